This is an optimization exercise on Yosys and OpenROAD, whose aim is small area, not a production implementation. RTL that was checked went through simulation tests only; none was proved equivalent to the original. Runs are listed by start time; runs that overlapped did not see each other's results, and the first one shown may already differ from the original design. Not every run is shown, and edits may drop behaviour that the tests do not exercise. For runs 1 and 3, only the layout was checked, not whether the RTL still works. No activity file was given, so power comes from the tool's default toggle rates.

## design/flow/run.sh

```bash
#!/bin/bash
# synth_recipe.tcl (not shown) runs the flow's synth.tcl, then flattens the netlist and writes it again
# the make line also repeats each setting of config.mk as NAME=value (left out here)
make -C /OpenROAD-flow-scripts/flow DESIGN_CONFIG=/design/flow/config.mk WORK_HOME=/design/flow/orfs CLKGATE_MAP_FILE= SYNTH_SCRIPT=/design/flow/synth_recipe.tcl finish
```

## design/flow/config.mk

```make
export PLATFORM = sky130hd
export DESIGN_NAME = pcie_cfg_top
export DESIGN_NICKNAME = pcie_cfg_top
export VERILOG_FILES = /design/flow/design.v
export SDC_FILE = /design/flow/constraint.sdc
export NUM_CORES = 4
export LEC_CHECK = 0
export ABC_AREA = 1
export CAP_MARGIN = 20
export CORE_MARGIN = 2
export CORE_UTILIZATION = 40
export SLEW_MARGIN = 20
```

## design/flow/constraint.sdc

```tcl
create_clock -name core_clock -period 5.0 [get_ports {clk_pcie}]
set_input_delay 1.0000 -clock core_clock [delete_from_list [all_inputs] [get_ports {clk_pcie}]]
set_output_delay 1.0000 -clock core_clock [all_outputs]
set_load 0.01 [all_outputs]
```

## design/flow/design.v

```verilog
`timescale 1ns/100ps
module pcie_cfg_top (
    input  logic        clk_pcie,
    input  logic        rst,
    input  logic [63:0] i_cmd,
    input  logic        i_cmd_valid,
    output logic        o_cmd_ready,
    output logic [31:0] o_resp,
    output logic        o_resp_valid,
    input  logic        i_resp_ready,
    input  logic [63:0] i_stat,
    input  logic [31:0] i_cfg_mgmt_do,
    input  logic        i_cfg_mgmt_rd_wr_done,
    output logic [46:0] o_mgmt,
    output logic        o_cfg_mgmt_rd_en,
    output logic        o_cfg_mgmt_wr_en,
    output logic [63:0] o_cfg_dsn,
    output logic [15:0] o_pcie_id
);
    localparam logic [191:0] RW_RESET = {
        16'h0000,                        
        4'hf, 2'b00, 10'h000,            
        32'h0000_0000,                   
        64'h0000_0001_0200_0c17,         
        32'd24,                          
        16'h0000,                        
        16'h6745                         
    };
    localparam int DEPTH = 7;            
    logic [191:0] rw;
    logic         d_rd;                  
    logic         d_wr;                  
    logic [15:0]  d_addr;
    logic [15:0]  d_mask;                
    logic [15:0]  d_val;
    logic         st_rd;                 
    logic         st_wr;                 
    logic         res_valid;
    logic         res_any;               
    logic [9:0]   res_dwaddr;
    logic [3:0]   res_byte_en;
    logic [31:0]  res_data;
    logic [31:0]  mem [0:DEPTH-1];
    logic [2:0]   wp;                    
    logic [2:0]   rp;                    
    logic [2:0]   cnt;                   
    logic         pp;                    
    logic hold;
    logic accept;
    logic idle;
    assign idle        = ~st_rd & ~st_wr;
    assign hold        = rw[18] & (rw[16] | rw[17] | ~idle);
    assign o_cmd_ready = ~(cnt[2] & (cnt[1] | cnt[0])) & ~hold;
    assign accept      = i_cmd_valid & o_cmd_ready;
    always_ff @(posedge clk_pcie)
    begin
        d_rd   <= ~rst & accept & i_cmd[12];
        d_wr   <= ~rst & accept & i_cmd[13] & i_cmd[31];
        d_addr <= i_cmd[31:16];
        d_mask <= {i_cmd[39:32], i_cmd[47:40]};
        d_val  <= {i_cmd[55:48], i_cmd[63:56]};
    end
    logic done;
    logic start_ok;
    logic take_rd;
    logic take_wr;
    logic finish;
    assign done     = i_cfg_mgmt_rd_wr_done;
    assign start_ok = idle & ~done;
    assign take_rd  = start_ok & rw[16];
    assign take_wr  = start_ok & ~rw[16] & rw[17];
    assign finish   = ~idle & done;
    assign o_cfg_mgmt_rd_en = st_rd & ~done;
    assign o_cfg_mgmt_wr_en = st_wr & ~done;
    always_ff @(posedge clk_pcie)
    begin
        if (rst)
        begin
            st_rd     <= 1'b0;
            st_wr     <= 1'b0;
            res_valid <= 1'b0;
            res_any   <= 1'b0;
        end
        else
        begin
            st_rd <= take_rd | o_cfg_mgmt_rd_en;
            st_wr <= take_wr | o_cfg_mgmt_wr_en;
            if (take_rd | take_wr)
                res_valid <= 1'b0;
            else if (finish)
                res_valid <= 1'b1;
            if (finish)
                res_any <= 1'b1;
        end
    end
    always_ff @(posedge clk_pcie)
    begin
        if (finish)
        begin
            res_dwaddr  <= rw[169:160];
            res_byte_en <= rw[175:172];
            res_data    <= i_cfg_mgmt_do;
        end
    end
    logic [14:0]  off;
    logic         off_lo;                
    logic [23:0]  bsel;                  
    logic [7:0]   mask_e, mask_o;        
    logic [7:0]   val_e, val_o;
    logic [191:0] we;
    logic [191:0] wd;
    assign off    = d_addr[14:0];
    assign off_lo = (off[14:5] == 10'd0);
    assign mask_e = off[0] ? d_mask[15:8] : d_mask[7:0];
    assign mask_o = off[0] ? d_mask[7:0]  : d_mask[15:8];
    assign val_e  = off[0] ? d_val[15:8]  : d_val[7:0];
    assign val_o  = off[0] ? d_val[7:0]   : d_val[15:8];
    always_comb
    begin
        for (int b = 0; b < 24; b++)
        begin
            bsel[b] = d_wr & off_lo & ((off[4:0] == 5'(b)) | ((b > 0) && (off[4:0] == 5'(b - 1))));
            for (int j = 0; j < 8; j++)
            begin
                we[8*b+j] = bsel[b] & ((b % 2 == 0) ? mask_e[j] : mask_o[j]);
                wd[8*b+j] = (b % 2 == 0) ? val_e[j] : val_o[j];
            end
        end
    end
    always_ff @(posedge clk_pcie)
    begin
        for (int i = 0; i < 192; i++)
        begin
            if (rst)
                rw[i] <= RW_RESET[i];
            else if (we[i])
                rw[i] <= wd[i];
            else if ((i == 16 && take_rd) || (i == 17 && take_wr))
                rw[i] <= 1'b0;
        end
    end
    assign o_cfg_dsn = rw[127:64];
    assign o_mgmt    = {rw[158:128], rw[169:160], rw[175:172], rw[170], rw[171]};
    assign o_pcie_id = i_stat[63:48];
    logic [7:0]  rwe [0:11];             
    logic [7:0]  rwo [0:11];             
    logic [7:0]  roe [0:13];             
    logic [7:0]  roo [0:13];             
    logic [3:0]  h;
    logic [3:0]  g;
    logic        in_range;
    logic [7:0]  bx_e;
    logic [7:0]  bx_o;
    logic [15:0] rdata;
    always_comb
    begin
        for (int k = 0; k < 12; k++)
        begin
            rwe[k] = rw[16*k +: 8];
            rwo[k] = rw[16*k+8 +: 8];
        end
        roe[0]  = 8'h01;                roo[0]  = 8'h23;
        roe[1]  = {6'b0, o_cfg_mgmt_wr_en, o_cfg_mgmt_rd_en};
                                        roo[1]  = 8'h00;
        roe[2]  = 8'd28;                roo[2]  = 8'h00;
        roe[3]  = 8'h00;                roo[3]  = 8'h00;
        roe[4]  = i_stat[55:48];        roo[4]  = i_stat[63:56];
        roe[5]  = i_stat[39:32];        roo[5]  = i_stat[47:40];
        roe[6]  = i_cfg_mgmt_do[7:0];   roo[6]  = i_cfg_mgmt_do[15:8];
        roe[7]  = i_cfg_mgmt_do[23:16]; roo[7]  = i_cfg_mgmt_do[31:24];
        roe[8]  = i_stat[23:16];        roo[8]  = i_stat[31:24];
        roe[9]  = i_stat[7:0];          roo[9]  = i_stat[15:8];
        roe[10] = res_any ? res_dwaddr[7:0] : 8'h00;
        roo[10] = res_any ? {res_byte_en, res_valid, 1'b0, res_dwaddr[9:8]} : {4'h0, res_valid, 3'b000};
        roe[11] = 8'h00;                roo[11] = 8'h00;
        roe[12] = res_any ? res_data[7:0]   : 8'h00;
        roo[12] = res_any ? res_data[15:8]  : 8'h00;
        roe[13] = res_any ? res_data[23:16] : 8'h00;
        roo[13] = res_any ? res_data[31:24] : 8'h00;
    end
    assign h        = off[4:1];
    assign g        = 4'(({1'b0, off[4:0]} + 6'd1) >> 1);
    assign in_range = off_lo & (d_addr[15] ? (off[4:0] <= 5'd22) : (off[4:0] <= 5'd26));
    always_comb
    begin
        bx_e = 8'h00;
        bx_o = 8'h00;
        if (d_addr[15])
        begin
            if (g < 4'd12) bx_e = rwe[g];
            if (h < 4'd12) bx_o = rwo[h];
        end
        else
        begin
            if (g < 4'd14) bx_e = roe[g];
            if (h < 4'd14) bx_o = roo[h];
        end
        if (!in_range)
            rdata = 16'h0000;
        else if (off[0])
            rdata = {bx_o, bx_e};
        else
            rdata = {bx_e, bx_o};
    end
    logic pop;
    assign o_resp_valid = (cnt != 3'd0);
    assign o_resp       = mem[rp];
    assign pop          = o_resp_valid & i_resp_ready;
    always_ff @(posedge clk_pcie)
    begin
        if (rst)
        begin
            wp  <= '0;
            rp  <= '0;
            cnt <= '0;
            pp  <= 1'b0;
        end
        else
        begin
            pp <= d_rd;
            if (d_rd)
                wp <= (wp == 3'(DEPTH - 1)) ? '0 : wp + 1'b1;
            if (pop)
                rp <= (rp == 3'(DEPTH - 1)) ? '0 : rp + 1'b1;
            cnt <= cnt + 3'(pp) - 3'(pop);
        end
    end
    always_ff @(posedge clk_pcie)
    begin
        if (d_rd)
            mem[wp] <= {d_addr, rdata};
    end
endmodule
```

==> notes.md, run 1 <==
* Status: timing/DRC/antenna clean
* Clock skew at 25.7 ps
* IO Count at approximately 330
* Multi-input gate area at 0.00869 mm2
* Clock Pin Slew Worst Setup and Hold Paths at 60 ps
* Critical path arrival at 3420 ps
* Element type at the critical path start: flop
* Post-Syn Area at approximately 0.024 mm2
* Htree depth at 2
* FMAX at 0.226 GHz
* Max-slew headroom at 0.262
* Synthesized Nets at around 3000
* Initial antenna violation count at 2
* CP required at 4000 ps
* Max_cap viols at 0
* First DRT Iteration DRCs at 2017
* Post-DP HPWL at roughly 55000 um
* Detailed Routing Iterations Pass 1 at 7
* Worst Hold Class: flop to flop
* Worst-Margin Slew at 1110 ps
* Final hold violation count at 0
* Maximum vdd drop at 252 uV
* Layout Cells excl Fill at between 3000 and 4000
* All-layer global routing usage at 0.252
* Fin. max-slew vios at 0
* Count leader, synth: nand2_1
* CP most frequent cell: a21oi_1
* Core ar. at 0.0602 mm2
* Nature of the critical path endpoint: output port
* Power Density at about 360 mW/mm2
* CTS Root Cell: clkbuf_16
* Setup TNS at 0 ps
* Most used DFF post-synth: edfxtp_1
* Die ar. at roughly 0.063 mm2
* Sequential cell area at 0.0133 mm2
* Post-Syn Instances at 2795
* # DRC at 0
* Finished Cell Area at 0.0291 mm2
* Syn Area/Cell at between 8 and 9 um2
* Vias in the first global route at 20000
* Die height at approximately 250 um
* Sequential fraction of the synthesis area at 0.546
* Unrepaired setup endpoints after global routing: no
* Share of layout cells above drive strength 1 at 0.0634
* Clock buffer count from CTS at 56
* Vias at 20800
* Worst-Skew Late Latency at 620 ps
* Area grow syn2layout at 19.5%
* Largest net degree at the start of global routing at 97
* CTS tree: done
* Critical path's largest stage delay at 710 ps
* Die W at 251 um
* WL/cell at 21.5 um
* Post-CTS setup buffers at 0
* First-pass GRT wire length at ~120000 um
* CP max FO at 69
* EDFF count, synth at 270
* Placed cell area at 0.0272 mm2
* CTS sink cnt at 529
* Synth warn at 5
* Total gr overflow at 0
* Most area-hungry cell type in the Yosys netlist: edfxtp_1
* Placed insts at 3654
* R2r setup slk at about 1100 ps
* # resized after CTS at 0
* Top cells by area, synth: edfxtp_1 (33%), dfxtp_1 (21%), nand2_1 (9.3%)
* Synth cell types at a little over 40
* Number of synthesized register bits at between 500 and 600
* Tcrit/Tclk final at 0.884
* Final setup vio count at 0
* Routed wire length at 80900 um
* Crit-path cells: buf_4 -> nand2_1 -> a21oi_1 -> a21oi_1 -> o21ai_0 -> clkdlybuf4s50_1
* Area share of the largest cell type after synthesis at 0.333
* Hold buffer count at CTS at 0
* Post-DR vias/cell at 5.52
* Rows at 90
* Static Leak at 10.6 nW
* GPL Wtd Cong at 0.919
* Antenna viol nets, final at 0
* Initial core utilization at 0.404
* Nets at between 3000 and 4000
* Final min period at approximately 4400 ps
* Fill cells at 5650
* IO buf count at 313
* Ys async rst share at 0
* Clock Tree Buf Depth at 3
* CP max-delay cell: buf_4
* CP Class: flop to output port
* Post-synth top cells: nand2_1 (603), edfxtp_1 (270), dfxtp_1 (259)
[per-stage QoR]
stage                      util  power [mW]  setup slack [ps]  hold slack, ps
after global placement    0.451        6.25              1240             435
after CTS                 0.482        10.4               534             454
final                     0.482        10.4               578             459
after global routing      0.482        10.7               360             465
after detailed placement  0.451        6.28              1160             445
after floorplan               -        5.58              1480             424
[final timing paths]
kind | start | to | cells past startpoint
min | rw[191] | rw[191] | 2
min reg2reg | rw[191] | rw[191] | 2
max | flop | o_resp[31] | 6
max reg2reg | d_addr[2] | mem[1][11] | 15
[logic make-up after synthesis]
group,share of synthesized area
DFF,0.546
xor gates and xnor gates,0.000360
adders and majority gates,0.00494
buffers and inverters,0.0980
AOI/OAI and AO/OA,0.164
and+or+nand+nor,0.187
[cells in the final DEF (no fill, tap or decap), types with 15 or more instances in the layout]
master | netlist | layout
nand2_1 | 603 | 603
nand3_1 | 223 | 223
nor2_2 | 18 | 25
clkdlybuf4s50_1 | 0 | 312
buf_4 | 129 | 37
inv_1 | 212 | 211
o21ai_0 | 216 | 216
clkbuf_1 | 97 | 17
clkbuf_16 | 0 | 58
a21oi_2 | 13 | 15
o22ai_1 | 36 | 36
a21oi_1 | 253 | 251
nor2_1 | 185 | 176
nor3_1 | 20 | 20
edfxtp_1 | 270 | 270
o311ai_0 | 20 | 20
nand4_1 | 18 | 18
dfxtp_1 | 259 | 256
a311oi_1 | 94 | 94
[registers in the layout (all words and copies together) (netlist names), 4 cells and up, named ones only]
| name | count |
|---|---|
| res_data | 32 |
| res_byte_en | 4 |
| d_val | 16 |
| rw | 192 |
| mem | 224 |
| d_mask | 16 |
| res_dwaddr | 10 |
| d_addr | 16 |
[final cells by class]
type,instances,area share
Timing Repair Buffer,350,0.117
Clock inverter,20,0.00633
Sequential cell,529,0.457
Inverter,223,0.0288
Clock buffer,86,0.0573
Antenna cell,3,0.000258
Multi-Input combinational cell,1771,0.299
Tap cell,782,0.0337
[per-layer routing]
layer  GRT usage  share of wire
met1       0.328           0.41
met2       0.426           0.49
met3      0.0359          0.063
met4      0.0955          0.037
met5           0              0
[worst max-delay path: cells and delay by family, from the launching register on]
kind | cells | cell delay [ps]
buffers and inverters | 2 | 1340
flip-flops | 1 | 690
AO/OA/AOI/OAI | 3 | 680
AND/OR/NAND/NOR | 1 | 100
[power breakdown]
part           leakage [nW]  internal (mW)  total [mW]  switching, mW
Sequential             4.58           4.60        4.67         0.0702
Clock                 0.904           2.44        4.17           1.73
Combinational          5.15          0.559        1.51          0.950
Total                  10.6           7.60        10.4           2.75
==> inputs of run 2 (changes only) <==
--- a/design/flow/design.v
+++ b/design/flow/design.v
@@ -128,14 +128,24 @@
         end
     end
-    always_ff @(posedge clk_pcie)
+    logic [191:0] en;
+    logic [191:0] dd;
+    always_comb
     begin
         for (int i = 0; i < 192; i++)
         begin
-            if (rst)
-                rw[i] <= RW_RESET[i];
-            else if (we[i])
-                rw[i] <= wd[i];
-            else if ((i == 16 && take_rd) || (i == 17 && take_wr))
-                rw[i] <= 1'b0;
+            en[i] = (rst | bsel[i/8]) & (rst | (((i/8) % 2 == 0) ? mask_e[i%8] : mask_o[i%8]));
+            dd[i] = rst ? RW_RESET[i] : wd[i];
+        end
+        en[16] = rst | we[16] | take_rd;
+        en[17] = rst | we[17] | take_wr;
+        dd[16] = ~rst & we[16] & wd[16];
+        dd[17] = ~rst & we[17] & wd[17];
+    end
+    always_ff @(posedge clk_pcie)
+    begin
+        for (int i = 0; i < 192; i++)
+        begin
+            if (en[i])
+                rw[i] <= dd[i];
         end
     end
==> design/flow/flow/run.sh (new file) <==
#!/bin/bash
# Own layout flow: the standard synthesis, then the combinational logic re-mapped for area
# (flip-flops kept exactly as the standard synthesis made them), then the standard ORFS layout
# with small port buffers and a clock tree of smaller buffers without dummy loads.
set -euo pipefail
HERE=$(pwd)
FLOWDIR=$HERE/flow
RES=$HERE/orfs/results/$FLOW_PLATFORM/pcie_cfg_top/base
LIB=$FLOW_HOME/platforms/$FLOW_PLATFORM/lib/sky130_fd_sc_hd__tt_025C_1v80.lib
YOSYS=$FLOW_HOME/../tools/install/yosys/bin/yosys; [[ -x $YOSYS ]] || YOSYS=yosys

# 1. Standard synthesis
bash standard.sh synth > $HERE/flow_synth.log 2>&1

# 2. Re-map the combinational logic with a few area scripts and keep the smallest result
cp $RES/1_2_yosys.v $HERE/1_2_yosys.standard.v
DONT_USE=$(sed -n '/DONT_USE_CELLS/,/^$/p' $FLOW_HOME/platforms/$FLOW_PLATFORM/config.mk | grep -o 'sky130_fd_sc_hd__[A-Za-z0-9_]*' | tr '\n' ' ')
SCRIPTS=(
  "+strash;dc2;dc2;dch,-f;amap,-F,5;topo"
  "+strash;dch,-f;amap;topo"
  "+strash;&get,-n;&deepsyn,-T,60;&put;dch,-f;amap;topo"
  "+strash;&get,-n;&deepsyn,-T,60,-S,7;&put;dch,-f;amap,-F,5;topo"
)
for i in "${!SCRIPTS[@]}"; do
  LIB=$LIB IN_V=$HERE/1_2_yosys.standard.v OUT_V=$HERE/remap_$i.v TOP=$FLOW_TOP \
    DONT_USE="$DONT_USE" ABC_OPTS="-script ${SCRIPTS[$i]}" \
    $YOSYS -c $FLOWDIR/resynth.tcl > $HERE/flow_resynth_$i.log 2>&1 &
done
wait
best=""; best_area=""
for i in "${!SCRIPTS[@]}"; do
  a=$(grep -o "Chip area for module.*: [0-9.]*" $HERE/remap_$i.v.stat | awk '{print $NF}' || true)
  echo "script $i area $a" >> $HERE/flow_resynth_pick.log
  if [[ -n "$a" ]] && { [[ -z "$best" ]] || awk -v a=$a -v b=$best_area 'BEGIN{exit !(a<b)}'; }; then
    best=$i; best_area=$a
  fi
done
echo "picked $best" >> $HERE/flow_resynth_pick.log
cp $HERE/remap_$best.v $RES/1_2_yosys.v
rm -f $RES/1_synth.odb $RES/1_synth.sdc

# 3. The rest of the standard layout
export BUFFER_PORTS_ARGS="-buffer_cell sky130_fd_sc_hd__buf_1"
export CTS_ARGS="-sink_clustering_enable -repair_clock_nets -dont_use_dummy_load -buf_list sky130_fd_sc_hd__clkbuf_8 -sink_clustering_size 25 -sink_clustering_max_diameter 50"
bash standard.sh > $HERE/flow_layout.log 2>&1
==> design/flow/flow/resynth.tcl (new file) <==
yosys -import
# Re-map the combinational logic of a synthesized netlist; flip-flops stay the cells they are.
set lib $::env(LIB)
read_liberty -ignore_miss_func $lib
blackbox sky130_fd_sc_hd__*df* sky130_fd_sc_hd__dlx* sky130_fd_sc_hd__dlr* sky130_fd_sc_hd__*dlclkp* sky130_fd_sc_hd__*dlat*
read_verilog -overwrite $::env(IN_V)
hierarchy -top $::env(TOP)
flatten
opt -purge
set dont_use {}
foreach c $::env(DONT_USE) { lappend dont_use -dont_use $c }
abc -liberty $lib {*}$dont_use {*}$::env(ABC_OPTS)
opt_clean -purge
hilomap -singleton -hicell sky130_fd_sc_hd__conb_1 HI -locell sky130_fd_sc_hd__conb_1 LO
splitnets
opt_clean -purge
insbuf -buf sky130_fd_sc_hd__buf_4 A X
tee -o $::env(OUT_V).stat stat -liberty $lib
write_verilog -noattr -nohex -nodec $::env(OUT_V)
==> design/flow/standard.sh (new file) <==
#!/bin/bash
# synth_recipe.tcl (not shown) runs the flow's synth.tcl, then flattens the netlist and writes it again
# the make line also repeats each setting of config.mk as NAME=value (left out here)
make -C /OpenROAD-flow-scripts/flow DESIGN_CONFIG=/design/flow/config.mk WORK_HOME=/design/flow/orfs CLKGATE_MAP_FILE= SYNTH_SCRIPT=/design/flow/synth_recipe.tcl "${@:-finish}"
--- a/design/flow/config.mk
+++ b/design/flow/config.mk
@@ -6,5 +6,4 @@
 export NUM_CORES = 4
 export LEC_CHECK = 0
-export ABC_AREA = 1
 export CAP_MARGIN = 20
 export CORE_MARGIN = 2
removed: design/flow/run.sh
==> run 2 against run 1 <==
  * Synthesized area fell by 13%
  * Sequential share of layout area rose by 19 points
  * Combinational power fell by 24%
  * Utilization fell by 3.4 points
  * Global-route usage fell by 1.0 points
  * Critical path type is now flop to flop
  * Critical path depth rose by 4
  * Routed wire length fell by 16%
  * Still clean on timing, DRC and antenna
  * Worst hold slack got worse by 55 ps
  * First-iteration DRC count rose by 1.3%
  * Synthesized cell count fell by 44%
  * Die area fell by 12%
==> notes.md, run 2 <==
* Status: timing/DRC/antenna clean (unchanged)
* Initial core utilization at 0.404 (about the same)
* Die W at 234 um (was 251 um)
* Sw frac at 0.272 (was 0.266)
* Maximum vdd drop at 196 uV (was 252 uV)
* Clock Pin Slew Worst Setup and Hold Paths at 100 ps (was 60 ps)
* Area grow syn2layout at 11.0% (was 19.5%)
* All-layer global routing usage at 0.242 (was 0.252)
* Routed wire length at 68000 um (was 80900 um)
* Final hold violation count at 0 (unchanged)
* Fin. max-slew vios at 0 (unchanged)
* Nets at 2034 (was 3105)
* IO buf count at 313 (unchanged)
* Most frequent cells in the layout: edfxtp_1 (462), buf_1 (312), nor2_1 (284) (was nand2_1 (603), clkdlybuf4s50_1 (312), edfxtp_1 (270))
* FF-to-FF path depth at 10 (was 15)
* Worst Hold Class: input port to flop (was flop to flop)
* Power Density at 362 mW/mm2 (was 356 mW/mm2)
* RR Startpoint: d_addr[4] (was d_addr[2])
* First-pass GRT wire length at 96500 um (was 121000 um)
* Post-Syn Instances at 1571 (was 2795)
* Clock buffer count from CTS at 50 (was 56)
* Die ar. at 0.0550 mm2 (was 0.0628 mm2)
* Leading cell type in the layout, fill and taps excluded: edfxtp_1 (was nand2_1)
* Synthesized Nets at 1736 (was 2969)
* CTS Root Cell: clkbuf_8 (was clkbuf_16)
* Hold Crit Start: i_cmd[62] (was rw[191])
* Post-CTS setup buffers at 0 (unchanged)
* Clock skew at 82.6 ps (was 25.7 ps)
* Final min period at 4170 ps (was 4420 ps)
* IO Count at 328 (unchanged)
* Core ar. at 0.0526 mm2 (was 0.0602 mm2)
* Detailed Routing Iterations Pass 1 at 11 (was 7)
* Largest Register: mem (unchanged)
* Unrepaired setup endpoints after global routing: no (unchanged)
* Initial antenna violation count at 3 (was 2)
* Int Power at 6.21 mW (was 7.60 mW)
* CTS tree: done (unchanged)
* Nature of the critical path endpoint: flop (was output port)
* WL/cell at 26.6 um (was 21.5 um)
* Tcrit/Tclk final at 0.835 (was 0.884)
* Total gr overflow at 0 (unchanged)
* # DRC at 0 (unchanged)
* FMAX at 0.240 GHz (was 0.226 GHz)
* Post-Syn Area at 0.0212 mm2 (was 0.0243 mm2)
* Max_cap viols at 0 (unchanged)
* Crit. Startpoint: d_addr[4]
* Static Leak at 7.69 nW (was 10.6 nW)
* Hold WS at 404 ps (was 459 ps)
* Worst-Skew Late Latency at 680 ps (was 620 ps)
* Critical path arrival at 4480 ps (was 3420 ps)
* Vias at 15200 (was 20800)
* First DRT Iteration DRCs at 2044 (was 2017)
* Biggest regs: mem x224, rw x192, res_data x32 (unchanged)
* Die height at 234 um (was 251 um)
* Clock Tree Buf Depth at 3 (unchanged)
* Power share of the clock group at 0.267 (was 0.403)
* Setup TNS at 0 ps (unchanged)
* Gate power share at 0.134 (was 0.146)
* Element type at the critical path start: flop (unchanged)
* Htree depth at 2 (unchanged)
* Hold buffer count at CTS at 0 (unchanged)
* CTS sink cnt at 529 (unchanged)
* Rows at 84 (was 90)
* Sw Pwr at 2.32 mW (was 2.75 mW)
* Share of layout cells above drive strength 1 at 0.0691 (was 0.0634)
* CP Class: flop to flop (was flop to output port)
* Seq pwr share at 0.599 (was 0.451)
* CP max FO at 12 (was 69)
* Synth warn at 5 (unchanged)
* Fill cells at 4866 (was 5650)
* Largest net degree at the start of global routing at 45 (was 97)
* GPL Wtd Cong at 0.910 (was 0.919)
* Final setup vio count at 0 (unchanged)
* Post-DP HPWL at 47100 um (was 55300 um)
* Vias in the first global route at 14600 (was 20000)
* Syn Area/Cell at 13.5 um2 (was 8.70 um2)
* Max-slew headroom at 0.211 (was 0.262)
* # resized after CTS at 0 (unchanged)
* WHS Path Cells at 1 (was 2)
* Antenna viol nets, final at 0 (unchanged)
* Number of flip-flops in the largest register at 224 (unchanged)
* Post-DR vias/cell at 5.95 (was 5.52)
* CP required at 5310 ps (was 4000 ps)
* Worst-Margin Slew at 1180 ps (was 1110 ps)
==> run 2: cell type report <==
cell class	count	area (um2)	share of cell area
multi-input cells	808	4770	0.202
well taps	688	861	0.0365
inverters	107	402	0.0170
clock buffers	50	688	0.0292
diodes	2	5.00	0.000212
flip-flops and latches	529	15200	0.646
repair buffers	373	1630	0.0690
==> run 2: final timing paths <==
path | slack, ps | endpoint
worst min register to register | 520 | wp[1]
worst max-delay path | 830 | mem[1][8]
worst max register to register | 830 | mem[1][8]
worst min-delay path | 400 | d_val[6]
==> run 2: power by group through the flow <==
stage	clock [mW]	combinational, mW	sequential, mW
after CTS	2.30	1.14	5.10
after floorplan	0	0.674	5.14
after detailed placement	0	1.14	5.20
final	2.28	1.15	5.11
after global placement	0	1.13	5.20
after global routing	2.45	1.23	5.12
==> run 2: worst max-delay path, cell delays in order (launching register included) <==
cell      delay, ps
dfxtp_1         670
clkinv_1        190
nor2_1          350
clkinv_1        450
nor2_1          770
a221oi_1        210
nand2_1         130
o21ai_0          90
o21a_1          110
o22a_1          260
o22ai_1         630
==> run 2: metal layers <==
layer / vias up / track usage / wire, um / share of wire
li1: 6580 / - / - / -
met1: 7607 / 0.327 / 26700 / 0.39
met2: 887 / 0.388 / 32400 / 0.48
met3: 144 / 0.0428 / 6330 / 0.093
met4: 2 / 0.0975 / 2560 / 0.038
met5: - / 0 / 15 / 0.00022
==> run 2: per-stage QoR <==
stage / area, um2 / utilization / setup WS (ps) / instances / power [mW]
2_1_floorplan: 21200 / - / 801 / 1571 / 5.82
3_3_place_gp: 22800 / 0.434 / 1080 / 2503 / 6.32
3_5_place_dp: 22800 / 0.434 / 1050 / 2503 / 6.34
4_1_cts: 23500 / 0.447 / 935 / 2553 / 8.54
5_1_grt: 23600 / 0.448 / 652 / 2557 / 8.81
6_report: 23600 / 0.448 / 826 / 2557 / 8.53
==> inputs of run 3 (changes only) <==
--- a/design/flow/design.v
+++ b/design/flow/design.v
@@ -116,9 +116,19 @@
     assign val_e  = off[0] ? d_val[15:8]  : d_val[7:0];
     assign val_o  = off[0] ? d_val[7:0]   : d_val[15:8];
+    logic [27:0] dec;
+    logic [27:0] sel;
+    always_comb
+    begin
+        for (int v = 0; v < 28; v++)
+            dec[v] = off_lo & (off[4:0] == 5'(v));
+        sel[0] = dec[0];
+        for (int b = 1; b < 28; b++)
+            sel[b] = dec[b] | dec[b-1];
+    end
     always_comb
     begin
         for (int b = 0; b < 24; b++)
         begin
-            bsel[b] = d_wr & off_lo & ((off[4:0] == 5'(b)) | ((b > 0) && (off[4:0] == 5'(b - 1))));
+            bsel[b] = d_wr & sel[b];
             for (int j = 0; j < 8; j++)
             begin
@@ -153,63 +163,45 @@
     assign o_mgmt    = {rw[158:128], rw[169:160], rw[175:172], rw[170], rw[171]};
     assign o_pcie_id = i_stat[63:48];
-    logic [7:0]  rwe [0:11];             
-    logic [7:0]  rwo [0:11];             
-    logic [7:0]  roe [0:13];             
-    logic [7:0]  roo [0:13];             
-    logic [3:0]  h;
-    logic [3:0]  g;
-    logic        in_range;
-    logic [7:0]  bx_e;
-    logic [7:0]  bx_o;
+    logic [7:0]  rob [0:27];             
+    logic [27:0] rsel_rw;                
+    logic [27:0] rsel_ro;                
+    logic [7:0]  bx_e;                   
+    logic [7:0]  bx_o;                   
     logic [15:0] rdata;
     always_comb
     begin
-        for (int k = 0; k < 12; k++)
-        begin
-            rwe[k] = rw[16*k +: 8];
-            rwo[k] = rw[16*k+8 +: 8];
-        end
-        roe[0]  = 8'h01;                roo[0]  = 8'h23;
-        roe[1]  = {6'b0, o_cfg_mgmt_wr_en, o_cfg_mgmt_rd_en};
-                                        roo[1]  = 8'h00;
-        roe[2]  = 8'd28;                roo[2]  = 8'h00;
-        roe[3]  = 8'h00;                roo[3]  = 8'h00;
-        roe[4]  = i_stat[55:48];        roo[4]  = i_stat[63:56];
-        roe[5]  = i_stat[39:32];        roo[5]  = i_stat[47:40];
-        roe[6]  = i_cfg_mgmt_do[7:0];   roo[6]  = i_cfg_mgmt_do[15:8];
-        roe[7]  = i_cfg_mgmt_do[23:16]; roo[7]  = i_cfg_mgmt_do[31:24];
-        roe[8]  = i_stat[23:16];        roo[8]  = i_stat[31:24];
-        roe[9]  = i_stat[7:0];          roo[9]  = i_stat[15:8];
-        roe[10] = res_any ? res_dwaddr[7:0] : 8'h00;
-        roo[10] = res_any ? {res_byte_en, res_valid, 1'b0, res_dwaddr[9:8]} : {4'h0, res_valid, 3'b000};
-        roe[11] = 8'h00;                roo[11] = 8'h00;
-        roe[12] = res_any ? res_data[7:0]   : 8'h00;
-        roo[12] = res_any ? res_data[15:8]  : 8'h00;
-        roe[13] = res_any ? res_data[23:16] : 8'h00;
-        roo[13] = res_any ? res_data[31:24] : 8'h00;
-    end
-    assign h        = off[4:1];
-    assign g        = 4'(({1'b0, off[4:0]} + 6'd1) >> 1);
-    assign in_range = off_lo & (d_addr[15] ? (off[4:0] <= 5'd22) : (off[4:0] <= 5'd26));
-    always_comb
-    begin
+        rob[0]  = 8'h01;                rob[1]  = 8'h23;
+        rob[2]  = {6'b0, o_cfg_mgmt_wr_en, o_cfg_mgmt_rd_en};
+                                        rob[3]  = 8'h00;
+        rob[4]  = 8'd28;                rob[5]  = 8'h00;
+        rob[6]  = 8'h00;                rob[7]  = 8'h00;
+        rob[8]  = i_stat[55:48];        rob[9]  = i_stat[63:56];
+        rob[10] = i_stat[39:32];        rob[11] = i_stat[47:40];
+        rob[12] = i_cfg_mgmt_do[7:0];   rob[13] = i_cfg_mgmt_do[15:8];
+        rob[14] = i_cfg_mgmt_do[23:16]; rob[15] = i_cfg_mgmt_do[31:24];
+        rob[16] = i_stat[23:16];        rob[17] = i_stat[31:24];
+        rob[18] = i_stat[7:0];          rob[19] = i_stat[15:8];
+        rob[20] = res_any ? res_dwaddr[7:0] : 8'h00;
+        rob[21] = res_any ? {res_byte_en, res_valid, 1'b0, res_dwaddr[9:8]} : {4'h0, res_valid, 3'b000};
+        rob[22] = 8'h00;                rob[23] = 8'h00;
+        rob[24] = res_any ? res_data[7:0]   : 8'h00;
+        rob[25] = res_any ? res_data[15:8]  : 8'h00;
+        rob[26] = res_any ? res_data[23:16] : 8'h00;
+        rob[27] = res_any ? res_data[31:24] : 8'h00;
+        rsel_rw = {4'b0, dec[22], sel[22:0]} & {28{d_addr[15]}};
+        rsel_ro = {dec[26], sel[26:0]} & {28{~d_addr[15]}};
         bx_e = 8'h00;
         bx_o = 8'h00;
-        if (d_addr[15])
-        begin
-            if (g < 4'd12) bx_e = rwe[g];
-            if (h < 4'd12) bx_o = rwo[h];
-        end
-        else
-        begin
-            if (g < 4'd14) bx_e = roe[g];
-            if (h < 4'd14) bx_o = roo[h];
-        end
-        if (!in_range)
-            rdata = 16'h0000;
-        else if (off[0])
-            rdata = {bx_o, bx_e};
-        else
-            rdata = {bx_e, bx_o};
+        for (int b = 0; b < 28; b += 2)
+        begin
+            bx_e = bx_e | (rob[b] & {8{rsel_ro[b]}});
+            bx_o = bx_o | (rob[b+1] & {8{rsel_ro[b+1]}});
+            if (b < 24)
+            begin
+                bx_e = bx_e | (rw[8*b +: 8] & {8{rsel_rw[b]}});
+                bx_o = bx_o | (rw[8*b+8 +: 8] & {8{rsel_rw[b+1]}});
+            end
+        end
+        rdata = off[0] ? {bx_o, bx_e} : {bx_e, bx_o};
     end
     logic pop;
--- a/design/flow/config.mk
+++ b/design/flow/config.mk
@@ -6,6 +6,7 @@
 export NUM_CORES = 4
 export LEC_CHECK = 0
+export ABC_AREA = 1
 export CAP_MARGIN = 20
 export CORE_MARGIN = 2
-export CORE_UTILIZATION = 40
+export CORE_UTILIZATION = 60
 export SLEW_MARGIN = 20
==> run 3 against run 2 <==
  * First-iteration DRC count is 1.1% lower
  * Global-route usage is 8.7 points higher
  * Critical path type is now flop to output port
  * Die area is 33% lower
==> notes.md, run 3 <==
* CP required at 4000 ps (was 5310 ps)
* Synthesized Nets at 1704 (was 1736)
* Setup TNS at 0 ps (unchanged)
* # DRC at 0 (unchanged)
* Global Route met2 Usage at 0.545 (was 0.388)
* Largest Register: mem (unchanged)
* Rows at 68 (was 84)
* Worst-Skew Late Latency at 620 ps (was 680 ps)
* CTS sink cnt at 529 (unchanged)
* Tcrit/Tclk final at 0.884 (was 0.835)
* Post-DP HPWL at 42200 um (was 47100 um)
* Critical path arrival at 3420 ps (was 4480 ps)
* Maximum vdd drop at 256 uV (was 196 uV)
* Clock buffer count from CTS at 43 (was 50)
* CP max FO at 31 (was 12)
* Antenna viol nets, final at 0 (unchanged)
* Worst Hold Class: input port to flop (unchanged)
* Power Density at 335 mW/mm2 (was 362 mW/mm2)
* Max-slew headroom at 0.243 (was 0.211)
* Vias at 15000 (was 15200)
* Synth warn at 2 (was 5)
* Post-Syn Instances at 1539 (was 1571)
* WL/cell at 26.5 um (was 26.6 um)
* GRT busiest layer: met2 (unchanged)
* Worst-Margin Slew at 1140 ps (was 1180 ps)
* Clock Pin Slew Worst Setup and Hold Paths at 110 ps (was 100 ps)
* Area grow syn2layout at 9.55% (was 11.0%)
* Die height at 192 um (was 234 um)
* IO buf count at 313 (unchanged)
* Met3 global-route usage at 0.0513 (was 0.0428)
* Element type at the critical path start: flop (unchanged)
* Status: timing/DRC/antenna clean (unchanged)
* Nature of the critical path endpoint: output port (was flop)
* Final min period at 4420 ps (was 4170 ps)
* All-layer global routing usage at 0.329 (was 0.242)
* First DRT Iteration DRCs at 2021 (was 2044)
* Fill cells at 2639 (was 4866)
* Most frequent cells in the layout: edfxtp_1 (462), buf_1 (312), nor2_1 (308) (was edfxtp_1 (462), buf_1 (312), nor2_1 (284))
* Die W at 192 um (was 234 um)
* Initial core utilization at 0.611 (was 0.404)
* Static Leak at 7.62 nW (was 7.69 nW)
* Post-DR vias/cell at 6.52 (was 5.95)
* Clock skew at 67.6 ps (was 82.6 ps)
* Core ar. at 0.0346 mm2 (was 0.0526 mm2)
* First-pass GRT wire length at 87600 um (was 96500 um)
* Post-CTS setup buffers at 0 (unchanged)
* Nets at 2009 (was 2034)
* IO Count at 328 (unchanged)
* Syn Area/Cell at 13.7 um2 (was 13.5 um2)
* CTS tree: done (unchanged)
* Routed wire length at 61000 um (was 68000 um)
* Leading cell type in the layout, fill and taps excluded: edfxtp_1 (unchanged)
* Routing usage on met1 at 0.444 (was 0.327)
* Max_cap viols at 0 (unchanged)
* Post-route setup slack at 580 ps (was 826 ps)
* Post-Syn Area at 0.0212 mm2 (about the same)
* Clock Tree Buf Depth at 3 (unchanged)
* Die ar. at 0.0368 mm2 (was 0.0550 mm2)
* Unrepaired setup endpoints after global routing: no (unchanged)
* Final setup vio count at 0 (unchanged)
* CTS Root Cell: clkbuf_8 (unchanged)
* Hold buffer count at CTS at 0 (unchanged)
* # resized after CTS at 0 (unchanged)
* Fin. max-slew vios at 0 (unchanged)
* Total gr overflow at 0 (unchanged)
* Initial antenna violation count at 2 (was 3)
* CP Class: flop to output port (was flop to flop)
* Detailed Routing Iterations Pass 1 at 8 (was 11)
* DP Worst Slack at 733 ps (was 1050 ps)
* Biggest regs: mem x224, rw x192, res_data x32 (unchanged)
* Vias in the first global route at 14300 (was 14600)
* Share of layout cells above drive strength 1 at 0.0717 (was 0.0691)
* Largest net degree at the start of global routing at 51 (was 45)
* Number of flip-flops in the largest register at 224 (unchanged)
* Htree depth at 2 (unchanged)
* Final hold violation count at 0 (unchanged)
* GPL Wtd Cong at 0.924 (was 0.910)
* FMAX at 0.226 GHz (was 0.240 GHz)
## run 3: power by group
part / switching (mW) / internal (mW) / total (mW)
clock network: 1.28 / 0.770 / 2.05
registers: 0.0996 / 4.99 / 5.09
logic: 0.437 / 0.182 / 0.619
total: 1.82 / 5.94 / 7.76
## run 3: per-layer routing
layer  part of all wire  wire [um]  up-vias
li1                   -          -     6495
met1               0.38      23000     7421
met2               0.49      30000      920
met3              0.094       5740      145
met4              0.038       2310        2
met5            0.00018         11        -
## run 3: through the flow
| stage | hold slack (ps) | total power [mW] | util | cell area, um2 | std cells |
|---|---|---|---|---|---|
| global placement | 461 | 5.77 | 0.650 | 22500 | 2250 |
| detailed placement | 465 | 5.79 | 0.651 | 22500 | 2251 |
| finish | 469 | 7.76 | 0.669 | 23200 | 2299 |
| floorplan | 441 | 5.53 | - | 21200 | 1539 |
| CTS | 443 | 7.76 | 0.668 | 23100 | 2294 |
| global route | 452 | 7.99 | 0.669 | 23200 | 2298 |
## run 3: worst max-delay path, stage by stage, from the launching register on
cell and delay [ps]:
dfxtp_2 880, clkinv_1 200, nor2_1 140, buf_4 280, clkinv_1 580, o32ai_1 390, a311oi_1 120, buf_1 190
## run 3: worst paths after layout
path / cells after the start / start / slack [ps] / endpoint
worst min-delay path: 1 / i_cmd[55] / 470 / d_val[15]
worst max register to register: 10 / d_addr[11] / 650 / mem[3][9]
worst max-delay path: 7 / flop / 580 / o_resp[4]
worst min register to register: 2 / res_any / 480 / res_any
## run 3: layout make-up
class	count	area, um2	share of cell area
diodes	2	5.00	0.000216
repair buffers	387	1740	0.0749
inverters	81	304	0.0131
multi-input cells	802	4750	0.205
well taps	455	569	0.0246
flip-flops and latches	529	15200	0.657
clock buffers	43	592	0.0255
==> inputs of run 4 (changes only) <==
--- a/design/flow/design.v
+++ b/design/flow/design.v
@@ -31,5 +31,7 @@
     logic         d_rd;                  
     logic         d_wr;                  
-    logic [15:0]  d_addr;
+    logic         d_sp;                  
+    logic         d_lo;                  
+    logic [4:0]   d_off;                 
     logic [15:0]  d_mask;                
     logic [15:0]  d_val;
@@ -41,7 +43,8 @@
     logic [3:0]   res_byte_en;
     logic [31:0]  res_data;
-    logic [31:0]  mem [0:DEPTH-1];
-    logic [2:0]   wp;                    
-    logic [2:0]   rp;                    
+    logic [15:0]  maddr [0:DEPTH-1];     
+    logic [15:0]  mdata [0:DEPTH-1];     
+    logic [DEPTH-1:0] wp;                
+    logic [DEPTH-1:0] rp;                
     logic [2:0]   cnt;                   
     logic         pp;                    
@@ -57,5 +60,7 @@
         d_rd   <= ~rst & accept & i_cmd[12];
         d_wr   <= ~rst & accept & i_cmd[13] & i_cmd[31];
-        d_addr <= i_cmd[31:16];
+        d_sp   <= i_cmd[31];
+        d_lo   <= (i_cmd[30:21] == 10'd0);
+        d_off  <= i_cmd[20:16];
         d_mask <= {i_cmd[39:32], i_cmd[47:40]};
         d_val  <= {i_cmd[55:48], i_cmd[63:56]};
@@ -103,5 +108,5 @@
         end
     end
-    logic [14:0]  off;
+    logic [4:0]   off;
     logic         off_lo;                
     logic [23:0]  bsel;                  
@@ -110,6 +115,6 @@
     logic [191:0] we;
     logic [191:0] wd;
-    assign off    = d_addr[14:0];
-    assign off_lo = (off[14:5] == 10'd0);
+    assign off    = d_off;
+    assign off_lo = d_lo;
     assign mask_e = off[0] ? d_mask[15:8] : d_mask[7:0];
     assign mask_o = off[0] ? d_mask[7:0]  : d_mask[15:8];
@@ -189,6 +194,6 @@
         rob[26] = res_any ? res_data[23:16] : 8'h00;
         rob[27] = res_any ? res_data[31:24] : 8'h00;
-        rsel_rw = {4'b0, dec[22], sel[22:0]} & {28{d_addr[15]}};
-        rsel_ro = {dec[26], sel[26:0]} & {28{~d_addr[15]}};
+        rsel_rw = {4'b0, dec[22], sel[22:0]} & {28{d_sp}};
+        rsel_ro = {dec[26], sel[26:0]} & {28{~d_sp}};
         bx_e = 8'h00;
         bx_o = 8'h00;
@@ -205,14 +210,23 @@
         rdata = off[0] ? {bx_o, bx_e} : {bx_e, bx_o};
     end
-    logic pop;
+    logic             pop;
+    logic [DEPTH-1:0] ap;                
+    logic [31:0]      head;
     assign o_resp_valid = (cnt != 3'd0);
-    assign o_resp       = mem[rp];
     assign pop          = o_resp_valid & i_resp_ready;
+    assign ap           = d_rd ? {wp[DEPTH-2:0], wp[DEPTH-1]} : wp;
+    always_comb
+    begin
+        head = '0;
+        for (int k = 0; k < DEPTH; k++)
+            head = head | ({maddr[k], mdata[k]} & {32{rp[k]}});
+    end
+    assign o_resp = head;
     always_ff @(posedge clk_pcie)
     begin
         if (rst)
         begin
-            wp  <= '0;
-            rp  <= '0;
+            wp  <= DEPTH'(1);
+            rp  <= DEPTH'(1);
             cnt <= '0;
             pp  <= 1'b0;
@@ -222,7 +236,7 @@
             pp <= d_rd;
             if (d_rd)
-                wp <= (wp == 3'(DEPTH - 1)) ? '0 : wp + 1'b1;
+                wp <= {wp[DEPTH-2:0], wp[DEPTH-1]};
             if (pop)
-                rp <= (rp == 3'(DEPTH - 1)) ? '0 : rp + 1'b1;
+                rp <= {rp[DEPTH-2:0], rp[DEPTH-1]};
             cnt <= cnt + 3'(pp) - 3'(pop);
         end
@@ -230,6 +244,11 @@
     always_ff @(posedge clk_pcie)
     begin
-        if (d_rd)
-            mem[wp] <= {d_addr, rdata};
+        for (int k = 0; k < DEPTH; k++)
+        begin
+            if (accept & i_cmd[12] & ap[k])
+                maddr[k] <= i_cmd[31:16];
+            if (d_rd & wp[k])
+                mdata[k] <= rdata;
+        end
     end
 endmodule
--- a/design/flow/flow/run.sh
+++ b/design/flow/flow/run.sh
@@ -18,7 +18,11 @@
 SCRIPTS=(
   "+strash;dc2;dc2;dch,-f;amap,-F,5;topo"
-  "+strash;dch,-f;amap;topo"
   "+strash;&get,-n;&deepsyn,-T,60;&put;dch,-f;amap;topo"
+  "+strash;&get,-n;&deepsyn,-T,60;&put;dch,-f;amap,-F,5;topo"
   "+strash;&get,-n;&deepsyn,-T,60,-S,7;&put;dch,-f;amap,-F,5;topo"
+  "+strash;&get,-n;&deepsyn,-T,60,-S,1;&put;dch,-f;amap;topo"
+  "+strash;&get,-n;&deepsyn,-T,60,-S,2;&put;dch,-f;amap;topo"
+  "+strash;&get,-n;&deepsyn,-T,60,-S,3;&put;dch,-f;amap,-F,5;topo"
+  "+strash;&get,-n;&deepsyn,-T,60,-S,4;&put;&get,-n;&dch,-f;&nf,-R,1000;&put;topo"
 )
 for i in "${!SCRIPTS[@]}"; do
@@ -26,4 +30,5 @@
     DONT_USE="$DONT_USE" ABC_OPTS="-script ${SCRIPTS[$i]}" \
     $YOSYS -c $FLOWDIR/resynth.tcl > $HERE/flow_resynth_$i.log 2>&1 &
+  if (( i % ${NUM_CORES:-4} == ${NUM_CORES:-4} - 1 )); then wait; fi
 done
 wait
==> run 4 against run 3 <==
  * Still clean
  * Sequential share of layout area is 1.2 points higher
  * Clock skew is 3.7 ps lower
  * Clock power is essentially flat
  * Register-to-register slack improved by 680 ps
  * Critical endpoint is now mdata[5][8]
  * Largest power group unchanged
==> notes.md, run 4 <==
* Status: timing/DRC/antenna clean (unchanged)
* First-pass GRT wire length at 86100 um (was 87600 um)
* Post-CTS setup buffers at 0 (unchanged)
* Maximum vdd drop at 229 uV (was 256 uV)
* CP required at 5300 ps (was 4000 ps)
* Max_cap viols at 0 (unchanged)
* CTS Root Cell: clkbuf_8 (unchanged)
* Clock skew at 63.8 ps (was 67.6 ps)
* Post-DP HPWL at 39800 um (was 42200 um)
* Die ar. at 0.0363 mm2 (was 0.0368 mm2)
* RR Endpoint: mdata[5][8] (was mem[3][9])
* Largest net degree at the start of global routing at 53 (was 51)
* GPL Wtd Cong at 0.954 (was 0.924)
* Initial antenna violation count at 3 (was 2)
* R2r setup slk at 1330 ps (was 650 ps)
* Setup TNS at 0 ps (unchanged)
* Htree depth at 2 (unchanged)
* Number of flip-flops in the largest register at 192 (was 224)
* Die height at 191 um (was 192 um)
* Tcrit/Tclk final at 0.734 (was 0.884)
* Largest Register: rw (was mem)
* Vias at 14300 (was 15000)
* Hold buffer count at CTS at 0 (unchanged)
* Critical Path Sink: mdata[5][8] (was o_resp[4])
* Vias in the first global route at 13400 (was 14300)
* Placed insts at 2124 (was 2251)
* Syn Area/Cell at 14.5 um2 (was 13.7 um2)
* Crit. Startpoint: d_off[0]
* Clock Pin Slew Worst Setup and Hold Paths at 120 ps (was 110 ps)
* Static Leak at 7.67 nW (was 7.62 nW)
* Leading cell type in the layout, fill and taps excluded: edfxtp_1 (unchanged)
* Final min period at 3670 ps (was 4420 ps)
* Power Density at 335 mW/mm2 (about the same)
* Core ar. at 0.0345 mm2 (was 0.0346 mm2)
* CP Class: flop to flop (was flop to output port)
* RR Startpoint: d_off[0] (was d_addr[11])
* Nets at 1881 (was 2009)
* Initial core utilization at 0.607 (was 0.611)
* Rows at 68 (unchanged)
* Post-Syn Area at 0.0209 mm2 (was 0.0212 mm2)
* First DRT Iteration DRCs at 1918 (was 2021)
* Die W at 191 um (was 192 um)
* Fin. max-slew vios at 0 (unchanged)
* Worst-Skew Late Latency at 630 ps (was 620 ps)
* Final setup vio count at 0 (unchanged)
* CTS sink cnt at 525 (was 529)
* Most frequent cells in the layout: edfxtp_1 (462), buf_1 (312), nor2_1 (249) (was edfxtp_1 (462), buf_1 (312), nor2_1 (308))
* Antenna viol nets, final at 0 (unchanged)
* Layout Cells excl Fill at 2170 (was 2299)
* Nature of the critical path endpoint: flop (was output port)
* Final hold violation count at 0 (unchanged)
* Max-slew headroom at 0.187 (was 0.243)
* Total gr overflow at 0 (unchanged)
* Clock Tree Buf Depth at 3 (unchanged)
* FMAX at 0.272 GHz (was 0.226 GHz)
* IO buf count at 313 (unchanged)
* CTS tree: done (unchanged)
* IO Count at 328 (unchanged)
* WL/cell at 28.0 um (was 26.5 um)
* # resized after CTS at 0 (unchanged)
* Post-DR vias/cell at 6.60 (was 6.52)
* All-layer global routing usage at 0.332 (was 0.329)
* Worst Hold Class: flop to flop (was input port to flop)
* Element type at the critical path start: flop (unchanged)
* Post-Syn Instances at 1444 (was 1539)
* Critical path arrival at 3980 ps (was 3420 ps)
* # DRC at 0 (unchanged)
* Clock buffer count from CTS at 44 (was 43)
* Routed wire length at 60700 um (was 61000 um)
* Area grow syn2layout at 8.42% (was 9.55%)
* CP max FO at 26 (was 31)
* Synth warn at 4 (was 2)
* Share of layout cells above drive strength 1 at 0.0601 (was 0.0717)
* Detailed Routing Iterations Pass 1 at 9 (was 8)
* Synthesized Nets at 1609 (was 1704)
* FF-to-FF path depth at 10 (unchanged)
* Biggest regs: rw x192, maddr x112, mdata x112 (was mem x224, rw x192, res_data x32)
* Unrepaired setup endpoints after global routing: no (unchanged)
* Worst-Margin Slew at 1210 ps (was 1140 ps)
[run 4: cell count changes in the layout (fill, tap and decap cells not counted), sizes merged, moves of 15 or more]
cell | previous run | this run
a222oi | 73 | 95
a22o | 10 | 39
a22oi | 49 | 78
and2 | 0 | 17
buf | 385 | 352
clkinv | 81 | 6
mux2 | 0 | 17
nand3 | 19 | 61
nor2 | 311 | 249
o21ai | 20 | 5
o22a | 16 | 0
o22ai | 51 | 17
[run 4: how the worst min path moves through the flow]
| stage | startpoint | endpoint | slack (ps) | depth (start not counted) |
|---|---|---|---|---|
| floorplan | cnt[2] | cnt[2] | 450 | 1 |
| global placement | rw[161] | res_dwaddr[1] | 470 | 0 |
| detailed placement | rw[167] | res_dwaddr[7] | 480 | 0 |
| CTS | rw[166] | res_dwaddr[6] | 450 | 0 |
| global route | rw[161] | res_dwaddr[1] | 460 | 0 |
| finish | rw[161] | res_dwaddr[1] | 450 | 0 |
[run 4: metrics by stage]
| stage | hold WS [ps] | instance area [um2] | util | worst slack (ps) | total power, mW |
|---|---|---|---|---|---|
| 2_1_floorplan | 448 | 20900 | - | 2030 | 5.38 |
| 3_3_place_gp | 467 | 22000 | 0.639 | 1480 | 5.59 |
| 3_5_place_dp | 478 | 22000 | 0.639 | 1440 | 5.60 |
| 4_1_cts | 446 | 22600 | 0.657 | 1370 | 7.59 |
| 5_1_grt | 458 | 22700 | 0.658 | 1170 | 7.82 |
| 6_report | 448 | 22700 | 0.658 | 1330 | 7.59 |
[run 4: worst max-delay path, cell delays in order, from the launching register on]
cell and delay (ps):
dfxtp_1 330, buf_4 300, nor2_1 140, a21oi_1 560
nor3_1 110, buf_4 190, and2_0 370, a222oi_1 420
nand4_1 180, a211o_1 300, mux2_1 420
[run 4: layer usage]
| metal | wire [um] | vias to the layer above | track usage |
|---|---|---|---|
| li1 | - | 6173 | - |
| met1 | 22900 | 7055 | 0.465 |
| met2 | 28700 | 944 | 0.521 |
| met3 | 6960 | 147 | 0.0703 |
| met4 | 2120 | 4 | 0.116 |
| met5 | 26 | - | 0 |
[run 4: cell type report]
type / instances / area (um2)
clock buffer: 44 / 606
sequential: 525 / 15100
antenna: 1 / 2.50
fill: 2664 / 11800
inverter: 6 / 22.5
tap: 455 / 569
multi-input combinational: 786 / 4840
timing repair buffer: 353 / 1470
[run 4: report_power, final]
part | total (mW) | internal (mW) | switching, mW
registers | 5.01 | 4.92 | 0.0898
clock network | 2.08 | 0.789 | 1.29
logic | 0.500 | 0.145 | 0.355
total | 7.59 | 5.85 | 1.74
==> inputs of run 5 (changes only) <==
--- a/design/flow/flow/run.sh
+++ b/design/flow/flow/run.sh
@@ -47,4 +47,4 @@
 # 3. The rest of the standard layout
 export BUFFER_PORTS_ARGS="-buffer_cell sky130_fd_sc_hd__buf_1"
-export CTS_ARGS="-sink_clustering_enable -repair_clock_nets -dont_use_dummy_load -buf_list sky130_fd_sc_hd__clkbuf_8 -sink_clustering_size 25 -sink_clustering_max_diameter 50"
+export CTS_ARGS="-sink_clustering_enable -repair_clock_nets -dont_use_dummy_load -buf_list sky130_fd_sc_hd__clkbuf_4 -sink_clustering_size 10 -sink_clustering_max_diameter 35"
 bash standard.sh > $HERE/flow_layout.log 2>&1
==> run 5 against run 4 <==
  * Still clean
  * Worst hold slack worse by 150 ps
  * Power is 0.22% lower
  * Die area stayed put
  * Final cell count up 1.7%
  * Maximum frequency decreased by 0.12%
  * Clock power about the same
  * First-iteration DRC count is 3.2% higher
  * Combinational power hardly changed
  * Synthesized cell count is the same
  * Routed wire length rose by 0.52%
  * Flip-flop and latch count did not move
  * Largest power group unchanged
  * Highest routed layer unchanged
==> notes.md, run 5 <==
* FMAX at 0.272 GHz (about the same)
* Core ar. at 0.0345 mm2 (unchanged)
* Final Util at 0.658 (about the same)
* Post-DR vias/cell at 6.59 (was 6.60)
* Hold buffer count at CTS at 0 (unchanged)
* Sw Pwr at 1.79 mW (was 1.74 mW)
* Initial antenna violation count at 5 (was 3)
* Clock skew at 81.5 ps (was 63.8 ps)
* Vias in the first global route at 13700 (was 13400)
* # resized after CTS at 0 (unchanged)
* Worst-Skew Late Latency at 790 ps (was 630 ps)
* Largest Register: rw (unchanged)
* Die height at 191 um (unchanged)
* Synthesized Nets at 1609 (unchanged)
* WHS Path Cells at 1 (was 0)
* CTS Root Cell: clkbuf_4 (was clkbuf_8)
* Fin. max-slew vios at 0 (unchanged)
* Hold Crit Start: i_cmd[61] (was rw[161])
* Clock Pin Slew Worst Setup and Hold Paths at 90 ps (was 120 ps)
* Sw frac at 0.236 (was 0.229)
* Final hold violation count at 0 (unchanged)
* Nature of the critical path endpoint: flop (unchanged)
* Total gr overflow at 0 (unchanged)
* Placed insts at 2124 (unchanged)
* Post-Syn Area at 0.0209 mm2 (unchanged)
* Seq pwr share at 0.661 (was 0.660)
* Rows at 68 (unchanged)
* Detailed Routing Iterations Pass 1 at 7 (was 9)
* Post-DP HPWL at 39800 um (unchanged)
* Routed wire length at 61100 um (was 60700 um)
* Maximum vdd drop at 235 uV (was 229 uV)
* Clock Tree Buf Depth at 3 (unchanged)
* Worst Hold End: d_val[5] (was res_dwaddr[1])
* Gate power share at 0.066 (about the same)
* Setup TNS at 0 ps (unchanged)
* Post-route setup slack at 1320 ps (was 1330 ps)
* Number of flip-flops in the largest register at 192 (unchanged)
* Hold WS at 301 ps (was 448 ps)
* Static Leak at 7.71 nW (was 7.67 nW)
* Die W at 191 um (unchanged)
* All-layer global routing usage at 0.335 (was 0.332)
* RR Endpoint: mdata[5][0] (was mdata[5][8])
* First DRT Iteration DRCs at 1979 (was 1918)
* Initial core utilization at 0.607 (unchanged)
* Post-Syn Instances at 1444 (unchanged)
* DP Worst Slack at 1440 ps (unchanged)
* FF-to-FF path depth at 10 (unchanged)
* Max-slew headroom at 0.177 (was 0.187)
* Element type at the critical path start: flop (unchanged)
* RR Startpoint: d_off[0] (unchanged)
* Power Density at 334 mW/mm2 (was 335 mW/mm2)
* Largest net degree at the start of global routing at 53 (unchanged)
* Syn Area/Cell at 14.5 um2 (unchanged)
* First-pass GRT wire length at 86700 um (was 86100 um)
* Power share of the clock group at 0.272 (was 0.274)
* Worst-Margin Slew at 1230 ps (was 1210 ps)
* GPL Wtd Cong at 0.954 (unchanged)
* Area grow syn2layout at 8.40% (was 8.42%)
* Nets at 1915 (was 1881)
* Layout Cells excl Fill at 2207 (was 2170)
* Finished Cell Area at 0.0227 mm2 (about the same)
* Max_cap viols at 0 (unchanged)
* Worst Hold Class: input port to flop (was flop to flop)
* CTS tree: done (unchanged)
* Share of layout cells above drive strength 1 at 0.0789 (was 0.0601)
* Final setup vio count at 0 (unchanged)
* CP Class: flop to flop (unchanged)
* Critical path arrival at 4150 ps (was 3980 ps)
* IO buf count at 313 (unchanged)
* Post-CTS setup buffers at 0 (unchanged)
* IO Count at 328 (unchanged)
* # DRC at 0 (unchanged)
* Die ar. at 0.0363 mm2 (unchanged)
* Tcrit/Tclk final at 0.735 (was 0.734)
* R2r setup slk at 1320 ps (was 1330 ps)
* CP required at 5470 ps (was 5300 ps)
* Status: timing/DRC/antenna clean (unchanged)
* Vias at 14500 (was 14300)
* Synth warn at 4 (unchanged)
* Total chip power at 7.58 mW (was 7.59 mW)
* CP max FO at 26 (unchanged)
* Placed cell area at 0.0220 mm2 (unchanged)
* Leading cell type in the layout, fill and taps excluded: edfxtp_1 (unchanged)
* Most frequent cells in the layout: edfxtp_1 (462), buf_1 (312), nor2_1 (249) (unchanged)
* Htree depth at 3 (was 2)
* Unrepaired setup endpoints after global routing: no (unchanged)
* Int Power at 5.79 mW (was 5.85 mW)
* CTS sink cnt at 525 (unchanged)
* Biggest regs: rw x192, maddr x112, mdata x112 (unchanged)
* Final min period at 3680 ps (was 3670 ps)
* Antenna viol nets, final at 0 (unchanged)
* Clock buffer count from CTS at 79 (was 44)
* WL/cell at 27.7 um (was 28.0 um)
-- run 5: worst max-delay path by stage --
stage	cells after the start	slack, ps	from	end
after CTS	9	1400	d_off[0]	mdata[3][11]
after global placement	9	1480	d_off[0]	mdata[0][11]
after global routing	9	1210	d_off[0]	mdata[6][1]
final	10	1320	d_off[0]	mdata[5][0]
after detailed placement	9	1440	d_off[0]	mdata[5][11]
after floorplan	8	2030	d_off[0]	mdata[0][0]
-- run 5: layout make-up --
type / instances / area, um2
clock buffers: 79 / 593
multi-input cells: 786 / 4850
repair buffers: 352 / 1470
well taps: 455 / 569
diodes: 4 / 10.0
fillers: 2701 / 11800
inverters: 6 / 22.5
flip-flops and latches: 525 / 15100
-- run 5: power groups by stage --
stage	registers [mW]	clock network [mW]	logic [mW]
final	5.01	2.06	0.502
after global routing	5.02	2.25	0.541
after CTS	5.01	2.09	0.494
after detailed placement	5.11	0	0.493
after global placement	5.10	0	0.482
after floorplan	5.07	0	0.314
-- run 5: critical path, stage by stage, from the launching register on --
cell	delay, ps
dfxtp_1	320
buf_4	310
nor2_1	140
a21oi_1	560
nor3_1	110
buf_4	190
and2_0	380
a222oi_1	450
nand4_1	200
a211o_1	310
mux2_1	420
-- run 5: routing by layer --
layer  vias to the layer above  share of wire  GRT usage  wire length (um)
met4                         4          0.035      0.127              2140
li1                       6271              -          -                 -
met5                         -        0.00044          0                27
met2                       954           0.47      0.522             28800
met1                      7137           0.37      0.460             22800
met3                       175           0.12     0.0830              7250
==> inputs of run 6 (changes only) <==
--- a/design/flow/config.mk
+++ b/design/flow/config.mk
@@ -9,4 +9,4 @@
 export CAP_MARGIN = 20
 export CORE_MARGIN = 2
-export CORE_UTILIZATION = 60
+export CORE_UTILIZATION = 72
 export SLEW_MARGIN = 20
==> run 6 against run 5 <==
  * Highest routed layer unchanged
  * Utilization rose by 13 points
  * Routed wire length shrank 3.8%
  * Setup slack worse by 89 ps
  * Still clean on timing, DRC and antenna
  * Largest power group unchanged
  * Synthesized cell count is the same
  * Critical endpoint is now mdata[6][10]
==> notes.md, run 6 <==
* Vias in the first global route at 14000 (was 13700)
* Critical Path Sink: mdata[6][10] (was mdata[5][0])
* CP required at 5510 ps (was 5470 ps)
* RR Endpoint: mdata[6][10] (was mdata[5][0])
* CTS sink cnt at 525 (unchanged)
* Sequential cell area at 0.0151 mm2 (unchanged)
* Static Leak at 7.62 nW (was 7.71 nW)
* Clock skew at 108 ps (was 81.5 ps)
* Share of layout cells above drive strength 1 at 0.0694 (was 0.0789)
* Initial core utilization at 0.730 (was 0.607)
* Setup TNS at 0 ps (unchanged)
* Biggest regs: rw x192, maddr x112, mdata x112 (unchanged)
* # DRC at 0 (unchanged)
* Fin. max-slew vios at 0 (unchanged)
* Hold buffer count at CTS at 0 (unchanged)
* Detailed Routing Iterations Pass 1 at 10 (was 7)
* Post-DR vias/cell at 7.05 (was 6.59)
* Final hold violation count at 0 (unchanged)
* Final setup vio count at 0 (unchanged)
* GPL Wtd Cong at 0.963 (was 0.954)
* Status: timing/DRC/antenna clean (unchanged)
* Routed wire length at 58700 um (was 61100 um)
* Worst-Skew Late Latency at 740 ps (was 790 ps)
* Nature of the critical path endpoint: flop (unchanged)
* All-layer global routing usage at 0.377 (was 0.335)
* First-pass GRT wire length at 83900 um (was 86700 um)
* Core ar. at 0.0286 mm2 (was 0.0345 mm2)
* Unrepaired setup endpoints after global routing: no (unchanged)
* Cell family with most CP delay: simple AND/OR/NAND/NOR gates (was compound AO/OA/AOI/OAI gates)
* CTS Root Cell: clkbuf_4 (unchanged)
* Final min period at 3770 ps (was 3680 ps)
* Post-CTS setup buffers at 0 (unchanged)
* Clock buffer count from CTS at 71 (was 79)
* Initial antenna violation count at 2 (was 5)
* Die W at 174 um (was 191 um)
* Crit. Startpoint: d_lo (was d_off[0])
* CP max-delay cell: nor2b_1 (was a21oi_1)
* CP Class: flop to flop (unchanged)
* FMAX at 0.266 GHz (was 0.272 GHz)
* Number of flip-flops in the largest register at 192 (unchanged)
* Post-DP HPWL at 38200 um (was 39800 um)
* IO Count at 328 (unchanged)
* IO buf count at 313 (unchanged)
* Maximum vdd drop at 224 uV (was 235 uV)
* Multi-input gate area at 0.00485 mm2 (about the same)
* FF-to-FF path depth at 8 (was 10)
* Hold WS at 352 ps (was 301 ps)
* Synthesized Nets at 1609 (unchanged)
* Hold Crit Start: i_cmd[37] (was i_cmd[61])
* Antenna viol nets, final at 0 (unchanged)
* CP most frequent cell: nor2b_1 (was buf_4)
* Most frequent cells in the layout: edfxtp_1 (462), buf_1 (312), nor2_1 (249) (unchanged)
* Power Density at 332 mW/mm2 (was 334 mW/mm2)
* Element type at the critical path start: flop (unchanged)
* Syn Area/Cell at 14.5 um2 (unchanged)
* Fill cells at 1790 (was 2701)
* Finished Cell Area at 0.0224 mm2 (was 0.0227 mm2)
* Largest net degree at the start of global routing at 49 (was 53)
* Max-slew headroom at 0.175 (was 0.177)
* Worst Hold Class: input port to flop (unchanged)
* CTS tree: done (unchanged)
* Post-Syn Instances at 1444 (unchanged)
* WP buf/inv at 0 (was 2)
* Critical path arrival at 4270 ps (was 4150 ps)
* Rows at 62 (was 68)
* Die ar. at 0.0304 mm2 (was 0.0363 mm2)
* Clock Tree Buf Depth at 3 (unchanged)
* Total gr overflow at 0 (unchanged)
* Worst-Margin Slew at 1240 ps (was 1230 ps)
* WL/cell at 27.8 um (was 27.7 um)
* CP max FO at 8 (was 26)
* First DRT Iteration DRCs at 2682 (was 1979)
* Synth warn at 4 (unchanged)
* Max_cap viols at 0 (unchanged)
* Area grow syn2layout at 7.29% (was 8.40%)
* Htree depth at 3 (unchanged)
* Tcrit/Tclk final at 0.753 (was 0.735)
* Crit-path cells: nor2b_1 -> nand3_1 -> o22ai_1 -> nor2b_1 -> a222oi_1 -> nand4_1 -> a211o_1 -> mux2_1 (was buf_4 -> nor2_1 -> a21oi_1 -> nor3_1 -> buf_4 -> and2_0 -> a222oi_1 -> nand4_1 -> a211o_1 -> mux2_1)
* Placed cell area at 0.0219 mm2 (was 0.0220 mm2)
* Die height at 174 um (was 191 um)
* RR Startpoint: d_lo (was d_off[0])
* Largest Register: rw (unchanged)
* Nets at 1897 (was 1915)
* Post-Syn Area at 0.0209 mm2 (unchanged)
* R2r setup slk at 1230 ps (was 1320 ps)
* Vias at 14900 (was 14500)
* Critical path depth at 8 (was 10)
* Critical path's largest stage delay at 980 ps (was 560 ps)
* Leading cell type in the layout, fill and taps excluded: edfxtp_1 (unchanged)
* # resized after CTS at 0 (unchanged)
* Clock Pin Slew Worst Setup and Hold Paths at 100 ps (was 90 ps)
-- run 6: metrics by stage --
step / util / total power, mW / instances / setup slack (ps)
after CTS: 0.782 / 7.42 / 2114 / 1510
final: 0.783 / 7.45 / 2115 / 1230
after floorplan: - / 5.38 / 1444 / 2030
after global routing: 0.783 / 7.64 / 2115 / 1190
after global placement: 0.763 / 5.56 / 2042 / 1570
after detailed placement: 0.763 / 5.58 / 2043 / 1570
-- run 6: cell type report --
type                            instances  area share
Antenna cell                            1    0.000112
Clock buffer                           71      0.0238
Inverter                                6     0.00100
Multi-Input combinational cell        786       0.216
Sequential cell                       525       0.675
Tap cell                              384      0.0214
Timing Repair Buffer                  342      0.0622
-- run 6: report_power, final --
group / internal, mW / total [mW] / switching, mW
sequential: 4.92 / 5.01 / 0.0922
combinational: 0.142 / 0.495 / 0.353
clock: 0.655 / 1.94 / 1.29
-- run 6: layer usage --
metal  vias up  GRT usage  wire, um
li1       6238          -         -
met1      7133      0.511     19800
met2      1318      0.587     27600
met3       223     0.0967      8710
met4         2      0.169      2530
met5         -          0        10
-- run 6: worst register-to-register path: cells and delay by family, from the launching register on --
kind	cells	cell delay (ps)
flip-flops	1	480
multiplexers	1	300
AND/OR/NAND/NOR	4	1960
AO/OA/AOI/OAI	3	850
-- run 6: worst min path at each step --
stage / endpoint / slack, ps / cells after the start
final: d_mask[13] / 350 / 1
after global routing: d_mask[5] / 320 / 1
after CTS: d_mask[13] / 320 / 1
after detailed placement: res_dwaddr[7] / 470 / 0
after global placement: res_dwaddr[1] / 460 / 0
after floorplan: cnt[2] / 450 / 1
==> inputs of run 7 (changes only) <==
--- a/design/flow/flow/run.sh
+++ b/design/flow/flow/run.sh
@@ -47,4 +47,4 @@
 # 3. The rest of the standard layout
 export BUFFER_PORTS_ARGS="-buffer_cell sky130_fd_sc_hd__buf_1"
-export CTS_ARGS="-sink_clustering_enable -repair_clock_nets -dont_use_dummy_load -buf_list sky130_fd_sc_hd__clkbuf_4 -sink_clustering_size 10 -sink_clustering_max_diameter 35"
+export CTS_ARGS="-sink_clustering_enable -repair_clock_nets -dont_use_dummy_load -buf_list sky130_fd_sc_hd__clkbuf_4 -sink_clustering_size 10 -sink_clustering_max_diameter 40"
 bash standard.sh > $HERE/flow_layout.log 2>&1
--- a/design/flow/config.mk
+++ b/design/flow/config.mk
@@ -9,4 +9,4 @@
 export CAP_MARGIN = 20
 export CORE_MARGIN = 2
-export CORE_UTILIZATION = 72
+export CORE_UTILIZATION = 80
 export SLEW_MARGIN = 20
==> run 7 against run 6 <==
  * Flip-flop and latch count unchanged
  * Final cell count decreased by 2.7%
  * Non-clock buffer count increased by 1
  * Largest power group unchanged
  * Combinational power increased by 1%
  * First-iteration DRC count increased by 16%
  * Still clean on timing, DRC and antenna
==> notes.md, run 7 <==
* CP max-delay cell: a21oi_1 (was nor2b_1)
* Final setup vio count at 0 (unchanged)
* Post-Syn Area at 0.0209 mm2 (unchanged)
* Worst Hold Class: input port to flop (unchanged)
* Nets at 1887 (was 1897)
* Synth warn at 4 (unchanged)
* Cell family with most CP delay: compound AO/OA/AOI/OAI gates (was simple AND/OR/NAND/NOR gates)
* Static Leak at 7.58 nW (was 7.62 nW)
* Global Route met2 Usage at 0.664 (was 0.587)
* Final Util at 0.862 (was 0.783)
* Clock Pin Slew Worst Setup and Hold Paths at 110 ps (was 100 ps)
* WL/cell at 29.1 um (was 27.8 um)
* Synthesized Nets at 1609 (unchanged)
* IO buf count at 313 (unchanged)
* Antenna viol nets, final at 0 (unchanged)
* Fin. max-slew vios at 0 (unchanged)
* Total gr overflow at 0 (unchanged)
* Most frequent cells in the layout: edfxtp_1 (462), buf_1 (312), nor2_1 (249) (unchanged)
* Power Density at 330 mW/mm2 (was 332 mW/mm2)
* WP buf/inv at 1 (was 0)
* Number of flip-flops in the largest register at 192 (unchanged)
* CP Class: flop to flop (unchanged)
* Post-DR vias/cell at 7.43 (was 7.05)
* Critical path's largest stage delay at 520 ps (was 980 ps)
* GRT busiest layer: met2 (unchanged)
* Element type at the critical path start: flop (unchanged)
* Max_cap viols at 0 (unchanged)
* Rows at 59 (was 62)
* Share of layout cells above drive strength 1 at 0.0628 (was 0.0694)
* Final hold violation count at 0 (unchanged)
* Tcrit/Tclk final at 0.739 (was 0.753)
* Clock skew at 75.9 ps (was 108 ps)
* Initial antenna violation count at 3 (was 2)
* Status: timing/DRC/antenna clean (unchanged)
* Crit-path cells: buf_4 -> nor2_1 -> a21oi_1 -> nor3_1 -> and2_0 -> a222oi_1 -> nand4_1 -> a211o_1 -> mux2_1 (was nor2b_1 -> nand3_1 -> o22ai_1 -> nor2b_1 -> a222oi_1 -> nand4_1 -> a211o_1 -> mux2_1)
* Clock Tree Buf Depth at 3 (unchanged)
* Largest Register: rw (unchanged)
* Maximum vdd drop at 351 uV (was 224 uV)
* Htree depth at 2 (was 3)
* Syn Area/Cell at 14.5 um2 (unchanged)
* Max-slew headroom at 0.149 (was 0.175)
* Vias in the first global route at 14800 (was 14000)
* All-layer global routing usage at 0.429 (was 0.377)
* Routing usage on met1 at 0.555 (was 0.511)
* Layout Cells excl Fill at 2058 (was 2115)
* Placed insts at 1993 (was 2043)
* CTS Root Cell: clkbuf_4 (unchanged)
* Initial core utilization at 0.809 (was 0.730)
* Die W at 166 um (was 174 um)
* Worst-Margin Slew at 1270 ps (was 1240 ps)
* Die height at 166 um (was 174 um)
* Post-DP HPWL at 39100 um (was 38200 um)
* Routed wire length at 59900 um (was 58700 um)
* Detailed Routing Iterations Pass 1 at 9 (was 10)
* CP max FO at 26 (was 8)
* First-pass GRT wire length at 87500 um (was 83900 um)
* Area grow syn2layout at 6.61% (was 7.29%)
* Worst-Skew Late Latency at 800 ps (was 740 ps)
* Clock buffer count from CTS at 60 (was 71)
* # resized after CTS at 0 (unchanged)
* Unrepaired setup endpoints after global routing: no (unchanged)
* Hold buffer count at CTS at 0 (unchanged)
* Biggest regs: rw x192, maddr x112, mdata x112 (unchanged)
* CTS tree: done (unchanged)
* Hold WS at 281 ps (was 352 ps)
* Post-CTS setup buffers at 0 (unchanged)
* Final min period at 3690 ps (was 3770 ps)
* Die ar. at 0.0274 mm2 (was 0.0304 mm2)
* Critical path arrival at 4130 ps (was 4270 ps)
* # DRC at 0 (unchanged)
* Vias at 15300 (was 14900)
* Core ar. at 0.0258 mm2 (was 0.0286 mm2)
* Largest net degree at the start of global routing at 42 (was 49)
* Nature of the critical path endpoint: flop (unchanged)
* Met3 global-route usage at 0.131 (was 0.0967)
* GPL Wtd Cong at 0.968 (was 0.963)
* Setup TNS at 0 ps (unchanged)
* FMAX at 0.271 GHz (was 0.266 GHz)
* Post-Syn Instances at 1444 (unchanged)
* IO Count at 328 (unchanged)
* First DRT Iteration DRCs at 3113 (was 2682)
* CTS sink cnt at 525 (unchanged)
* Leading cell type in the layout, fill and taps excluded: edfxtp_1 (unchanged)
* CP required at 5440 ps (was 5510 ps)
[run 7: worst register-to-register path: cells and delay by family (launching register included)]
family	cells	cell delay (ps)
flops	1	320
buf+inv	1	310
compound gates	3	1240
simple gates	4	1050
mux	1	440
[run 7: layer usage]
metal,routed length [um],vias to the layer above
met5,0,-
met4,4000,0
met3,9690,349
met2,27600,1598
met1,18600,7138
li1,-,6208
[run 7: through the flow]
step,area (um2),setup slack [ps],total power [mW]
2_1_floorplan,20900,2030,5.38
6_report,22300,1310,7.35
3_5_place_dp,21800,1500,5.58
5_1_grt,22300,1210,7.50
3_3_place_gp,21800,1600,5.56
4_1_cts,22200,1480,7.28
[run 7: final cells by class]
class                           count  area, um2
Tap cell                          335        419
Sequential cell                   525      15100
Multi-Input combinational cell    786       4840
Antenna cell                        3       7.51
Timing Repair Buffer              343       1400
Inverter                            6       22.5
Clock buffer                       60        450
Fill cell                        1268       3550
[run 7: final timing paths]
check	start	end	slack [ps]	depth (start not counted)
worst max-delay path	d_off[0]	mdata[2][1]	1310	9
worst min-delay path	i_cmd[32]	d_mask[8]	280	1
worst min register to register	rw[161]	res_dwaddr[1]	480	0
worst max register to register	d_off[0]	mdata[2][1]	1310	9
[run 7: power by group]
group / internal (mW) / switching (mW)
clock: 0.548 / 1.29
sequential: 4.92 / 0.0955
combinational: 0.142 / 0.360
total: 5.61 / 1.74
==> inputs of run 8 (changes only) <==
--- a/design/flow/config.mk
+++ b/design/flow/config.mk
@@ -9,4 +9,4 @@
 export CAP_MARGIN = 20
 export CORE_MARGIN = 2
-export CORE_UTILIZATION = 80
+export CORE_UTILIZATION = 72
 export SLEW_MARGIN = 20
==> run 8 against run 7 <==
  * First-iteration DRC count decreased by 14%
  * Largest cell class unchanged
  * Combinational power shrank 1%
  * Sequential power hardly changed
  * Final cell count rose by 2.2%
  * Worst hold slack better by 40 ps
  * Still clean
  * Critical endpoint is now mdata[1][10]
==> notes.md, run 8 <==
* Final hold violation count at 0 (unchanged)
* Sequential cell area at 0.0151 mm2 (unchanged)
* Share of layout cells above drive strength 1 at 0.0628 (about the same)
* Die height at 174 um (was 166 um)
* CTS tree: done (unchanged)
* First DRT Iteration DRCs at 2662 (was 3113)
* Hold buffer count at CTS at 0 (unchanged)
* Die W at 174 um (was 166 um)
* Syn Area/Cell at 14.5 um2 (unchanged)
* Fill cells at 1801 (was 1268)
* Post-route setup slack at 1420 ps (was 1310 ps)
* Number of flip-flops in the largest register at 192 (unchanged)
* CP required at 5590 ps (was 5440 ps)
* Nature of the critical path endpoint: flop (unchanged)
* Post-DP HPWL at 38200 um (was 39100 um)
* Final setup vio count at 0 (unchanged)
* Vias at 14800 (was 15300)
* Worst Hold Class: input port to flop (unchanged)
* FMAX at 0.279 GHz (was 0.271 GHz)
* Synthesized Nets at 1609 (unchanged)
* Clock Tree Buf Depth at 3 (unchanged)
* Antenna viol nets, final at 0 (unchanged)
* Post-Syn Instances at 1444 (unchanged)
* Initial core utilization at 0.730 (was 0.809)
* IO Count at 328 (unchanged)
* Vias in the first global route at 14000 (was 14800)
* FF-to-FF path depth at 8 (was 9)
* Layout Cells excl Fill at 2104 (was 2058)
* IO buf count at 313 (unchanged)
* Post-Syn Area at 0.0209 mm2 (unchanged)
* Post-DR vias/cell at 7.05 (was 7.43)
* CTS Root Cell: clkbuf_4 (unchanged)
* CP Class: flop to flop (unchanged)
* Area grow syn2layout at 6.87% (was 6.61%)
* Post-CTS setup buffers at 0 (unchanged)
* Clock skew at 72.9 ps (was 75.9 ps)
* Static Leak at 7.57 nW (was 7.58 nW)
* Routed wire length at 58600 um (was 59900 um)
* Rows at 62 (was 59)
* Status: timing/DRC/antenna clean (unchanged)
* Fin. max-slew vios at 0 (unchanged)
* Max-slew headroom at 0.138 (was 0.149)
* Placed insts at 2043 (was 1993)
* Die ar. at 0.0304 mm2 (was 0.0274 mm2)
* # resized after CTS at 0 (unchanged)
* WL/cell at 27.9 um (was 29.1 um)
* Htree depth at 2 (unchanged)
* Maximum vdd drop at 240 uV (was 351 uV)
* # DRC at 0 (unchanged)
* Most frequent cells in the layout: edfxtp_1 (462), buf_1 (312), nor2_1 (249) (unchanged)
* Critical path arrival at 4170 ps (was 4130 ps)
* Power Density at 327 mW/mm2 (was 330 mW/mm2)
* Detailed Routing Iterations Pass 1 at 10 (was 9)
* Clock Pin Slew Worst Setup and Hold Paths at 110 ps (about the same)
* WHS Path Cells at 1 (unchanged)
* Setup TNS at 0 ps (unchanged)
* All-layer global routing usage at 0.377 (was 0.429)
* Unrepaired setup endpoints after global routing: no (unchanged)
* Finished Cell Area at 0.0223 mm2 (about the same)
* Largest net degree at the start of global routing at 49 (was 42)
* Tcrit/Tclk final at 0.717 (was 0.739)
* Largest Register: rw (unchanged)
* Max_cap viols at 0 (unchanged)
* DP Worst Slack at 1570 ps (was 1500 ps)
* Nets at 1886 (was 1887)
* R2r setup slk at 1420 ps (was 1310 ps)
* Total chip power at 7.31 mW (was 7.35 mW)
* Multi-input gate area at 0.00484 mm2 (about the same)
* Clock buffer count from CTS at 59 (was 60)
* Placed cell area at 0.0219 mm2 (was 0.0218 mm2)
* Core ar. at 0.0286 mm2 (was 0.0258 mm2)
* CP max FO at 8 (was 26)
* Total gr overflow at 0 (unchanged)
* First-pass GRT wire length at 83700 um (was 87500 um)
* Synth warn at 4 (unchanged)
* Final min period at 3580 ps (was 3690 ps)
* Leading cell type in the layout, fill and taps excluded: edfxtp_1 (unchanged)
* Worst-Skew Late Latency at 770 ps (was 800 ps)
* Biggest regs: rw x192, maddr x112, mdata x112 (unchanged)
* Initial antenna violation count at 2 (was 3)
* GPL Wtd Cong at 0.963 (was 0.968)
* CTS sink cnt at 525 (unchanged)
* Element type at the critical path start: flop (unchanged)
* Worst-Margin Slew at 1290 ps (was 1270 ps)
[run 8: changes by cell type in the layout (fill, tap and decap cells not counted)]
cell      delta
a21oi_1      -1
a21oi_2      +1
a41oi_1      +1
a41oi_2      -1
buf_2        -1
buf_4        +1
clkbuf_4     -1
diode_2      -2
nor2b_1      +1
nor2b_2      -1
nor3_1       -2
nor3_2       +2
[run 8: power breakdown]
| group | total [mW] | internal (mW) | switching [mW] |
|---|---|---|---|
| Combinational | 0.494 | 0.142 | 0.352 |
| Sequential | 5.01 | 4.92 | 0.0921 |
| Clock | 1.81 | 0.540 | 1.27 |
[run 8: worst paths after layout]
| kind | start | endpoint |
|---|---|---|
| max | d_lo | mdata[1][10] |
| min | i_cmd[33] | d_mask[9] |
| max reg2reg | d_lo | mdata[1][10] |
| min reg2reg | rw[161] | res_dwaddr[1] |
[run 8: area by class of cell]
class	instances	area share
diodes	1	0.000112
clock buffers	59	0.0198
inverters	6	0.00101
multi-input cells	786	0.217
flip-flops and latches	525	0.678
repair buffers	343	0.0627
well taps	384	0.0215
[run 8: through the flow]
step	hold WS [ps]	util
2_1_floorplan	448	-
3_3_place_gp	462	0.763
3_5_place_dp	472	0.763
4_1_cts	321	0.779
5_1_grt	316	0.780
6_report	322	0.780
[run 8: per-layer routing]
layer | up-vias | global-route usage | share of wire
li1 | 6205 | - | -
met1 | 7140 | 0.509 | 0.34
met2 | 1247 | 0.591 | 0.47
met3 | 230 | 0.0978 | 0.15
met4 | 2 | 0.157 | 0.044
met5 | - | 0.00481 | 0.00014
[run 8: worst max-delay path: stages, from the launching register on]
cell and delay [ps]:
dfxtp_1 480, nor2b_1 440, nand3_1 330, o22ai_1 340
nor2b_1 920, a222oi_1 220, nand4_1 180, a211o_1 200
mux2_1 300
==> inputs of run 9 (changes only) <==
--- a/design/flow/config.mk
+++ b/design/flow/config.mk
@@ -10,3 +10,4 @@
 export CORE_MARGIN = 2
 export CORE_UTILIZATION = 72
+export GPL_ROUTABILITY_DRIVEN = 0
 export SLEW_MARGIN = 20
==> run 9 against run 8 <==
  * Critical path type unchanged
  * Power up 0.29%
  * Synthesized area did not move
  * Setup slack worse by 39 ps
  * Cell area about the same
  * Final cell count is essentially flat
  * Sequential power is essentially flat
  * Critical path depth unchanged
  * Largest power group unchanged
  * Clock skew down 11 ps
  * First-iteration DRC count fell by 6.2%
  * Combinational power about the same
  * Largest cell class unchanged
==> notes.md, run 9 <==
* Post-Syn Area at 0.0209 mm2 (unchanged)
* Final min period at 3620 ps (was 3580 ps)
* FF-to-FF path depth at 8 (unchanged)
* Largest net degree at the start of global routing at 35 (was 49)
* Share of layout cells above drive strength 1 at 0.0645 (was 0.0628)
* Final setup vio count at 0 (unchanged)
* IO buf count at 313 (unchanged)
* CP Class: flop to flop (unchanged)
* Status: timing/DRC/antenna clean (unchanged)
* Antenna viol nets, final at 0 (unchanged)
* Critical path's largest stage delay at 850 ps (was 920 ps)
* Power Density at 328 mW/mm2 (was 327 mW/mm2)
* WHS Path Cells at 1 (unchanged)
* Nets at 1887 (was 1886)
* Post-Syn Instances at 1444 (unchanged)
* CP max FO at 8 (unchanged)
* Hold WS at 331 ps (was 322 ps)
* Nature of the critical path endpoint: flop (unchanged)
* Most frequent cells in the layout: edfxtp_1 (462), buf_1 (312), nor2_1 (248) (was edfxtp_1 (462), buf_1 (312), nor2_1 (249))
* Die height at 174 um (unchanged)
* IO Count at 328 (unchanged)
* First-pass GRT wire length at 83500 um (was 83700 um)
* Clock skew at 62.4 ps (was 72.9 ps)
* Post-CTS setup buffers at 0 (unchanged)
* First DRT Iteration DRCs at 2497 (was 2662)
* Synthesized Nets at 1609 (unchanged)
* Initial core utilization at 0.730 (unchanged)
* Critical path arrival at 4190 ps (was 4170 ps)
* Multi-input gate area at 0.00485 mm2 (was 0.00484 mm2)
* RR Startpoint: d_lo (unchanged)
* R2r setup slk at 1380 ps (was 1420 ps)
* CTS sink cnt at 525 (unchanged)
* Number of flip-flops in the largest register at 192 (unchanged)
* Static Leak at 7.58 nW (was 7.57 nW)
* Worst-Margin Slew at 1240 ps (was 1290 ps)
* DP Worst Slack at 1610 ps (was 1570 ps)
* Fin. max-slew vios at 0 (unchanged)
* FMAX at 0.276 GHz (was 0.279 GHz)
* # DRC at 0 (unchanged)
* Biggest regs: rw x192, maddr x112, mdata x112 (unchanged)
* Post-DP HPWL at 37800 um (was 38200 um)
* Vias at 14800 (about the same)
* CTS Root Cell: clkbuf_4 (unchanged)
* Worst-Skew Late Latency at 760 ps (was 770 ps)
* Die W at 174 um (unchanged)
* Post-route setup slack at 1380 ps (was 1420 ps)
* Syn Area/Cell at 14.5 um2 (unchanged)
* Crit-path cells: nor2b_1 -> nand3_1 -> o22ai_1 -> nor2b_1 -> a222oi_1 -> nand4_1 -> a211o_1 -> mux2_1 (unchanged)
* Max-slew headroom at 0.172 (was 0.138)
* Maximum vdd drop at 227 uV (was 240 uV)
* Clock Tree Buf Depth at 3 (unchanged)
* CP max-delay cell: nor2b_1 (unchanged)
* Hold Crit Start: i_cmd[48] (was i_cmd[33])
* Htree depth at 2 (unchanged)
* CP most frequent cell: nor2b_1 (unchanged)
* Leading cell type in the layout, fill and taps excluded: edfxtp_1 (unchanged)
* Final hold violation count at 0 (unchanged)
* Total gr overflow at 0 (unchanged)
* Sequential cell area at 0.0151 mm2 (unchanged)
* RR Endpoint: mdata[6][10] (was mdata[1][10])
* Routed wire length at 58100 um (was 58600 um)
* Hold buffer count at CTS at 0 (unchanged)
* Worst Hold End: d_val[8] (was d_mask[9])
* Total chip power at 7.34 mW (was 7.31 mW)
* Synth warn at 4 (unchanged)
* Tcrit/Tclk final at 0.724 (was 0.717)
* Element type at the critical path start: flop (unchanged)
* # resized after CTS at 0 (unchanged)
* Fill cells at 1768 (was 1801)
* Die ar. at 0.0304 mm2 (unchanged)
* Setup TNS at 0 ps (unchanged)
* Unrepaired setup endpoints after global routing: no (unchanged)
* Largest Register: rw (unchanged)
* CTS tree: done (unchanged)
* All-layer global routing usage at 0.376 (was 0.377)
* Max_cap viols at 0 (unchanged)
* Initial antenna violation count at 2 (unchanged)
* CP required at 5570 ps (was 5590 ps)
* Layout Cells excl Fill at 2106 (was 2104)
* Core ar. at 0.0286 mm2 (unchanged)
* Detailed Routing Iterations Pass 1 at 8 (was 10)
* Rows at 62 (unchanged)
* Placed insts at 2041 (was 2043)
* WL/cell at 27.6 um (was 27.9 um)
* Clock buffer count from CTS at 61 (was 59)
* Post-DR vias/cell at 7.02 (was 7.05)
* Worst Hold Class: input port to flop (unchanged)
* Clock Pin Slew Worst Setup and Hold Paths at 110 ps (about the same)
* Area grow syn2layout at 6.96% (was 6.87%)
* Vias in the first global route at 14000 (about the same)
## run 9: worst max path at each step
stage | depth (start not counted) | to | start | slack [ps]
6_report | 8 | mdata[6][10] | d_lo | 1380
5_1_grt | 8 | mdata[2][10] | d_lo | 1260
4_1_cts | 8 | mdata[2][10] | d_lo | 1610
3_5_place_dp | 5 | rw[172] | rst | 1610
3_3_place_gp | 8 | mdata[1][5] | d_sp | 1620
2_1_floorplan | 8 | mdata[0][0] | d_off[0] | 2030
## run 9: through the flow
| stage | utilization | area [um2] |
|---|---|---|
| after global placement | 0.763 | 21800 |
| final | 0.781 | 22400 |
| after detailed placement | 0.763 | 21800 |
| after CTS | 0.779 | 22300 |
| after global routing | 0.781 | 22400 |
| after floorplan | - | 20900 |
## run 9: metal layers
metal / GRT usage / part of all wire / up-vias
met2: 0.589 / 0.47 / 1284
li1: - / - / 6211
met4: 0.174 / 0.049 / 5
met3: 0.0971 / 0.14 / 248
met1: 0.500 / 0.34 / 7043
met5: 0.00962 / 0.0011 / -
## run 9: cell type report
class	count	area share
multi-input combinational	786	0.217
timing repair buffer	342	0.0623
clock buffer	61	0.0205
sequential	525	0.677
inverter	6	0.00101
tap	384	0.0215
antenna	2	0.000224
## run 9: worst max-delay path: cells and delay by family, from the launching register on
family	cells	cell delay [ps]
mux	1	300
simple gates	4	1820
compound gates	3	800
flops	1	530
## run 9: power breakdown
group	internal [mW]	switching [mW]	total [mW]	leakage, nW
combinational	0.143	0.350	0.492	2.26
clock	0.557	1.28	1.83	0.281
sequential	4.92	0.0913	5.01	5.03
==> inputs of run 10 (changes only) <==
--- a/design/flow/config.mk
+++ b/design/flow/config.mk
@@ -7,7 +7,6 @@
 export LEC_CHECK = 0
 export ABC_AREA = 1
-export CAP_MARGIN = 20
+export CAP_MARGIN = 10
 export CORE_MARGIN = 2
 export CORE_UTILIZATION = 72
-export GPL_ROUTABILITY_DRIVEN = 0
-export SLEW_MARGIN = 20
+export SLEW_MARGIN = 10
==> run 10 against run 9 <==
  * Setup slack lost 3.1 ps
  * Critical path depth is the same
  * Combinational power is essentially flat
  * Utilization shrank 0.16 points
  * Worst hold slack lost 2.4 ps
  * Global-route usage grew 0.14 points
  * Register-to-register slack is essentially flat
  * Largest power group unchanged
==> notes.md, run 10 <==
* Initial antenna violation count at 2 (unchanged)
* Rows at 62 (unchanged)
* All-layer global routing usage at 0.377 (was 0.376)
* Worst-Margin Slew at 1330 ps (was 1240 ps)
* Vias at 14800 (about the same)
* Static Leak at 7.57 nW (was 7.58 nW)
* IO Count at 328 (unchanged)
* Fin. max-slew vios at 0 (unchanged)
* CTS sink cnt at 525 (unchanged)
* Core ar. at 0.0286 mm2 (unchanged)
* First DRT Iteration DRCs at 2641 (was 2497)
* Htree depth at 2 (unchanged)
* Die W at 174 um (unchanged)
* Die height at 174 um (unchanged)
* # DRC at 0 (unchanged)
* Post-Syn Instances at 1444 (unchanged)
* Worst-Skew Late Latency at 780 ps (was 760 ps)
* Post-route setup slack at 1370 ps (was 1380 ps)
* Syn Area/Cell at 14.5 um2 (unchanged)
* CP Class: flop to flop (unchanged)
* Initial core utilization at 0.730 (unchanged)
* Routed wire length at 58500 um (was 58100 um)
* # resized after CTS at 0 (unchanged)
* Clock skew at 72.3 ps (was 62.4 ps)
* Power Density at 329 mW/mm2 (was 328 mW/mm2)
* Clock Pin Slew Worst Setup and Hold Paths at 110 ps (about the same)
* Vias in the first global route at 13800 (was 14000)
* Post-DP HPWL at 38200 um (was 37800 um)
* Clock buffer count from CTS at 61 (unchanged)
* Synthesized Nets at 1609 (unchanged)
* Setup TNS at 0 ps (unchanged)
* Largest Register: rw (unchanged)
* Detailed Routing Iterations Pass 1 at 11 (was 8)
* Total gr overflow at 0 (unchanged)
* Nets at 1887 (unchanged)
* FMAX at 0.276 GHz (about the same)
* Area grow syn2layout at 6.73% (was 6.96%)
* Clock Tree Buf Depth at 3 (unchanged)
* Critical path arrival at 4120 ps (was 4190 ps)
* Biggest regs: rw x192, maddr x112, mdata x112 (unchanged)
* Hold WS at 329 ps (was 331 ps)
* Number of flip-flops in the largest register at 192 (unchanged)
* Final setup vio count at 0 (unchanged)
* CTS Root Cell: clkbuf_4 (unchanged)
* Antenna viol nets, final at 0 (unchanged)
* Multi-input gate area at 0.00481 mm2 (was 0.00485 mm2)
* Total chip power at 7.33 mW (was 7.34 mW)
* Unrepaired setup endpoints after global routing: no (unchanged)
* Max-slew headroom at 0.115 (was 0.172)
* Status: timing/DRC/antenna clean (unchanged)
* GPL Wtd Cong at 0.963
* Max_cap viols at 0 (unchanged)
* Most frequent cells in the layout: edfxtp_1 (462), buf_1 (312), nor2_1 (249) (was edfxtp_1 (462), buf_1 (312), nor2_1 (248))
* Post-DR vias/cell at 7.05 (was 7.02)
* Synth warn at 4 (unchanged)
* Sequential cell area at 0.0151 mm2 (unchanged)
* Hold buffer count at CTS at 0 (unchanged)
* CP max FO at 23 (was 8)
* Element type at the critical path start: flop (unchanged)
* Final min period at 3630 ps (was 3620 ps)
* Final hold violation count at 0 (unchanged)
* Fill cells at 1830 (was 1768)
* WL/cell at 27.8 um (was 27.6 um)
* First-pass GRT wire length at 83800 um (was 83500 um)
* Share of layout cells above drive strength 1 at 0.0593 (was 0.0645)
* DP Worst Slack at 1540 ps (was 1610 ps)
* CTS tree: done (unchanged)
* Worst Hold Class: input port to flop (unchanged)
* Final Util at 0.779 (was 0.781)
* Die ar. at 0.0304 mm2 (unchanged)
* Post-CTS setup buffers at 0 (unchanged)
* Tcrit/Tclk final at 0.725 (was 0.724)
* Post-Syn Area at 0.0209 mm2 (unchanged)
* Maximum vdd drop at 223 uV (was 227 uV)
* Leading cell type in the layout, fill and taps excluded: edfxtp_1 (unchanged)
* CP required at 5500 ps (was 5570 ps)
* Largest net degree at the start of global routing at 49 (was 35)
* Nature of the critical path endpoint: flop (unchanged)
* IO buf count at 313 (unchanged)
## run 10: cell type report
cell class                      count  share of cell area
Inverter                            6             0.00101
Timing Repair Buffer              342              0.0625
Antenna cell                        1            0.000112
Multi-Input combinational cell    786               0.216
Tap cell                          384              0.0215
Clock buffer                       61              0.0205
Sequential cell                   525               0.679
## run 10: path summary, 6_finish.rpt
path / start / to / slack, ps / depth (start not counted)
hold reg to reg: rw[161] / res_dwaddr[1] / 480 / 0
setup / recovery: d_sp / mdata[6][13] / 1370 / 8
setup reg to reg: d_sp / mdata[6][13] / 1370 / 8
hold / removal: i_cmd[32] / d_mask[8] / 330 / 1
## run 10: worst max-delay path, stage by stage (launching register included)
cell,delay [ps]
dfxtp_1,890
or3_1,310
nor2_1,70
buf_4,200
and2_0,460
a22oi_1,360
nand3_1,110
or3_1,530
mux2_1,430
## run 10: stage by stage
stage	cells	instance area (um2)
2_1_floorplan	1444	20900
3_3_place_gp	2042	21800
3_5_place_dp	2042	21800
4_1_cts	2103	22300
5_1_grt	2105	22300
6_report	2105	22300
## run 10: power by group
group	total (mW)	internal (mW)	leakage, nW	switching (mW)
sequential	5.01	4.92	5.03	0.0915
clock	1.83	0.556	0.281	1.27
combinational	0.491	0.141	2.26	0.350
total	7.33	5.62	7.57	1.71
## run 10: routing by layer
metal / part of all wire / track usage
met5: 0.00019 / 0
met2: 0.47 / 0.588
met4: 0.047 / 0.162
met3: 0.15 / 0.0927
met1: 0.34 / 0.515

==> separate check: timing with driven ports <==
In the flow no input, the clock included, has a driving cell. The finished layouts below were timed again as built, in two steps. Step 1 (the two cells are an assumption about what drives the block):
set clk [get_ports {clk_pcie}]
set_driving_cell -lib_cell sky130_fd_sc_hd__clkbuf_16 $clk
set_driving_cell -lib_cell sky130_fd_sc_hd__buf_2 [delete_from_list [all_inputs] $clk]
Step 2, shift: input delay + t, output delay - t, t = (earliest + latest rising clock arrival at the registers) / 2. This alone moves slack from input paths to output paths. a / b / c = ideal / step 1 / step 2; a / b = the first two.
| run | t (ns) | setup slack, ns | worst setup path after step 2 | slew at the worst register clock pin (ns) | worst slew at a driven data input, ns |
|---|---|---|---|---|---|
| run 1 | 0.672 | 0.578 / 0.517 / 1.074 | register to register | 0.07 / 0.07 | 0.13 |
| run 2 | 0.688 | 0.826 / 0.826 / 0.826 | register to register | 0.12 / 0.12 | 0.14 |
| run 3 | 0.637 | 0.580 / 0.527 / 0.653 | register to register | 0.12 / 0.12 | 0.08 |
| run 4 | 0.650 | 1.328 / 1.328 / 1.328 | register to register | 0.12 / 0.12 | 0.09 |
| run 5 | 0.798 | 1.324 / 1.324 / 1.324 | register to register | 0.11 / 0.11 | 0.11 |
| run 6 | 0.736 | 1.234 / 1.234 / 1.234 | register to register | 0.11 / 0.11 | 0.10 |
| run 7 | 0.813 | 1.306 / 1.306 / 1.214 | input to register | 0.12 / 0.12 | 0.08 |
| run 8 | 0.783 | 1.417 / 1.417 / 1.417 | register to register | 0.12 / 0.12 | 0.10 |
| run 9 | 0.772 | 1.378 / 1.378 / 1.378 | register to register | 0.12 / 0.12 | 0.10 |
| run 10 | 0.792 | 1.374 / 1.374 / 1.374 | register to register | 0.11 / 0.11 | 0.09 |
After both steps every run listed still meets setup and hold. The setup slack of run 7, which loses most, moves by 0.000 ns with the drivers and by -0.092 ns with both steps.
